From an optimization exercise on the open Yosys and OpenROAD flow, aimed at small area and a short achievable clock period; shortcuts taken in it are not production practice. The RTL was checked by simulation tests, not by an equivalence proof against the original design. Order is by start time. A run may have started before the one above it ended, and the first run may already hold edits. Not every run is shown, and edits may drop behaviour that the tests do not exercise. Power figures rest on the tool's default switching activity, not on a simulated workload.

<file path="flow/run.sh">
#!/bin/bash
# synth_recipe.tcl (not shown) runs the flow's synth.tcl, then flattens the netlist and writes it again
# the make line also repeats each setting of config.mk as NAME=value (left out here)
make -C /OpenROAD-flow-scripts/flow DESIGN_CONFIG=/design/flow/config.mk WORK_HOME=/design/flow/orfs CLKGATE_MAP_FILE= SYNTH_SCRIPT=/design/flow/synth_recipe.tcl finish
</file>
<file path="flow/config.mk">
export PLATFORM = sky130hd
export DESIGN_NAME = streaming_heap
export DESIGN_NICKNAME = streaming_heap
export VERILOG_FILES = /design/flow/design.v
export SDC_FILE = /design/flow/constraint.sdc
export NUM_CORES = 4
export LEC_CHECK = 0
export CAP_MARGIN = 20
export CORE_MARGIN = 2
export CORE_UTILIZATION = 40
export SLEW_MARGIN = 20
</file>
<file path="flow/constraint.sdc">
create_clock -name core_clock -period 6.0 [get_ports {clk}]
set_input_delay 1.2000 -clock core_clock [delete_from_list [all_inputs] [get_ports {clk}]]
set_output_delay 1.2000 -clock core_clock [all_outputs]
set_load 0.01 [all_outputs]
</file>
<file path="flow/design.v">
package heap_pkg;
	localparam int DATA_W = 16;
	localparam int POS_W = 16;
	typedef logic [DATA_W-1:0] data_t;
	typedef logic [POS_W-1:0] pos_t;
	typedef struct packed {
		logic  valid;
		pos_t  pos;
		data_t data;
	} sift_token_t;
	typedef struct packed {
		logic active;
		pos_t addr;
	} clear_t;
endpackage
`timescale 1ns/1ps
module heap_level_ram #(
	parameter int DEPTH = 1,
	localparam int AW = (DEPTH > 1) ? $clog2(DEPTH) : 1
) (
	input  logic            clk,
	input  logic [AW-1:0]   rd_addr,
	input  logic [AW-1:0]   wr_addr,
	input  logic            wr_en,
	input  heap_pkg::data_t wr_data,
	output heap_pkg::data_t rd_data
);
	heap_pkg::data_t mem [DEPTH];
	always_ff @(posedge clk)
	begin
		if (wr_en)
			mem[wr_addr] <= wr_data;
	end
	always_ff @(posedge clk)
	begin
		rd_data <= mem[rd_addr];
	end
endmodule
`timescale 1ns/1ps
module heap_root #(
	parameter int LEVELS = 6
) (
	input  logic                  clk,
	input  logic                  rst,
	input  logic                  fs,
	input  logic                  rec_en,
	input  heap_pkg::data_t       data_in,
	output heap_pkg::data_t       data_out,
	output logic                  out_valid,
	output logic                  ready,
	output heap_pkg::pos_t        child_addr,
	input  heap_pkg::data_t       child_l,
	input  heap_pkg::data_t       child_r,
	output heap_pkg::sift_token_t token,
	output heap_pkg::clear_t      clear
);
	localparam int CLR_LEN = 1 << (LEVELS - 2);
	logic            fs_s;
	logic            fs_d;
	logic            stb;
	logic            accept;
	logic            in_less;
	logic            ins_q;
	logic            go_right;
	logic            child_wins;
	heap_pkg::data_t root;
	heap_pkg::data_t sample_q;
	heap_pkg::data_t min_child;
	assign stb = fs_s & ~fs_d;
	assign accept = stb & ready;
	assign in_less = data_in < root;
	assign child_addr = '0;
	assign go_right = child_r < child_l;
	assign min_child = go_right ? child_r : child_l;
	assign child_wins = min_child < sample_q;
	always_ff @(posedge clk)
	begin
		if (rst)
		begin
			fs_s <= 1'b0;
			fs_d <= 1'b0;
		end
		else
		begin
			fs_s <= fs;
			fs_d <= fs_s;
		end
	end
	always_ff @(posedge clk)
	begin
		if (rst)
		begin
			clear.active <= 1'b1;
			clear.addr <= '0;
			ready <= 1'b0;
		end
		else if (clear.active)
		begin
			if (clear.addr == heap_pkg::pos_t'(CLR_LEN - 1))
			begin
				clear.active <= 1'b0;
				ready <= 1'b1;
			end
			else
			begin
				clear.addr <= clear.addr + 1'b1;
			end
		end
	end
	always_ff @(posedge clk)
	begin
		if (rst)
		begin
			out_valid <= 1'b0;
			ins_q <= 1'b0;
		end
		else
		begin
			out_valid <= accept;
			ins_q <= accept & rec_en & ~in_less;
		end
	end
	always_ff @(posedge clk)
	begin
		if (accept)
		begin
			data_out <= in_less ? data_in : root;
			sample_q <= data_in;
		end
	end
	always_ff @(posedge clk)
	begin
		if (clear.active)
			root <= '0;
		else if (ins_q)
			root <= child_wins ? min_child : sample_q;
	end
	always_ff @(posedge clk)
	begin
		if (rst)
			token.valid <= 1'b0;
		else
			token.valid <= ins_q & child_wins;
		token.pos <= heap_pkg::pos_t'(go_right);
		token.data <= sample_q;
	end
endmodule
`timescale 1ns/1ps
module sift_stage #(
	parameter int LEVELS = 6,
	parameter int LEVEL = 1
) (
	input  logic                  clk,
	input  logic                  rst,
	input  heap_pkg::sift_token_t token_in,
	output heap_pkg::sift_token_t token_out,
	input  heap_pkg::clear_t      clear,
	output heap_pkg::pos_t        wr_addr,
	output logic                  wr_en_l,
	output logic                  wr_en_r,
	output heap_pkg::data_t       wr_data,
	output heap_pkg::pos_t        child_addr,
	input  heap_pkg::data_t       child_l,
	input  heap_pkg::data_t       child_r
);
	localparam int SIZE = 1 << (LEVEL - 1);
	localparam bit LAST = (LEVEL == LEVELS - 1);
	heap_pkg::sift_token_t tok_q;
	heap_pkg::data_t       min_child;
	logic                  go_right;
	logic                  child_wins;
	assign child_addr = token_in.pos;
	always_ff @(posedge clk)
	begin
		if (rst)
			tok_q.valid <= 1'b0;
		else
			tok_q.valid <= token_in.valid;
		tok_q.pos <= token_in.pos;
		tok_q.data <= token_in.data;
	end
	assign go_right = child_r < child_l;
	assign min_child = go_right ? child_r : child_l;
	assign child_wins = !LAST && (min_child < tok_q.data);
	always_comb
	begin
		if (clear.active)
		begin
			wr_addr = clear.addr & heap_pkg::pos_t'(SIZE - 1);
			wr_en_l = 1'b1;
			wr_en_r = 1'b1;
			wr_data = '0;
		end
		else
		begin
			wr_addr = tok_q.pos >> 1;
			wr_en_l = tok_q.valid & ~tok_q.pos[0];
			wr_en_r = tok_q.valid & tok_q.pos[0];
			wr_data = child_wins ? min_child : tok_q.data;
		end
	end
	always_ff @(posedge clk)
	begin
		if (rst)
			token_out.valid <= 1'b0;
		else
			token_out.valid <= tok_q.valid & child_wins;
		token_out.pos <= {tok_q.pos[heap_pkg::POS_W-2:0], go_right};
		token_out.data <= tok_q.data;
	end
endmodule
`timescale 1ns/1ps
module streaming_heap #(
	parameter int LEVELS = 8
) (
	input  logic            clk,
	input  logic            rst,
	input  logic            fs,
	input  logic            rec_en,
	input  heap_pkg::data_t data_in,
	output heap_pkg::data_t data_out,
	output logic            out_valid,
	output logic            ready
);
	localparam int TW = 1 + heap_pkg::POS_W + heap_pkg::DATA_W;
	localparam int PW = heap_pkg::POS_W;
	localparam int DW = heap_pkg::DATA_W;
	logic [LEVELS*TW-1:0]  tok;
	logic [LEVELS*PW-1:0]  rd_addr;
	logic [LEVELS*DW-1:0]  rd_l;
	logic [LEVELS*DW-1:0]  rd_r;
	logic [LEVELS*PW-1:0]  wr_addr;
	logic [LEVELS-1:0]     wr_en_l;
	logic [LEVELS-1:0]     wr_en_r;
	logic [LEVELS*DW-1:0]  wr_data;
	heap_pkg::clear_t      clear;
	heap_root #(
		.LEVELS(LEVELS)
	) u_root (
		.clk       (clk),
		.rst       (rst),
		.fs        (fs),
		.rec_en    (rec_en),
		.data_in   (data_in),
		.data_out  (data_out),
		.out_valid (out_valid),
		.ready     (ready),
		.child_addr(rd_addr[(0)*PW +: PW]),
		.child_l   (rd_l[(0)*DW +: DW]),
		.child_r   (rd_r[(0)*DW +: DW]),
		.token     (tok[(0)*TW +: TW]),
		.clear     (clear)
	);
	for (genvar k = 1; k < LEVELS; k++)
	begin : g_level
		localparam int DEPTH = 1 << (k - 1);
		localparam int AW = (DEPTH > 1) ? $clog2(DEPTH) : 1;
		heap_level_ram #(.DEPTH(DEPTH)) u_ram_l (
			.clk    (clk),
			.rd_addr(rd_addr[(k-1)*PW +: AW]),
			.wr_addr(wr_addr[(k)*PW +: AW]),
			.wr_en  (wr_en_l[k]),
			.wr_data(wr_data[(k)*DW +: DW]),
			.rd_data(rd_l[(k-1)*DW +: DW])
		);
		heap_level_ram #(.DEPTH(DEPTH)) u_ram_r (
			.clk    (clk),
			.rd_addr(rd_addr[(k-1)*PW +: AW]),
			.wr_addr(wr_addr[(k)*PW +: AW]),
			.wr_en  (wr_en_r[k]),
			.wr_data(wr_data[(k)*DW +: DW]),
			.rd_data(rd_r[(k-1)*DW +: DW])
		);
		sift_stage #(
			.LEVELS(LEVELS),
			.LEVEL (k)
		) u_stage (
			.clk       (clk),
			.rst       (rst),
			.token_in  (tok[(k-1)*TW +: TW]),
			.token_out (tok[(k)*TW +: TW]),
			.clear     (clear),
			.wr_addr   (wr_addr[(k)*PW +: PW]),
			.wr_en_l   (wr_en_l[k]),
			.wr_en_r   (wr_en_r[k]),
			.wr_data   (wr_data[(k)*DW +: DW]),
			.child_addr(rd_addr[(k)*PW +: PW]),
			.child_l   (rd_l[(k)*DW +: DW]),
			.child_r   (rd_r[(k)*DW +: DW])
		);
		if (k == LEVELS - 1)
		begin : g_leaf
			assign rd_l[(k)*DW +: DW] = '0;
			assign rd_r[(k)*DW +: DW] = '0;
		end
	end
endmodule
</file>
==> results.json, run 1 <==
{
  "worst_skew_pair.late_latency_ps": 1030,
  "grt-ovfl-total": 0,
  "clk_pin_slew_ps": 60,
  "layout.nets": 9005,
  "post-place-ws_ps": 505,
  "hold_path.startpoint": "g_level[4].u_stage.tok_q[16]$_DFF_P_",
  "required_ps": 6600,
  "fill_cells": 36400,
  "power.static_leakage_nw": 60.0,
  "yosysSeqAreaShare_pct": 75.9,
  "cts_resized": 0,
  "postSynthCellCount": 8245,
  "arrival_ps": 6130,
  "synth_area_leader_cell": "edfxtp_1",
  "synthFlopType": "edfxtp_1",
  "ant_nets": 0,
  "fp.dieW_microns": 669,
  "gp_congestion": 0.825,
  "die_h_microns": 669,
  "route.vias.total": 84000,
  "dp_hpwl_microns": 254000,
  "setup_tns_ps": 0,
  "drive_gt1_share_pct": 29.1,
  "critical-path-max-stage-delay_ps": 880,
  "crit_path_frequent_cell": "a21o_1",
  "grt_max_degree": 134,
  "multi_input_comb_area_sq_um": 40800,
  "reg2reg_to": "g_level[4].u_ram_r.mem[1][10]$_DFFE_PP_",
  "synth_nets": 8491,
  "avgViaCountPerCell": 5.57,
  "start_util_pct": 40.1,
  "rows": 244,
  "finalWorstSetupSlack_ps": 469,
  "final_common_cell": "edfxtp_1",
  "seq_area_sq_um": 134000,
  "skew_ps": 124,
  "reg2reg_from": "g_level[5].u_ram_l.rd_data[13]$_DFF_P_",
  "start_kind": "flip-flop",
  "finalMaxSlewViolations": 0,
  "drt_iter0_drc": 9127,
  "dr.pass1.iters": 6,
  "place_inst": 14200,
  "critPathSlowestCell": "a211oi_2",
  "hold_viol": 0,
  "crit_path_cell_trace": "inv_1 -> ha_1 -> a21o_1 -> a211o_1 -> a211o_1 -> a21oi_1 -> nor2_1 -> buf_4 -> mux2_1 -> ha_1 -> a21o_1 -> a21o_1 -> a21o_1 -> a21o_1 -> a211oi_1 -> o21ai_1 -> or2_1 -> a211oi_2",
  "synth_seq_cells": 4652,
  "route.detailed.wl_per_inst_microns": 28.3,
  "antenna_found_initial": 34,
  "clock-root-buffer": "clkbuf_16",
  "synth_top_area_share_pct": 69.6,
  "post_cts_buffers": 0,
  "setup_viol": 0,
  "path_max_fanout": 16,
  "cts-htree-levels": 5,
  "hold_depth": 0,
  "clock-sinks": 4652,
  "numCtsBuffers": 462,
  "io_pins": 38,
  "status": "finished clean",
  "grt_pass1_wl_microns": 614000,
  "synth_area_leaders": "edfxtp_1 70%, mux4_2 16%, dfxtp_1 6.3%, ha_1 1.6%, mux2_2 0.96%",
  "synth_edf_count": 4096,
  "drv_cap": 0,
  "final_cell_mix": "4096 x edfxtp_1, 1246 x mux4_2, 536 x dfxtp_1, 477 x clkbuf_16, 371 x buf_4",
  "fin_crit_ps": 5530,
  "syn_to_final_growth_pct": 14.5,
  "totalWireLength_microns": 426000,
  "cts_tree": "done",
  "grt_pass1_vias": 85600,
  "yosysWarnings": 15,
  "relSlewSlack_pct": 27.0,
  "core_sq_um": 441000,
  "netlist_area_sq_um": 177000,
  "ir_drop_mv": 0.352,
  "fmax_mhz": 181,
  "hold_path.class": "flip-flop to flip-flop",
  "synth_cell_types": 77,
  "die_area_sq_um": 447000,
  "drc": 0,
  "period_share_pct": 92.2,
  "cp_top_family": "compound AO/OA/AOI/OAI gates",
  "p_per_area_nw_per_um2": 389,
  "final_core_util_pct": 45.9,
  "rsz0062_at_grt": "no",
  "track_usage_pct": 18.8,
  "rr_worst_depth": 18,
  "cts.path.max_buffers": 4,
  "timing.reg2reg.setup_slack_ps": 470,
  "fin_hold_ws_ps": 287,
  "crit_type": "flip-flop to flip-flop",
  "critPathCaptureType": "flip-flop",
  "syn_area_per_cell_sq_um": 21.4,
  "tightest_slew_ps": 1100,
  "cp_num_buf_inv": 2,
  "cts_hold_buf": 0,
  "critPathLaunch": "g_level[5].u_ram_l.rd_data[13]$_DFF_P_",
  "async_flop_share_pct": 0,
  "finalNonFillerCells": 15100,
  "portBuffers": 37,
  "min_to": "g_level[4].u_stage.token_out[17]$_DFF_P_"
}
[cell usage after synthesis, types with 5 or more instances]
| cell type | n |
|---|---|
| ha_1 | 226 |
| o22ai_1 | 5 |
| a221oi_2 | 9 |
| o31ai_1 | 18 |
| nand2b_1 | 31 |
| nor3b_1 | 6 |
| a21o_1 | 50 |
| nor3_1 | 32 |
| edfxtp_1 | 4096 |
| buf_2 | 66 |
| nand3_1 | 52 |
| nor2_1 | 331 |
| buf_1 | 76 |
| o211ai_1 | 6 |
| a41o_1 | 16 |
| a221oi_1 | 7 |
| o41ai_1 | 8 |
| nor2b_1 | 44 |
| clkbuf_1 | 239 |
| nand4_1 | 61 |
| xor2_1 | 10 |
| a21boi_0 | 8 |
| o21ai_1 | 14 |
| a21oi_1 | 52 |
| o311ai_0 | 6 |
| dfxtp_1 | 556 |
| a31oi_1 | 26 |
| inv_1 | 258 |
| o21ai_0 | 138 |
| and3_1 | 12 |
| a32oi_1 | 5 |
| mux2_1 | 12 |
| o311ai_1 | 25 |
| nand2_1 | 185 |
| mux2_2 | 151 |
| mux4_2 | 1246 |
| a211oi_2 | 12 |
| o21a_1 | 10 |
| mux2i_1 | 37 |
| a211oi_1 | 30 |
[cell type report]
| cell class | instances | area share [%] |
|---|---|---|
| Antenna cell | 10 | 0.0124 |
| Clock buffer | 590 | 6.25 |
| Clock inverter | 276 | 1.31 |
| Inverter | 259 | 0.481 |
| Multi-Input combinational cell | 2947 | 20.2 |
| Sequential cell | 4652 | 66.3 |
| Tap cell | 5904 | 3.65 |
| Timing Repair Buffer | 437 | 1.84 |
[state kept, by name (all words and copies together) (netlist names), 16 cells and up]
name                       flops
g_level.u_ram_l.mem         2032
g_level.u_ram_l.rd_data      112
g_level.u_ram_r.mem         2032
g_level.u_ram_r.rd_data      112
g_level.u_stage.tok_q        147
g_level.u_stage.token_out    129
u_root.clear                  17
u_root.data_out               16
u_root.root                   16
u_root.sample_q               16
u_root.token                  18
[worst reg2reg max path: cells and delay by family (launching register included)]
family                     cells  cell delay, ps
adders and majority gates      2             580
and+or+nand+nor                2             720
DFF                            1             350
buffers and inverters          2             310
muxes                          1             360
AOI/OAI and AO/OA             11            2860
[metrics by stage]
stage / instance area [sq um] / total power (W)
detailed placement: 187000 / 0.0507
CTS: 202000 / 0.0795
finish: 202000 / 0.0787
global route: 202000 / 0.0816
floorplan: 177000 / 0.0465
global placement: 187000 / 0.0506
[cell families after synthesis]
logic type | Yosys count | synth area share (%)
xor gates and xnor gates | 14 | 0.0693
and+or+nand+nor | 779 | 1.99
DFF | 4652 | 75.9
AOI/OAI and AO/OA | 481 | 1.91
muxes | 1447 | 17.1
buffers and inverters | 646 | 1.44
adders and majority gates | 226 | 1.60
[worst max-delay path by stage]
| stage | to | slack, ps | depth (start not counted) |
|---|---|---|---|
| final | g_level[4].u_ram_r.mem[1][10]$_DFFE_PP_ | 470 | 18 |
| after global routing | g_level[4].u_ram_r.mem[3][3]$_DFFE_PP_ | 40 | 18 |
| after CTS | g_level[4].u_ram_r.mem[5][10]$_DFFE_PP_ | 470 | 18 |
| after detailed placement | g_level[4].u_ram_l.mem[3][10]$_DFFE_PP_ | 510 | 18 |
| after global placement | g_level[4].u_ram_r.mem[4][2]$_DFFE_PP_ | 610 | 18 |
| after floorplan | g_level[6].u_ram_l.mem[0][11]$_DFFE_PP_ | 180 | 18 |
[where the power goes]
group	internal [W]	total, W	leakage [nW]	switching, W
registers	0.0357	0.0366	36.9	0.000942
logic	0.00608	0.0132	15.5	0.00713
clock network	0.0165	0.0289	7.56	0.0124
[metal layers]
layer	wire length [microns]	global-route usage [%]
met5	0	0
met3	29200	3.02
met1	181000	26.7
met4	12700	5.34
met2	204000	30.2
==> inputs of run 2 (changes only) <==
==> flow/design.v (replaced) <==
package heap_pkg;
	localparam int DATA_W = 16;
	typedef logic [DATA_W-1:0] data_t;
endpackage
`timescale 1ns/1ps
module streaming_heap (
	input  logic            clk,
	input  logic            rst,
	input  logic            fs,
	input  logic            rec_en,
	input  heap_pkg::data_t data_in,
	output heap_pkg::data_t data_out,
	output logic            out_valid,
	output logic            ready
);
	localparam int DW = heap_pkg::DATA_W;
	localparam int BW = DW / 2;
	function automatic lt;
		input [DW-1:0] a;
		input [DW-1:0] b;
		reg [DW-1:0] l;
		reg [DW-1:0] g;
		reg t;
		integer i;
		integer w;
		begin
			l = ~a & b;
			g = ~a | b;
			for (w = 1; w < DW; w = w * 2)
				for (i = 0; i < DW; i = i + 2 * w)
				begin
					t = l[i+2*w-1];
					l[i+2*w-1] = t | (g[i+2*w-1] & l[i+w-1]);
					g[i+2*w-1] = t | (g[i+2*w-1] & g[i+w-1]);
				end
			lt = l[DW-1];
		end
	endfunction
	logic          fs_s;
	logic          fs_d;
	logic [DW-1:0] din_q;
	logic          rec_q;
	logic          clr;
	logic [5:0]    ccnt;
	logic          accept;
	logic          ph;
	logic          pol;
	always_ff @(posedge clk)
	begin
		din_q <= data_in;
		rec_q <= rec_en;
		if (rst)
		begin
			fs_s <= 1'b0;
			fs_d <= 1'b0;
			ph <= 1'b0;
			pol <= 1'b0;
		end
		else
		begin
			fs_s <= fs;
			fs_d <= fs_s;
			ph <= ~ph;
			pol <= pol ^ ph;
		end
	end
	always_ff @(posedge clk)
	begin
		if (rst)
		begin
			clr <= 1'b1;
			ccnt <= '0;
			ready <= 1'b0;
		end
		else if (clr)
		begin
			ccnt <= ccnt + 1'b1;
			if (&ccnt)
			begin
				clr <= 1'b0;
				ready <= 1'b1;
			end
		end
	end
	assign accept = fs_s & ~fs_d & ready;
	logic [7:0]           sv;      
	logic [7:0][6:0]      sp;      
	logic [7:0][DW-1:0]   ss;      
	logic [7:0][DW-1:0]   sc0;     
	logic [7:0][DW-1:0]   sc1;     
	logic [7:0]           wbv;
	logic [7:0][6:0]      wba;
	logic [7:0][DW-1:0]   wbd;
	logic [248*BW-1:0]    ytap;
	logic [DW-1:0]   root;
	logic [2*DW-1:0] h1;
	logic [4*DW-1:0] h2;
	logic          in_less;
	logic          ins_pend;
	logic          go0;
	logic          r_gr;
	logic          r_wins;
	logic [DW-1:0] r_min;
	logic          r_vb;
	logic          r_grq;
	assign in_less = lt(din_q, root);
	assign go0 = ins_pend & ~ph;
	always_ff @(posedge clk)
	begin
		if (rst)
		begin
			out_valid <= 1'b0;
			ins_pend <= 1'b0;
		end
		else
		begin
			out_valid <= accept;
			if (accept)
				ins_pend <= rec_q & ~in_less;
			else if (go0)
				ins_pend <= 1'b0;
		end
		data_out <= in_less ? din_q : root;
	end
	assign r_gr = lt(h1[DW +: DW], h1[0 +: DW]);
	assign r_min = r_gr ? h1[DW +: DW] : h1[0 +: DW];
	assign r_wins = r_gr ? lt(h1[DW +: DW], din_q) : lt(h1[0 +: DW], din_q);
	always_ff @(posedge clk)
	begin
		if (clr)
			root <= '0;
		else if (go0)
			root <= r_wins ? r_min : din_q;
	end
	always_ff @(posedge clk)
	begin
		if (rst)
			r_vb <= 1'b0;
		else
			r_vb <= go0 & r_wins;
		r_grq <= r_gr;
	end
	always_ff @(posedge clk)
	begin
		if (rst)
			sv[1] <= 1'b0;
		else
			sv[1] <= r_vb;
		if (r_vb)
		begin
			sp[1] <= 7'(r_grq);
			ss[1] <= din_q;
			sc0[1] <= r_grq ? h2[2*DW +: DW] : h2[0 +: DW];
			sc1[1] <= r_grq ? h2[3*DW +: DW] : h2[DW +: DW];
		end
	end
	for (genvar k = 1; k <= 6; k++)
	begin : g_st
		logic          gr;
		logic          wins;
		logic [DW-1:0] nv;
		logic          grq;
		logic          vb;
		assign gr = lt(sc1[k], sc0[k]);
		assign wins = gr ? lt(sc1[k], ss[k]) : lt(sc0[k], ss[k]);
		assign nv = wins ? (gr ? sc1[k] : sc0[k]) : ss[k];
		always_ff @(posedge clk)
		begin
			if (rst)
				vb <= 1'b0;
			else
				vb <= sv[k] & wins;
			grq <= gr;
		end
		if (k == 1) begin : g_w1
			always_ff @(posedge clk)
			begin
				for (int i = 0; i < 2; i++)
					if (clr || (sv[1] && sp[1][0] == 1'(i)))
						h1[i*DW +: DW] <= clr ? '0 : nv;
			end
		end
		else if (k == 2) begin : g_w2
			always_ff @(posedge clk)
			begin
				for (int i = 0; i < 4; i++)
					if (clr || (sv[2] && sp[2][1:0] == 2'(i)))
						h2[i*DW +: DW] <= clr ? '0 : nv;
			end
		end
		else begin : g_wb
			always_ff @(posedge clk)
			begin
				if (rst)
					wbv[k] <= 1'b0;
				else if (sv[k])
					wbv[k] <= 1'b1;
				if (sv[k])
				begin
					wba[k] <= sp[k];
					wbd[k] <= nv;
				end
			end
		end
		if (k == 6) begin : g_leaf
			always_ff @(posedge clk)
			begin
				if (rst)
					wbv[7] <= 1'b0;
				else if (sv[6] & wins)
					wbv[7] <= 1'b1;
				if (sv[6] & wins)
				begin
					wba[7] <= 7'({sp[6][5:0], gr});
					wbd[7] <= ss[6];
				end
			end
		end
		else begin : g_gc
			localparam int N = 1 << k;
			localparam int GL = k + 2;
			localparam int OFS = ((1 << GL) - 8) * BW;
			logic [4*BW-1:0] tap;
			logic [BW-1:0]   gh0;
			logic [BW-1:0]   gh1;
			logic [BW-1:0]   lo0;
			logic [BW-1:0]   lo1;
			logic [DW-1:0]   n0;
			logic [DW-1:0]   n1;
			logic [6:0]      a0;
			logic [6:0]      a1;
			always_comb
			begin
				tap = '0;
				for (int i = 0; i < N; i++)
					if (sp[k][k-1:0] == (k)'(i))
						tap = tap | ytap[OFS + 4*i*BW +: 4*BW];
			end
			always_ff @(posedge clk)
			begin
				gh0 <= (gr ? tap[2*BW +: BW] : tap[0 +: BW]) ^ {BW{pol}};
				gh1 <= (gr ? tap[3*BW +: BW] : tap[BW +: BW]) ^ {BW{pol}};
			end
			assign lo0 = (grq ? tap[2*BW +: BW] : tap[0 +: BW]) ^ {BW{pol}};
			assign lo1 = (grq ? tap[3*BW +: BW] : tap[BW +: BW]) ^ {BW{pol}};
			assign a0 = 7'({sp[k][k-1:0], grq, 1'b0});
			assign a1 = 7'({sp[k][k-1:0], grq, 1'b1});
			assign n0 = (wbv[GL] && wba[GL] == a0) ? wbd[GL] : {gh0, lo0};
			assign n1 = (wbv[GL] && wba[GL] == a1) ? wbd[GL] : {gh1, lo1};
			always_ff @(posedge clk)
			begin
				if (rst)
					sv[k+1] <= 1'b0;
				else
					sv[k+1] <= vb;
				sc0[k+1] <= n0;
				sc1[k+1] <= n1;
				if (vb)
				begin
					sp[k+1] <= 7'({sp[k][k-1:0], grq});
					ss[k+1] <= ss[k];
				end
			end
		end
	end
	for (genvar k = 3; k <= 7; k++)
	begin : g_mem
		localparam int N = 1 << k;
		localparam int OFS = (N - 8) * BW;
		logic [BW-1:0] wbyte;
		logic [N*BW-1:0] x;
		logic [N*BW-1:0] y;
		assign wbyte = (clr ? '0 : (ph ? wbd[k][0 +: BW] : wbd[k][BW +: BW])) ^ {BW{~pol}};
		always_ff @(posedge clk)
		begin
			for (int i = 0; i < N; i++)
			begin
				if (clr || (wbv[k] && wba[k][k-1:0] == (k)'(i)))
					x[i*BW +: BW] <= wbyte;
				else
					x[i*BW +: BW] <= ~y[i*BW +: BW];
			end
			y <= x;
		end
		assign ytap[OFS +: N*BW] = y;
	end
endmodule
--- a/flow/config.mk
+++ b/flow/config.mk
@@ -9,3 +9,4 @@
 export CORE_MARGIN = 2
-export CORE_UTILIZATION = 40
+export CORE_UTILIZATION = 55
+export SETUP_SLACK_MARGIN = 3.0
 export SLEW_MARGIN = 20
==> results.json, run 2 <==
{
  "status": "finished clean",
  "tightest_slew_ps": 1250,
  "die_area_sq_um": 271000,
  "antenna_found_initial": 17,
  "avgViaCountPerCell": 5.94,
  "grt_pass1_wl_microns": 649000,
  "drive_gt1_share_pct": 17.8,
  "cts-htree-levels": 5,
  "drv_cap": 0,
  "p_sw_w": 0.0198,
  "fin_crit_ps": 3110,
  "syn_area_per_cell_sq_um": 13.0,
  "synth_nets": 11300,
  "p_int_w": 0.0569,
  "setup_viol": 0,
  "critPathCaptureType": "flip-flop",
  "route.detailed.wl_per_inst_microns": 28.5,
  "fp.dieW_microns": 521,
  "combPwrFrac_pct": 12.4,
  "period_share_pct": 51.9,
  "synth_common_cells": "4294 x dfxtp_1, 2127 x mux2i_1, 778 x a22oi_1",
  "arrival_ps": 3920,
  "fmax_mhz": 321,
  "finalWorstSetupSlack_ps": 2890,
  "numCtsBuffers": 443,
  "gp_congestion": 0.918,
  "power.static_leakage_nw": 64.2,
  "synth_edf_count": 350,
  "ir_drop_mv": 0.368,
  "portBuffers": 37,
  "syn_to_final_growth_pct": 18.9,
  "dr.pass1.iters": 10,
  "yosysWarnings": 1,
  "p_per_area_nw_per_um2": 439,
  "core_sq_um": 265000,
  "crit_type": "flip-flop to flip-flop",
  "clock_power_share_pct": 38.5,
  "hold_path.class": "flip-flop to flip-flop",
  "rows": 189,
  "seq_power_share_pct": 49.1,
  "route.vias.total": 93600,
  "cts.path.max_buffers": 4,
  "io_pins": 38,
  "track_usage_pct": 32.1,
  "path_max_fanout": 7,
  "netlist_area_sq_um": 147000,
  "hold_viol": 0,
  "grt_pass1_vias": 93800,
  "clock-root-buffer": "clkbuf_16",
  "clock-sinks": 4644,
  "synth_seq_cells": 4644,
  "top_regs": "g_mem.x (1984), g_mem.y (1984)",
  "synthFlopType": "dfxtp_1",
  "synth_area_leader_cell": "dfxtp_1",
  "totalWireLength_microns": 449000,
  "fill_cells": 19700,
  "layout.nets": 11900,
  "totalPowerFinal_w": 0.0767,
  "clk_pin_slew_ps": 70,
  "post-place-ws_ps": 1420,
  "synth_top_area_share_pct": 58.6,
  "required_ps": 6810,
  "final_core_util_pct": 65.8,
  "cts_tree": "done",
  "drc": 0,
  "final_common_cell": "dfxtp_1",
  "final_cell_mix": "4267 x dfxtp_1, 2118 x mux2i_1, 734 x a22oi_1, 489 x buf_4, 463 x clkbuf_16",
  "synth_area_leaders": "dfxtp_1 59%, mux2i_1 15%, edfxtp_1 7.2%, a22oi_1 4.0%, a21oi_1 1.4%",
  "finalMaxSlewViolations": 0,
  "setup_tns_ps": 0,
  "start_util_pct": 55.3,
  "skew_ps": 39.2,
  "die_h_microns": 521,
  "swShare_pct": 25.8,
  "fin_area_sq_um": 175000,
  "synth_cell_types": 91,
  "grt-ovfl-total": 0,
  "dp_hpwl_microns": 281000,
  "drt_iter0_drc": 8576,
  "relSlewSlack_pct": 16.4,
  "async_flop_share_pct": 0,
  "worst_skew_pair.late_latency_ps": 980,
  "yosysMostFrequentCell": "dfxtp_1",
  "postSynthCellCount": 11300,
  "start_kind": "flip-flop",
  "grt_max_degree": 132,
  "yosysSeqAreaShare_pct": 65.7,
  "ant_nets": 0,
  "placed_area_sq_um": 153000,
  "rsz0062_at_grt": "yes"
}
-- run 2: worst paths after layout --
kind / start / cells past startpoint / endpoint / slack (ps)
hold / removal: g_mem[7].x[467]$_DFF_P_ / 0 / g_mem[7].y[467]$_DFF_P_ / 290
setup reg to reg: wbv[7]$_SDFFE_PP0P_ / 5 / g_mem[7].x[464]$_DFF_P_ / 2890
setup / recovery: wbv[7]$_SDFFE_PP0P_ / 5 / g_mem[7].x[464]$_DFF_P_ / 2890
hold reg to reg: g_mem[7].x[467]$_DFF_P_ / 0 / g_mem[7].y[467]$_DFF_P_ / 290
-- run 2: power by group through the flow --
stage               Combinational, W  Clock [W]  Sequential (W)
floorplan                    0.00566          0          0.0370
global placement             0.00735          0          0.0381
detailed placement           0.00746          0          0.0382
CTS                          0.00862     0.0298          0.0376
global route                  0.0101     0.0310          0.0380
finish                       0.00951     0.0295          0.0377
-- run 2: critical path: stages (launching register included) --
cell	delay (ps)
dfxtp_1	600
nand3b_1	610
nor2_1	890
a21oi_1	390
buf_4	310
mux2i_1	130
-- run 2: timing repair --
item	CTS	global route
setup endpoints to repair	1028	462
pin swaps	87	131
endpoints found under the hold margin	0	0
setup buffers	179	118
gates resized for setup	281	286
hold buffers	0	0
gates cloned	27	12
-- run 2: layout make-up --
class / instances / area, sq um / share of cell area (%)
diodes: 7 / 17.5 / 0.0100
flip-flops and latches: 4644 / 96500 / 55.3
well taps: 3533 / 4420 / 2.53
inverters: 263 / 997 / 0.571
repair buffers: 664 / 6420 / 3.68
clock inverters: 190 / 2560 / 1.46
clock buffers: 636 / 13000 / 7.45
multi-input cells: 5814 / 50600 / 29.0
-- run 2: metrics by stage --
stage	instances	hold WS (ps)
6_report	15800	289
3_3_place_gp	14600	310
2_1_floorplan	11300	310
3_5_place_dp	14600	312
5_1_grt	15700	312
4_1_cts	15600	306
-- run 2: kinds of logic after synthesis --
family | count (synthesis) | share of synthesized area [%]
compound gates | 1847 | 8.88
xor+xnor | 225 | 1.34
fa+ha+maj | 153 | 1.05
buf+inv | 877 | 2.28
flops | 4644 | 65.7
mux | 2349 | 16.7
simple gates | 1208 | 4.02
-- run 2: routing by layer --
layer / up-vias / global-route usage, % / wire length (microns)
met2: 3488 / 50.3 / 202000
met4: 2 / 12.2 / 19000
li1: 42000 / - / -
met1: 47200 / 45.2 / 199000
met3: 946 / 4.27 / 28600
met5: - / 0 / 10
==> inputs of run 3 (changes only) <==
--- a/flow/design.v
+++ b/flow/design.v
@@ -45,4 +45,9 @@
 	logic          accept;
+	logic [2:0]    cnt;
 	logic          ph;
+	logic          sw;
 	logic          pol;
+	logic          pol1;
+	logic          pol2;
+	logic          pol3;
 	always_ff @(posedge clk)
@@ -55,4 +60,3 @@
 			fs_d <= 1'b0;
-			ph <= 1'b0;
-			pol <= 1'b0;
+			cnt <= '0;
 		end
@@ -62,4 +66,3 @@
 			fs_d <= fs_s;
-			ph <= ~ph;
-			pol <= pol ^ ph;
+			cnt <= cnt + 1'b1;
 		end
@@ -85,2 +88,11 @@
 	assign accept = fs_s & ~fs_d & ready;
+	assign ph = cnt[0];
+	assign sw = cnt[1];
+	assign pol = cnt[2];
+	always_ff @(posedge clk)
+	begin
+		pol1 <= pol;
+		pol2 <= pol1;
+		pol3 <= pol2;
+	end
 	logic [7:0]           sv;      
@@ -227,2 +239,4 @@
 			logic [BW-1:0]   lo1;
+			logic [DW-1:0]   m0;
+			logic [DW-1:0]   m1;
 			logic [DW-1:0]   n0;
@@ -240,11 +254,15 @@
 			begin
-				gh0 <= (gr ? tap[2*BW +: BW] : tap[0 +: BW]) ^ {BW{pol}};
-				gh1 <= (gr ? tap[3*BW +: BW] : tap[BW +: BW]) ^ {BW{pol}};
+				gh0 <= (gr ? tap[2*BW +: BW] : tap[0 +: BW]) ^ {{4{pol1}}, {4{pol3}}};
+				gh1 <= (gr ? tap[3*BW +: BW] : tap[BW +: BW]) ^ {{4{pol1}}, {4{pol3}}};
 			end
-			assign lo0 = (grq ? tap[2*BW +: BW] : tap[0 +: BW]) ^ {BW{pol}};
-			assign lo1 = (grq ? tap[3*BW +: BW] : tap[BW +: BW]) ^ {BW{pol}};
+			assign lo0 = (grq ? tap[2*BW +: BW] : tap[0 +: BW]) ^ {{4{pol1}}, {4{pol3}}};
+			assign lo1 = (grq ? tap[3*BW +: BW] : tap[BW +: BW]) ^ {{4{pol1}}, {4{pol3}}};
+			assign m0 = sw ? {lo0[3:0], gh0[7:4], lo0[7:4], gh0[3:0]}
+			               : {lo0[7:4], gh0[3:0], lo0[3:0], gh0[7:4]};
+			assign m1 = sw ? {lo1[3:0], gh1[7:4], lo1[7:4], gh1[3:0]}
+			               : {lo1[7:4], gh1[3:0], lo1[3:0], gh1[7:4]};
 			assign a0 = 7'({sp[k][k-1:0], grq, 1'b0});
 			assign a1 = 7'({sp[k][k-1:0], grq, 1'b1});
-			assign n0 = (wbv[GL] && wba[GL] == a0) ? wbd[GL] : {gh0, lo0};
-			assign n1 = (wbv[GL] && wba[GL] == a1) ? wbd[GL] : {gh1, lo1};
+			assign n0 = (wbv[GL] && wba[GL] == a0) ? wbd[GL] : m0;
+			assign n1 = (wbv[GL] && wba[GL] == a1) ? wbd[GL] : m1;
 			always_ff @(posedge clk)
@@ -269,6 +287,19 @@
 		localparam int OFS = (N - 8) * BW;
-		logic [BW-1:0] wbyte;
-		logic [N*BW-1:0] x;
-		logic [N*BW-1:0] y;
-		assign wbyte = (clr ? '0 : (ph ? wbd[k][0 +: BW] : wbd[k][BW +: BW])) ^ {BW{~pol}};
+		logic [3:0]     wnib;
+		logic [N*4-1:0] w0;
+		logic [N*4-1:0] w1;
+		logic [N*4-1:0] w2;
+		logic [N*4-1:0] w3;
+		always_comb
+		begin
+			case (cnt[1:0])
+				2'd0: wnib = wbd[k][15:12];
+				2'd1: wnib = wbd[k][11:8];
+				2'd2: wnib = wbd[k][7:4];
+				default: wnib = wbd[k][3:0];
+			endcase
+			if (clr)
+				wnib = '0;
+			wnib = wnib ^ {4{pol}};
+		end
 		always_ff @(posedge clk)
@@ -278,9 +309,14 @@
 				if (clr || (wbv[k] && wba[k][k-1:0] == (k)'(i)))
-					x[i*BW +: BW] <= wbyte;
+					w0[i*4 +: 4] <= wnib;
 				else
-					x[i*BW +: BW] <= ~y[i*BW +: BW];
+					w0[i*4 +: 4] <= ~w3[i*4 +: 4];
 			end
-			y <= x;
+			w1 <= w0;
+			w2 <= w1;
+			w3 <= w2;
+		end
+		for (genvar i = 0; i < N; i++)
+		begin : g_tap
+			assign ytap[OFS + i*BW +: BW] = {w0[i*4 +: 4], w2[i*4 +: 4]};
 		end
-		assign ytap[OFS +: N*BW] = y;
 	end
--- a/flow/config.mk
+++ b/flow/config.mk
@@ -10,2 +10,4 @@
 export CORE_UTILIZATION = 55
+export CTS_CLUSTER_DIAMETER = 90
+export CTS_CLUSTER_SIZE = 27
 export SETUP_SLACK_MARGIN = 3.0
==> results.json, run 3 <==
{
  "synth_area_leaders": "dfxtp_1 63%, mux2i_1 9.5%, edfxtp_1 7.7%, a22oi_1 4.3%, a21oi_1 1.7%",
  "synthSimpleGateAreaFrac_pct": 4.70,
  "clock-root-buffer": "clkbuf_16",
  "muxShareOfSynthArea_pct": 10.9,
  "period_share_pct": 58.8,
  "route.vias.total": 84200,
  "final_common_cell": "dfxtp_1",
  "totalWireLength_microns": 416000,
  "critPathCaptureType": "flip-flop",
  "synth_cell_types": 86,
  "layout.nets": 10800,
  "p_per_area_nw_per_um2": 375,
  "avgViaCountPerCell": 5.94,
  "portBuffers": 37,
  "synth_nets": 10400,
  "fin_crit_ps": 3530,
  "clock-sinks": 4648,
  "synth_common_cells": "4298 x dfxtp_1, 1304 x mux2i_1, 786 x a22oi_1",
  "io_pins": 38,
  "grt_pass1_vias": 82400,
  "crit_type": "flip-flop to flip-flop",
  "seq_area_sq_um": 96600,
  "drive_gt1_share_pct": 16.0,
  "syn_area_per_cell_sq_um": 13.1,
  "die_area_sq_um": 253000,
  "status": "finished clean",
  "async_flop_share_pct": 0,
  "placed_area_sq_um": 142000,
  "final_cell_mix": "4256 x dfxtp_1, 1241 x mux2i_1, 701 x a22oi_1, 406 x a21oi_1, 401 x nand2_1",
  "path_max_fanout": 4,
  "grt_pass1_wl_microns": 587000,
  "synth_fa_ha_area_share_pct": 1.27,
  "synth_edf_count": 350,
  "ir_drop_mv": 0.343,
  "yosysMostFrequentCell": "dfxtp_1",
  "arrival_ps": 4240,
  "postSynthCellCount": 10400,
  "relSlewSlack_pct": 16.2,
  "netlist_area_sq_um": 137000,
  "fp.dieW_microns": 503,
  "drc": 0,
  "grt-ovfl-total": 0,
  "numCtsBuffers": 195,
  "start_util_pct": 55.2,
  "power.static_leakage_nw": 59.4,
  "rows": 183,
  "dr.pass1.iters": 9,
  "setup_tns_ps": 0,
  "fin_area_sq_um": 157000,
  "synthFlopType": "dfxtp_1",
  "fill_cells": 18800,
  "multi_input_comb_area_sq_um": 42300,
  "synth_xor_area_share_pct": 1.31,
  "tightest_slew_ps": 1240,
  "crit_path_cell_trace": "buf_6 -> nor2b_4 -> maj3_2 -> maj3_2 -> maj3_2 -> maj3_2 -> maj3_2 -> a211oi_4 -> a22oi_2 -> o21ai_4 -> buf_6 -> buf_6 -> mux2i_4",
  "die_h_microns": 503,
  "synth_area_leader_cell": "dfxtp_1",
  "track_usage_pct": 31.8,
  "fmax_mhz": 284,
  "core_sq_um": 248000,
  "yosysWarnings": 1,
  "route.detailed.wl_per_inst_microns": 29.3,
  "synth_top_area_share_pct": 62.8,
  "crit_path_frequent_cell": "maj3_2",
  "gp_congestion": 0.906,
  "syn_to_final_growth_pct": 14.8,
  "cts_tree": "done",
  "antenna_found_initial": 23,
  "dp_hpwl_microns": 262000,
  "synth_comb_area_leader": "multiplexers",
  "synth_seq_cells": 4648,
  "hold_viol": 0,
  "grt_max_degree": 127,
  "critPathSlowestCell": "edfxtp_1",
  "critical-path-max-stage-delay_ps": 440,
  "start_kind": "flip-flop",
  "setup_viol": 0,
  "worst_skew_pair.late_latency_ps": 910,
  "clk_pin_slew_ps": 110,
  "ant_nets": 0,
  "yosysSeqAreaShare_pct": 70.5,
  "synth-compound-area-share_pct": 9.25,
  "final_core_util_pct": 63.3,
  "drt_iter0_drc": 9158,
  "rsz0062_at_grt": "yes",
  "cts-htree-levels": 4,
  "drv_cap": 0,
  "required_ps": 6710,
  "cts.path.max_buffers": 3,
  "finalMaxSlewViolations": 0,
  "hold_path.class": "flip-flop to flip-flop",
  "skew_ps": 68.1
}
## run 3: cell count changes after synthesis, moves of 54 or more
cell      delta
mux2i_1    -823
nand2_1    +161
o21ai_0    +103
clkbuf_1   -101
mux2_2      -64
a221oi_1    -58
a21oi_1     +56
a22o_1      -54
## run 3: through the flow
step | std cells | hold WS, ps | setup slack [ps] | power (W)
3_5_place_dp | 13400 | 312 | 1650 | 0.0404
5_1_grt | 14200 | 318 | 2390 | 0.0608
6_report | 14200 | 306 | 2470 | 0.0589
2_1_floorplan | 10400 | 310 | 2790 | 0.0384
4_1_cts | 14000 | 305 | 2550 | 0.0576
3_3_place_gp | 13400 | 310 | 1780 | 0.0404
## run 3: repair_timing
item                       in CTS  in global routing
hold buffers                    0                  0
pin swaps                     200                213
gates cloned                   40                 15
setup endpoints to repair    1312                770
setup buffers                 302                133
gates resized for setup       667                442
## run 3: power breakdown
| group | switching, W | internal [W] | total, W |
|---|---|---|---|
| combinational | 0.00445 | 0.00404 | 0.00850 |
| sequential | 0.00133 | 0.0335 | 0.0348 |
| clock | 0.00945 | 0.00612 | 0.0156 |
| total | 0.0152 | 0.0437 | 0.0589 |
## run 3: cell families after synthesis
group | Yosys count
AND/OR/NAND/NOR | 1357
flip-flops | 4648
XOR/XNOR | 205
adder cells (fa/ha/maj) | 171
AO/OA/AOI/OAI | 1854
multiplexers | 1432
buffers and inverters | 751
## run 3: worst paths after layout
kind                            slack, ps                startpoint                        to  cells after the start
worst min register to register        310  g_mem[7].w1[429]$_DFF_P_  g_mem[7].w2[429]$_DFF_P_                      0
worst max register to register       2470          ss[96]$_DFFE_PP_        wbd[111]$_DFFE_PP_                     13
worst max-delay path                 2470          ss[96]$_DFFE_PP_        wbd[111]$_DFFE_PP_                     13
worst min-delay path                  310  g_mem[7].w1[429]$_DFF_P_  g_mem[7].w2[429]$_DFF_P_                      0
## run 3: final cells by class
type	count	share of cell area, %
sequential	4648	61.5
clock inverter	29	0.286
tap	3330	2.65
clock buffer	217	3.20
timing repair buffer	671	4.90
antenna	7	0.0111
inverter	237	0.579
multi-input combinational	5041	26.9
## run 3: metal layers
metal  track usage, %  vias to the layer above  wire (microns)
met4             9.64                       20           15000
li1                 -                    37600               -
met2             48.4                     3451          182000
met3             5.22                      791           34100
met1             46.6                    42300          185000
met5                0                        -             157
## run 3: critical path: cells and delay by family, from the launching register on
kind / cells / cell delay, ps
DFF: 1 / 440
and+or+nand+nor: 1 / 110
buffers and inverters: 3 / 380
muxes: 1 / 240
AOI/OAI and AO/OA: 3 / 630
adders and majority gates: 5 / 1560
==> inputs of run 4 (changes only) <==
--- a/flow/design.v
+++ b/flow/design.v
@@ -17,7 +17,7 @@
 	localparam int BW = DW / 2;
-	function automatic lt;
-		input [DW-1:0] a;
-		input [DW-1:0] b;
-		reg [DW-1:0] l;
-		reg [DW-1:0] g;
+	function automatic [1:0] cmp8;
+		input [7:0] a;
+		input [7:0] b;
+		reg [7:0] l;
+		reg [7:0] g;
 		reg t;
@@ -28,4 +28,4 @@
 			g = ~a | b;
-			for (w = 1; w < DW; w = w * 2)
-				for (i = 0; i < DW; i = i + 2 * w)
+			for (w = 1; w < 8; w = w * 2)
+				for (i = 0; i < 8; i = i + 2 * w)
 				begin
@@ -35,3 +35,20 @@
 				end
-			lt = l[DW-1];
+			cmp8 = {l[7], g[7]};
+		end
+	endfunction
+	function automatic lt_lo;
+		input [1:0] hi;
+		input [7:0] a;
+		input [7:0] b;
+		reg [1:0] lo;
+		begin
+			lo = cmp8(a, b);
+			lt_lo = hi[1] | (hi[0] & lo[1]);
+		end
+	endfunction
+	function automatic lt;
+		input [DW-1:0] a;
+		input [DW-1:0] b;
+		begin
+			lt = lt_lo(cmp8(a[15:8], b[15:8]), a[7:0], b[7:0]);
 		end
@@ -46,2 +63,4 @@
 	logic [2:0]    cnt;
+	logic [2:0]    cnt_n;
+	logic          clr_n;
 	logic          ph;
@@ -89,2 +108,4 @@
 	assign ph = cnt[0];
+	assign cnt_n = rst ? 3'd0 : cnt + 1'b1;
+	assign clr_n = rst | (clr & ~(&ccnt));
 	assign sw = cnt[1];
@@ -102,2 +123,5 @@
 	logic [7:0][DW-1:0]   sc1;     
+	logic [7:0][1:0]      hc10;
+	logic [7:0][1:0]      hc0s;
+	logic [7:0][1:0]      hc1s;
 	logic [7:0]           wbv;
@@ -105,2 +129,3 @@
 	logic [7:0][DW-1:0]   wbd;
+	logic [7:0][DW-1:0]   wbn;     
 	logic [248*BW-1:0]    ytap;
@@ -117,2 +142,7 @@
 	logic          r_grq;
+	logic          r_lt10;
+	logic          r_lt0s;
+	logic          r_lt1s;
+	logic [DW-1:0] l2c0;
+	logic [DW-1:0] l2c1;
 	assign in_less = lt(din_q, root);
@@ -136,5 +166,11 @@
 	end
-	assign r_gr = lt(h1[DW +: DW], h1[0 +: DW]);
+	always_ff @(posedge clk)
+	begin
+		r_lt10 <= lt(h1[DW +: DW], h1[0 +: DW]);
+		r_lt0s <= lt(h1[0 +: DW], din_q);
+		r_lt1s <= lt(h1[DW +: DW], din_q);
+	end
+	assign r_gr = r_lt10;
 	assign r_min = r_gr ? h1[DW +: DW] : h1[0 +: DW];
-	assign r_wins = r_gr ? lt(h1[DW +: DW], din_q) : lt(h1[0 +: DW], din_q);
+	assign r_wins = r_gr ? r_lt1s : r_lt0s;
 	always_ff @(posedge clk)
@@ -164,6 +200,11 @@
 			ss[1] <= din_q;
-			sc0[1] <= r_grq ? h2[2*DW +: DW] : h2[0 +: DW];
-			sc1[1] <= r_grq ? h2[3*DW +: DW] : h2[DW +: DW];
 		end
+		sc0[1] <= l2c0;
+		sc1[1] <= l2c1;
+		hc10[1] <= cmp8(l2c1[15:8], l2c0[15:8]);
+		hc0s[1] <= cmp8(l2c0[15:8], din_q[15:8]);
+		hc1s[1] <= cmp8(l2c1[15:8], din_q[15:8]);
 	end
+	assign l2c0 = r_grq ? h2[2*DW +: DW] : h2[0 +: DW];
+	assign l2c1 = r_grq ? h2[3*DW +: DW] : h2[DW +: DW];
 	for (genvar k = 1; k <= 6; k++)
@@ -175,4 +216,5 @@
 		logic          vb;
-		assign gr = lt(sc1[k], sc0[k]);
-		assign wins = gr ? lt(sc1[k], ss[k]) : lt(sc0[k], ss[k]);
+		assign gr = lt_lo(hc10[k], sc1[k][7:0], sc0[k][7:0]);
+		assign wins = gr ? lt_lo(hc1s[k], sc1[k][7:0], ss[k][7:0])
+		                 : lt_lo(hc0s[k], sc0[k][7:0], ss[k][7:0]);
 		assign nv = wins ? (gr ? sc1[k] : sc0[k]) : ss[k];
@@ -215,2 +257,3 @@
 			end
+			assign wbn[k] = sv[k] ? nv : wbd[k];
 		end
@@ -229,2 +272,3 @@
 			end
+			assign wbn[7] = (sv[6] & wins) ? ss[6] : wbd[7];
 		end
@@ -252,13 +296,15 @@
 			end
+			logic [BW-1:0] s0;
+			logic [BW-1:0] s1;
+			assign s0 = ((ph ? grq : gr) ? tap[2*BW +: BW] : tap[0 +: BW]) ^ {{4{pol1}}, {4{pol3}}};
+			assign s1 = ((ph ? grq : gr) ? tap[3*BW +: BW] : tap[BW +: BW]) ^ {{4{pol1}}, {4{pol3}}};
 			always_ff @(posedge clk)
 			begin
-				gh0 <= (gr ? tap[2*BW +: BW] : tap[0 +: BW]) ^ {{4{pol1}}, {4{pol3}}};
-				gh1 <= (gr ? tap[3*BW +: BW] : tap[BW +: BW]) ^ {{4{pol1}}, {4{pol3}}};
+				gh0 <= sw ? s0 : {s0[3:0], s0[7:4]};
+				gh1 <= sw ? s1 : {s1[3:0], s1[7:4]};
 			end
-			assign lo0 = (grq ? tap[2*BW +: BW] : tap[0 +: BW]) ^ {{4{pol1}}, {4{pol3}}};
-			assign lo1 = (grq ? tap[3*BW +: BW] : tap[BW +: BW]) ^ {{4{pol1}}, {4{pol3}}};
-			assign m0 = sw ? {lo0[3:0], gh0[7:4], lo0[7:4], gh0[3:0]}
-			               : {lo0[7:4], gh0[3:0], lo0[3:0], gh0[7:4]};
-			assign m1 = sw ? {lo1[3:0], gh1[7:4], lo1[7:4], gh1[3:0]}
-			               : {lo1[7:4], gh1[3:0], lo1[3:0], gh1[7:4]};
+			assign lo0 = sw ? {s0[3:0], s0[7:4]} : s0;
+			assign lo1 = sw ? {s1[3:0], s1[7:4]} : s1;
+			assign m0 = {gh0, lo0};
+			assign m1 = {gh1, lo1};
 			assign a0 = 7'({sp[k][k-1:0], grq, 1'b0});
@@ -275,2 +321,5 @@
 				sc1[k+1] <= n1;
+				hc10[k+1] <= cmp8(n1[15:8], n0[15:8]);
+				hc0s[k+1] <= cmp8(n0[15:8], ss[k][15:8]);
+				hc1s[k+1] <= cmp8(n1[15:8], ss[k][15:8]);
 				if (vb)
@@ -288,2 +337,3 @@
 		logic [3:0]     wnib;
+		logic [3:0]     wn;
 		logic [N*4-1:0] w0;
@@ -294,13 +344,15 @@
 		begin
-			case (cnt[1:0])
-				2'd0: wnib = wbd[k][15:12];
-				2'd1: wnib = wbd[k][11:8];
-				2'd2: wnib = wbd[k][7:4];
-				default: wnib = wbd[k][3:0];
+			case (cnt_n[1:0])
+				2'd0: wn = wbn[k][7:4];
+				2'd1: wn = wbn[k][15:12];
+				2'd2: wn = wbn[k][3:0];
+				default: wn = wbn[k][11:8];
 			endcase
-			if (clr)
-				wnib = '0;
-			wnib = wnib ^ {4{pol}};
+			if (clr_n)
+				wn = '0;
+			wn = wn ^ {4{cnt_n[2]}};
 		end
 		always_ff @(posedge clk)
+			wnib <= wn;
+		always_ff @(posedge clk)
 		begin
--- a/flow/config.mk
+++ b/flow/config.mk
@@ -7,8 +7,9 @@
 export LEC_CHECK = 0
+export ABC_AREA = 1
 export CAP_MARGIN = 20
 export CORE_MARGIN = 2
-export CORE_UTILIZATION = 55
-export CTS_CLUSTER_DIAMETER = 90
-export CTS_CLUSTER_SIZE = 27
-export SETUP_SLACK_MARGIN = 3.0
+export CORE_UTILIZATION = 60
+export CTS_CLUSTER_DIAMETER = 85
+export CTS_CLUSTER_SIZE = 25
+export SETUP_SLACK_MARGIN = 3.2
 export SLEW_MARGIN = 20
==> results.json, run 4 <==
{
  "avgViaCountPerCell": 5.81,
  "power.static_leakage_nw": 65.2,
  "core_sq_um": 232000,
  "drv_cap": 0,
  "cts_hold_buf": 0,
  "yosysWarnings": 1,
  "track_usage_pct": 35.8,
  "yosysSeqAreaShare_pct": 69.1,
  "layout.nets": 14400,
  "crit_type": "flip-flop to flip-flop",
  "numCtsBuffers": 212,
  "portBuffers": 37,
  "setup_tns_ps": 0,
  "clock-sinks": 4707,
  "fin_crit_ps": 3090,
  "fin_hold_ws_ps": 306,
  "syn_area_per_cell_sq_um": 9.90,
  "timing.reg2reg.setup_slack_ps": 2910,
  "rr_worst_depth": 18,
  "required_ps": 6750,
  "hold_path.class": "flip-flop to flip-flop",
  "cts.path.max_buffers": 3,
  "p_per_area_nw_per_um2": 373,
  "reg2reg_from": "g_st[5].g_gc.a0[4]$_DFFE_PP_",
  "final_cell_mix": "4441 x dfxtp_1, 3948 x nand2_1, 1233 x o21ai_0, 689 x inv_1, 567 x nand3_1",
  "postSynthCellCount": 14100,
  "hold_viol": 0,
  "synth_top_area_share_pct": 64.0,
  "cts_tree": "done",
  "fmax_mhz": 324,
  "route.vias.total": 102000,
  "grt-ovfl-total": 0,
  "path_max_fanout": 7,
  "status": "finished clean",
  "synth_area_leaders": "dfxtp_1 64%, nand2_1 11%, edfxtp_1 5.1%, o21ai_0 4.6%, nand3_1 2.3%",
  "netlist_area_sq_um": 140000,
  "clk_pin_slew_ps": 100,
  "worst_skew_pair.late_latency_ps": 930,
  "route.detailed.wl_per_inst_microns": 25.6,
  "synth_nets": 14100,
  "drc": 0,
  "die_area_sq_um": 237000,
  "reg2reg_to": "sc1[98]$_DFF_P_",
  "totalWireLength_microns": 448000,
  "relSlewSlack_pct": 8.27,
  "cts-htree-levels": 4,
  "clock-root-buffer": "clkbuf_16",
  "grt_pass1_wl_microns": 632000,
  "finalMaxSlewViolations": 0,
  "drive_gt1_share_pct": 11.2,
  "drt_iter0_drc": 12100,
  "die_h_microns": 487,
  "arrival_ps": 3840,
  "critPathLaunch": "g_st[5].g_gc.a0[4]$_DFFE_PP_",
  "dp_hpwl_microns": 287000,
  "grt_max_degree": 161,
  "multi_input_comb_area_sq_um": 42100,
  "start_kind": "flip-flop",
  "critPathCaptureType": "flip-flop",
  "cp-endpoint": "sc1[98]$_DFF_P_",
  "synth_edf_count": 238,
  "synth_cell_types": 62,
  "io_pins": 38,
  "yosysMostFrequentCell": "dfxtp_1",
  "setup_viol": 0,
  "ant_nets": 0,
  "async_flop_share_pct": 0,
  "antenna_found_initial": 20,
  "synthFlopType": "dfxtp_1",
  "fill_cells": 17600,
  "gp_congestion": 0.971,
  "synth_area_leader_cell": "dfxtp_1",
  "hold_depth": 0,
  "syn_to_final_growth_pct": 13.3,
  "seq_area_sq_um": 96700,
  "synth_common_cells": "4469 x dfxtp_1, 4097 x nand2_1, 1272 x o21ai_0",
  "grt_pass1_vias": 95800,
  "ir_drop_mv": 0.320,
  "synth_seq_cells": 4707,
  "fp.dieW_microns": 487,
  "skew_ps": 83.6,
  "rsz0062_at_grt": "yes",
  "tightest_slew_ps": 1380,
  "rows": 177,
  "final_common_cell": "dfxtp_1",
  "start_util_pct": 60.2,
  "dr.pass1.iters": 7,
  "period_share_pct": 51.4
}
## run 4: where the power goes
part           switching [W]  internal (W)
clock network        0.00973       0.00664
logic                0.00502       0.00265
registers            0.00129        0.0338
## run 4: final cells by class
type | count | share of cell area, %
clock buffers | 237 | 3.48
inverters | 769 | 2.10
flip-flops and latches | 4707 | 61.1
repair inverters | 6 | 0.0387
diodes | 8 | 0.0126
repair buffers | 560 | 4.02
multi-input cells | 8145 | 26.6
well taps | 3043 | 2.41
clock inverters | 29 | 0.300
## run 4: cells by family after synthesis
logic type               synth area share [%]
flip-flops                               69.1
multiplexers                            0.129
AO/OA/AOI/OAI                            10.4
buffers and inverters                    3.56
AND/OR/NAND/NOR                          16.7
XOR/XNOR                                0.107
adder cells (fa/ha/maj)                0.0179
## run 4: per-stage QoR
stage,setup WS (ps),total power [W],utilization (%),instance area (sq um),std cells
2_1_floorplan,3250,0.0395,-,140000,14100
3_5_place_dp,1500,0.0418,61.7,143000,16800
4_1_cts,3020,0.0581,66.1,153000,17300
6_report,2910,0.0591,68.2,158000,17500
5_1_grt,2870,0.0612,68.2,158000,17500
3_3_place_gp,1440,0.0417,61.7,143000,16800
## run 4: worst min path at each step
stage,from,end,slack [ps]
2_1_floorplan,g_mem[3].w1[0]$_DFF_P_,g_mem[3].w2[0]$_DFF_P_,310
3_3_place_gp,g_mem[7].w1[237]$_DFF_P_,g_mem[7].w2[237]$_DFF_P_,310
3_5_place_dp,g_mem[6].w1[248]$_DFF_P_,g_mem[6].w2[248]$_DFF_P_,310
4_1_cts,g_mem[5].w1[92]$_DFF_P_,g_mem[5].w2[92]$_DFF_P_,300
5_1_grt,g_mem[5].w1[92]$_DFF_P_,g_mem[5].w2[92]$_DFF_P_,300
6_report,g_mem[7].w1[493]$_DFF_P_,g_mem[7].w2[493]$_DFF_P_,310
## run 4: layer usage
layer | up-vias | share of wire, % | routed length (microns) | GRT usage, %
li1 | 46800 | - | - | -
met1 | 48500 | 41 | 185000 | 49.4
met2 | 5069 | 44 | 196000 | 55.0
met3 | 1267 | 9.3 | 41800 | 6.60
met4 | 20 | 5.6 | 25100 | 16.5
met5 | - | 0.029 | 132 | 0
## run 4: timing repair
action	4_1_cts	5_1_grt
gates cloned	18	32
endpoints found under the setup margin	532	614
setup buffers	179	182
gates resized for setup	564	646
pin swaps	98	210
## run 4: critical path: stages, from the launching register on
cell and delay (ps):
edfxtp_1 380, buf_6 190, buf_6 150, nor2_4 80, buf_12 140, nand3_4 130
clkinv_8 180, buf_16 220, a22o_1 210, nor2_1 110, nand4_1 220, nor2_4 260
nand2_2 100, nand2_2 80, nand2_2 60, nand3_2 140, nand2_2 130, nand2_1 80
nand2_1 40
==> inputs of run 5 (changes only) <==
--- a/flow/design.v
+++ b/flow/design.v
@@ -287,4 +287,2 @@
 			logic [DW-1:0]   n1;
-			logic [6:0]      a0;
-			logic [6:0]      a1;
 			always_comb
@@ -309,6 +307,20 @@
 			assign m1 = {gh1, lo1};
-			assign a0 = 7'({sp[k][k-1:0], grq, 1'b0});
-			assign a1 = 7'({sp[k][k-1:0], grq, 1'b1});
-			assign n0 = (wbv[GL] && wba[GL] == a0) ? wbd[GL] : m0;
-			assign n1 = (wbv[GL] && wba[GL] == a1) ? wbd[GL] : m1;
+			logic       fv;
+			logic [6:0] fa;
+			logic [3:0] hit;
+			if (GL == 7) begin : g_f7
+				assign fv = wbv[7];
+				assign fa = wba[7];
+			end
+			else begin : g_fn
+				assign fv = wbv[GL] | sv[GL];
+				assign fa = sv[GL] ? sp[GL] : wba[GL];
+			end
+			always_ff @(posedge clk)
+			begin
+				for (int j = 0; j < 4; j++)
+					hit[j] <= fv && fa[GL-1:0] == (GL)'({sp[k][k-1:0], 2'(j)});
+			end
+			assign n0 = (grq ? hit[2] : hit[0]) ? wbd[GL] : m0;
+			assign n1 = (grq ? hit[3] : hit[1]) ? wbd[GL] : m1;
 			always_ff @(posedge clk)
@@ -336,22 +348,52 @@
 		localparam int OFS = (N - 8) * BW;
-		logic [3:0]     wnib;
-		logic [3:0]     wn;
-		logic [N*4-1:0] w0;
-		logic [N*4-1:0] w1;
-		logic [N*4-1:0] w2;
-		logic [N*4-1:0] w3;
+		localparam int LB = k / 2;
+		localparam int HB = k - LB;
+		logic [3:0]      wnib;
+		logic [3:0]      wn;
+		logic [N*4-1:0]  w0;
+		logic [N*4-1:0]  w1;
+		logic [N*4-1:0]  w2;
+		logic [N*4-1:0]  w3;
+		logic            ec;
+		logic            ev;
+		logic [6:0]      ea;
+		logic [DW-1:0]   ed;
+		logic [1:0]      eph;
+		logic            epol;
+		logic [(1<<HB)-1:0] weh;
+		logic [(1<<LB)-1:0] wel;
+		if (k == 7) begin : g_e7
+			assign ec = clr;
+			assign ev = wbv[7];
+			assign ea = wba[7];
+			assign ed = wbd[7];
+		end
+		else begin : g_en
+			assign ec = clr_n;
+			assign ev = wbv[k] | sv[k];
+			assign ea = sv[k] ? sp[k] : wba[k];
+			assign ed = wbn[k];
+		end
+		assign eph = cnt_n[1:0];
+		assign epol = cnt_n[2];
 		always_comb
 		begin
-			case (cnt_n[1:0])
-				2'd0: wn = wbn[k][7:4];
-				2'd1: wn = wbn[k][15:12];
-				2'd2: wn = wbn[k][3:0];
-				default: wn = wbn[k][11:8];
+			case (eph)
+				2'd0: wn = ed[7:4];
+				2'd1: wn = ed[15:12];
+				2'd2: wn = ed[3:0];
+				default: wn = ed[11:8];
 			endcase
-			if (clr_n)
+			if (ec)
 				wn = '0;
-			wn = wn ^ {4{cnt_n[2]}};
+			wn = wn ^ {4{epol}};
 		end
 		always_ff @(posedge clk)
+		begin
 			wnib <= wn;
+			for (int j = 0; j < (1 << HB); j++)
+				weh[j] <= ec || (ev && ea[k-1:LB] == (HB)'(j));
+			for (int j = 0; j < (1 << LB); j++)
+				wel[j] <= ec || ea[LB-1:0] == (LB)'(j);
+		end
 		always_ff @(posedge clk)
@@ -360,3 +402,3 @@
 			begin
-				if (clr || (wbv[k] && wba[k][k-1:0] == (k)'(i)))
+				if (weh[i >> LB] && wel[i & ((1 << LB) - 1)])
 					w0[i*4 +: 4] <= wnib;
--- a/flow/config.mk
+++ b/flow/config.mk
@@ -10,3 +10,3 @@
 export CORE_MARGIN = 2
-export CORE_UTILIZATION = 60
+export CORE_UTILIZATION = 55
 export CTS_CLUSTER_DIAMETER = 85
==> results.json, run 5 <==
{
  "hold_viol": 0,
  "route.vias.total": 99900,
  "grt-ovfl-total": 0,
  "route.detailed.wl_per_inst_microns": 25.4,
  "ir_drop_mv": 0.362,
  "synth_nets": 14100,
  "synth_common_cells": "4557 x dfxtp_1, 3100 x nand2_1, 1473 x nor2_1",
  "rows": 185,
  "drv_cap": 0,
  "die_h_microns": 510,
  "tightest_slew_ps": 1260,
  "timing.reg2reg.setup_slack_ps": 2970,
  "gp_congestion": 0.954,
  "numCtsBuffers": 216,
  "multi_input_comb_area_sq_um": 40600,
  "syn_to_final_growth_pct": 12.3,
  "arrival_ps": 3880,
  "setup_viol": 0,
  "final_cell_mix": "4519 x dfxtp_1, 2976 x nand2_1, 1402 x nor2_1, 1047 x a21oi_1, 669 x inv_1",
  "start_util_pct": 55.3,
  "totalWireLength_microns": 451000,
  "start_kind": "flip-flop",
  "place_inst": 17100,
  "period_share_pct": 50.6,
  "avgViaCountPerCell": 5.63,
  "drt_iter0_drc": 10200,
  "synth_area_leader_cell": "dfxtp_1",
  "synth_top_area_share_pct": 64.8,
  "drive_gt1_share_pct": 10.2,
  "antenna_found_initial": 18,
  "cts_hold_buf": 0,
  "grt_max_degree": 81,
  "seq_area_sq_um": 98400,
  "cp-endpoint": "sc1[96]$_DFF_P_",
  "finalWorstSetupSlack_ps": 2970,
  "rr_worst_depth": 21,
  "grt_pass1_wl_microns": 640000,
  "setup_tns_ps": 0,
  "dr.pass1.iters": 8,
  "cts.path.max_buffers": 3,
  "synth_edf_count": 236,
  "final_core_util_pct": 62.1,
  "finalNonFillerCells": 17700,
  "grt_pass1_vias": 94200,
  "ant_nets": 0,
  "path_max_fanout": 5,
  "core_sq_um": 254000,
  "reg2reg_to": "sc1[96]$_DFF_P_",
  "finalMaxSlewViolations": 0,
  "reg2reg_from": "sp[37]$_DFFE_PP_",
  "io_pins": 38,
  "crit_type": "flip-flop to flip-flop",
  "portBuffers": 37,
  "fmax_mhz": 330,
  "worst_skew_pair.late_latency_ps": 930,
  "layout.nets": 14300,
  "async_flop_share_pct": 0,
  "hold_depth": 0,
  "syn_area_per_cell_sq_um": 10.0,
  "required_ps": 6850,
  "power.static_leakage_nw": 67.3,
  "yosysSeqAreaShare_pct": 69.9,
  "fp.dieW_microns": 510,
  "clock-sinks": 4793,
  "final_common_cell": "dfxtp_1",
  "postSynthCellCount": 14100,
  "rsz0062_at_grt": "yes",
  "synth_seq_cells": 4793,
  "drc": 0,
  "synth_area_leaders": "dfxtp_1 65%, nand2_1 8.3%, edfxtp_1 5.0%, nor2_1 3.9%, a21oi_1 3.8%",
  "p_per_area_nw_per_um2": 387,
  "relSlewSlack_pct": 16.2,
  "hold_path.class": "flip-flop to flip-flop",
  "track_usage_pct": 33.4,
  "post-place-ws_ps": 1700,
  "fill_cells": 20600,
  "skew_ps": 80.8,
  "yosysMostFrequentCell": "dfxtp_1",
  "clk_pin_slew_ps": 100,
  "critPathCaptureType": "flip-flop",
  "synth_cell_types": 59,
  "netlist_area_sq_um": 141000,
  "cts-htree-levels": 4,
  "cts_tree": "done",
  "fin_crit_ps": 3030,
  "critPathLaunch": "sp[37]$_DFFE_PP_",
  "yosysWarnings": 1,
  "totalPowerFinal_w": 0.0611,
  "clock-root-buffer": "clkbuf_16",
  "die_area_sq_um": 260000,
  "status": "finished clean",
  "synthFlopType": "dfxtp_1",
  "dp_hpwl_microns": 300000
}
[run 5: area by class of cell]
class                   count  area share (%)
diodes                     10          0.0158
clock buffers             240            3.52
clock inverters            39           0.412
inverters                 748            1.94
multi-input cells        8013            25.7
flip-flops and latches   4793            62.3
well taps                3366            2.66
repair buffers            511            3.46
repair inverters            8          0.0412
[run 5: metal layers]
layer,track usage (%),vias to the layer above,wire length [microns]
li1,-,46400,-
met1,47.3,48400,195000
met2,52.0,4204,199000
met3,4.97,857,36100
met4,12.6,6,20400
met5,0,-,269
[run 5: worst min path at each step]
stage                                           to                startpoint  slack (ps)
after floorplan             g_mem[3].w2[0]$_DFF_P_    g_mem[3].w1[0]$_DFF_P_         310
final                     g_mem[7].w2[329]$_DFF_P_  g_mem[7].w1[329]$_DFF_P_         290
after global routing      g_mem[7].w2[411]$_DFF_P_  g_mem[7].w1[411]$_DFF_P_         300
after detailed placement  g_mem[6].w2[122]$_DFF_P_  g_mem[6].w1[122]$_DFF_P_         310
after global placement     g_mem[7].w2[96]$_DFF_P_   g_mem[7].w1[96]$_DFF_P_         310
after CTS                 g_mem[7].w2[411]$_DFF_P_  g_mem[7].w1[411]$_DFF_P_         290
[run 5: cell families (layout without fill, tap and decap cells)]
kind of cell	count (synthesis)	count (layout)	share of synthesized area, %
buffers and inverters	1262	1546	3.49
XOR/XNOR	22	22	0.137
other	0	10	0
adder cells (fa/ha/maj)	2	2	0.0178
flip-flops	4793	4793	69.9
multiplexers	17	17	0.135
AND/OR/NAND/NOR	5695	5704	16.6
AO/OA/AOI/OAI	2268	2268	9.79
[run 5: what timing repair did]
action                                  CTS  global route
cloned                                   18            19
endpoints found under the setup margin  445           303
setup buffers                           210           115
resized for setup                       578           408
pin swaps                               151           153
[run 5: power breakdown]
group | total, W | internal (W) | switching, W
combinational | 0.00858 | 0.00288 | 0.00570
sequential | 0.0357 | 0.0344 | 0.00132
clock | 0.0168 | 0.00687 | 0.00998
[run 5: stage by stage]
stage / hold slack, ps / instance area (sq um)
after global placement: 309 / 144000
after global routing: 303 / 158000
after detailed placement: 312 / 144000
after floorplan: 310 / 141000
after CTS: 289 / 155000
final: 293 / 158000
[run 5: critical path, stage by stage (launching register included)]
cell	delay, ps
edfxtp_1	460
buf_4	150
buf_6	110
buf_6	100
nor2_4	60
buf_6	140
nand3_4	100
clkinvlp_4	100
buf_12	160
buf_8	130
buf_6	130
nand2_1	60
nand4_1	200
nor2_2	190
nand3_2	100
o21ai_4	260
nand2_1	110
nand2_2	100
nand3_2	90
nand2_2	120
nand2_2	50
nand2_1	50
==> inputs of run 6 (changes only) <==
--- a/flow/design.v
+++ b/flow/design.v
@@ -120,2 +120,3 @@
 	logic [7:0][6:0]      sp;      
+	logic [7:0][31:0]     rsel;    
 	logic [7:0][DW-1:0]   ss;      
@@ -199,2 +200,3 @@
 			sp[1] <= 7'(r_grq);
+			rsel[1] <= {30'd0, r_grq, ~r_grq};
 			ss[1] <= din_q;
@@ -291,14 +293,19 @@
 				for (int i = 0; i < N; i++)
-					if (sp[k][k-1:0] == (k)'(i))
+					if (rsel[k][i])
 						tap = tap | ytap[OFS + 4*i*BW +: 4*BW];
 			end
-			logic [BW-1:0] s0;
-			logic [BW-1:0] s1;
-			assign s0 = ((ph ? grq : gr) ? tap[2*BW +: BW] : tap[0 +: BW]) ^ {{4{pol1}}, {4{pol3}}};
-			assign s1 = ((ph ? grq : gr) ? tap[3*BW +: BW] : tap[BW +: BW]) ^ {{4{pol1}}, {4{pol3}}};
+			logic [4*BW-1:0] tp;
+			logic [4*BW-1:0] g4;
+			logic [BW-1:0]   s0;
+			logic [BW-1:0]   s1;
+			assign tp = tap ^ {4{{4{pol1}}, {4{pol3}}}};
 			always_ff @(posedge clk)
 			begin
-				gh0 <= sw ? s0 : {s0[3:0], s0[7:4]};
-				gh1 <= sw ? s1 : {s1[3:0], s1[7:4]};
+				for (int j = 0; j < 4; j++)
+					g4[j*BW +: BW] <= sw ? tp[j*BW +: BW] : {tp[j*BW +: 4], tp[j*BW+4 +: 4]};
 			end
+			assign gh0 = grq ? g4[2*BW +: BW] : g4[0 +: BW];
+			assign gh1 = grq ? g4[3*BW +: BW] : g4[BW +: BW];
+			assign s0 = grq ? tp[2*BW +: BW] : tp[0 +: BW];
+			assign s1 = grq ? tp[3*BW +: BW] : tp[BW +: BW];
 			assign lo0 = sw ? {s0[3:0], s0[7:4]} : s0;
@@ -339,2 +346,7 @@
 					sp[k+1] <= 7'({sp[k][k-1:0], grq});
+					for (int i = 0; i < N && k < 5; i++)
+					begin
+						rsel[k+1][2*i] <= rsel[k][i] & ~grq;
+						rsel[k+1][2*i+1] <= rsel[k][i] & grq;
+					end
 					ss[k+1] <= ss[k];
==> results.json, run 6 <==
{
  "status": "finished clean",
  "synth_fa_ha_area_share_pct": 0.0171,
  "synth_edf_count": 297,
  "synth_area_leaders": "dfxtp_1 63%, nand2_1 6.6%, edfxtp_1 6.1%, a21oi_1 3.8%, nor2_1 3.6%",
  "clk_pin_slew_ps": 100,
  "yosysSeqAreaShare_pct": 69.5,
  "synth_cell_types": 63,
  "io_pins": 38,
  "period_share_pct": 45.9,
  "rr_worst_depth": 10,
  "setup_tns_ps": 0,
  "synth_seq_cells": 4934,
  "post-place-ws_ps": 2300,
  "synth-compound-area-share_pct": 11.7,
  "start_util_pct": 55.2,
  "synth_top_area_share_pct": 63.4,
  "dp_hpwl_microns": 287000,
  "hold_path.startpoint": "g_mem[4].w1[42]$_DFF_P_",
  "clock-sinks": 4934,
  "arrival_ps": 3570,
  "tightest_slew_ps": 1210,
  "dr.pass1.iters": 25,
  "synthSimpleGateAreaFrac_pct": 14.4,
  "place_inst": 17400,
  "route.detailed.wl_per_inst_microns": 24.0,
  "skew_ps": 79.3,
  "clock_power_share_pct": 27.4,
  "cts-htree-levels": 4,
  "grt_pass1_vias": 95600,
  "ant_nets": 0,
  "crit_type": "flip-flop to flip-flop",
  "swShare_pct": 27.9,
  "synthFlopType": "dfxtp_1",
  "power.static_leakage_nw": 67.1,
  "path_max_fanout": 32,
  "ir_drop_mv": 0.350,
  "syn_area_per_cell_sq_um": 10.3,
  "drc": 0,
  "yosysWarnings": 1,
  "layout.nets": 14200,
  "portBuffers": 37,
  "critPathLaunch": "rsel[177]$_DFFE_PP_",
  "antenna_found_initial": 11,
  "drt_iter0_drc": 9582,
  "cts_tree": "done",
  "hold_path.class": "flip-flop to flip-flop",
  "die_area_sq_um": 270000,
  "p_sw_w": 0.0178,
  "synth_nets": 14300,
  "postSynthCellCount": 14300,
  "async_flop_share_pct": 0,
  "fin_crit_ps": 2750,
  "drive_gt1_share_pct": 6.02,
  "grt_max_degree": 151,
  "numCtsBuffers": 232,
  "fin_hold_ws_ps": 300,
  "yosysMostFrequentCell": "dfxtp_1",
  "hold_depth": 0,
  "cts.path.max_buffers": 4,
  "synth_common_cells": "4637 x dfxtp_1, 2568 x nand2_1, 1414 x nor2_1",
  "grt-ovfl-total": 0,
  "core_sq_um": 265000,
  "die_h_microns": 520,
  "timing.reg2reg.setup_slack_ps": 3250,
  "hold_viol": 0,
  "finalNonFillerCells": 17800,
  "start_kind": "flip-flop",
  "required_ps": 6820,
  "p_per_area_nw_per_um2": 402,
  "finalWorstSetupSlack_ps": 3250,
  "seq_power_share_pct": 58.0,
  "clock-root-buffer": "clkbuf_16",
  "final_core_util_pct": 59.8,
  "final_common_cell": "dfxtp_1",
  "finalMaxSlewViolations": 0,
  "final_cell_mix": "4609 x dfxtp_1, 2559 x nand2_1, 1409 x nor2_1, 1094 x a21oi_1, 711 x inv_1",
  "gp_congestion": 0.916,
  "avgViaCountPerCell": 5.55,
  "synth_comb_area_leader": "simple AND/OR/NAND/NOR gates",
  "fp.dieW_microns": 520,
  "cts_hold_buf": 0,
  "relSlewSlack_pct": 19.3,
  "drv_cap": 0,
  "rows": 189,
  "fmax_mhz": 363,
  "synth_xor_area_share_pct": 0.652,
  "reg2reg_to": "sc0[101]$_DFF_P_",
  "reg2reg_from": "rsel[177]$_DFFE_PP_",
  "rsz0062_at_grt": "yes",
  "worst_skew_pair.late_latency_ps": 940,
  "muxShareOfSynthArea_pct": 0.0478,
  "track_usage_pct": 30.6,
  "totalWireLength_microns": 427000,
  "combPwrFrac_pct": 14.6,
  "p_int_w": 0.0459,
  "syn_to_final_growth_pct": 8.17,
  "grt_pass1_wl_microns": 625000,
  "critPathCaptureType": "flip-flop",
  "synth_area_leader_cell": "dfxtp_1",
  "netlist_area_sq_um": 146000,
  "route.vias.total": 98800,
  "setup_viol": 0,
  "min_to": "g_mem[4].w2[42]$_DFF_P_"
}
## run 6: kinds of logic after synthesis
group / count (synthesis)
simple gates: 5073
flops: 4934
compound gates: 2768
buf+inv: 1364
xor+xnor: 109
mux: 7
fa+ha+maj: 2
## run 6: critical path: stages (launching register included)
cell	delay, ps
edfxtp_1	390
buf_6	260
a22o_1	250
nor2_1	300
nand2_1	120
nor4_2	540
nand3_1	230
nand3_1	190
nand3_1	90
nand3_1	110
o21ai_0	80
## run 6: how the worst max path moves through the flow
| stage | depth (start not counted) | endpoint | slack, ps |
|---|---|---|---|
| floorplan | 9 | g_mem[7].wnib[2]$_DFF_P_ | 3250 |
| global placement | 8 | g_mem[7].wnib[1]$_DFF_P_ | 1910 |
| detailed placement | 9 | g_mem[7].wnib[0]$_DFF_P_ | 2300 |
| CTS | 12 | sc0[103]$_DFF_P_ | 3200 |
| global route | 18 | g_mem[6].wnib[2]$_DFF_P_ | 3170 |
| finish | 10 | sc0[101]$_DFF_P_ | 3250 |
## run 6: layout make-up
type,instances,area [sq um]
Timing Repair inverter,3,15.0
Antenna cell,6,15.0
Multi-Input combinational cell,7963,40000
Clock inverter,35,455
Timing Repair Buffer,302,2830
Fill cell,22200,107000
Sequential cell,4934,102000
Clock buffer,272,6000
Inverter,749,2850
Tap cell,3533,4420
## run 6: what timing repair did
item	CTS	global route
resized for setup	94	138
setup buffers	46	73
endpoints found under the setup margin	271	201
cloned	4	9
pin swaps	19	24
## run 6: layer usage
layer	routed length, microns	vias to the layer above	track usage, %
met5	22	-	0
met4	14000	4	9.26
met3	27000	637	3.56
met2	194000	3311	49.1
met1	191000	47800	43.5
li1	-	47100	-
## run 6: per-stage QoR
step,power (W),cell area [sq um]
floorplan,0.0432,146000
global placement,0.0460,150000
detailed placement,0.0461,150000
CTS,0.0632,157000
global route,0.0662,158000
finish,0.0636,158000
## run 6: power by group through the flow
stage,registers (W),logic [W],clock network (W)
3_3_place_gp,0.0376,0.00840,0
5_1_grt,0.0371,0.0103,0.0188
6_report,0.0369,0.00927,0.0174
3_5_place_dp,0.0376,0.00847,0
4_1_cts,0.0369,0.00867,0.0177
2_1_floorplan,0.0369,0.00630,0
==> inputs of run 7 (changes only) <==
--- a/flow/config.mk
+++ b/flow/config.mk
@@ -13,3 +13,3 @@
 export CTS_CLUSTER_SIZE = 25
-export SETUP_SLACK_MARGIN = 3.2
+export SETUP_SLACK_MARGIN = 3.35
 export SLEW_MARGIN = 20
==> results.json, run 7 <==
{
  "grt_max_degree": 177,
  "hold_viol": 0,
  "setup_tns_ps": 0,
  "antenna_found_initial": 13,
  "critPathSlowestCell": "edfxtp_1",
  "yosysWarnings": 1,
  "die_area_sq_um": 270000,
  "die_h_microns": 520,
  "post-place-ws_ps": 1930,
  "numCtsBuffers": 226,
  "start_kind": "flip-flop",
  "critical-path-max-stage-delay_ps": 430,
  "cts_tree": "done",
  "arrival_ps": 3620,
  "cts-htree-levels": 4,
  "ant_nets": 0,
  "skew_ps": 54.5,
  "final_cell_mix": "4600 x dfxtp_1, 2515 x nand2_1, 1406 x nor2_1, 1090 x a21oi_1, 697 x inv_1",
  "crit_path_cell_trace": "buf_12 -> buf_12 -> buf_16 -> a22o_1 -> a21oi_2 -> nand4_1 -> nor3_4 -> nand4_1 -> or2_4 -> nand3_4 -> nand3_2 -> nand3_2 -> nand2_1",
  "ir_drop_mv": 0.296,
  "reg2reg_to": "sc1[96]$_DFF_P_",
  "layout.nets": 14300,
  "drive_gt1_share_pct": 7.96,
  "drt_iter0_drc": 9570,
  "period_share_pct": 46.5,
  "synth_top_area_share_pct": 63.4,
  "clock-sinks": 4934,
  "reg2reg_from": "rsel[164]$_DFFE_PP_",
  "syn_to_final_growth_pct": 9.62,
  "synthFlopType": "dfxtp_1",
  "worst_skew_pair.late_latency_ps": 950,
  "finalWorstSetupSlack_ps": 3210,
  "grt_pass1_wl_microns": 628000,
  "avgViaCountPerCell": 5.58,
  "grt_pass1_vias": 95000,
  "place_inst": 17400,
  "critPathLaunch": "rsel[164]$_DFFE_PP_",
  "track_usage_pct": 30.8,
  "synth_area_leader_cell": "dfxtp_1",
  "p_per_area_nw_per_um2": 400,
  "status": "finished clean",
  "core_sq_um": 265000,
  "drv_cap": 0,
  "cts_hold_buf": 0,
  "async_flop_share_pct": 0,
  "dp_hpwl_microns": 291000,
  "yosysSeqAreaShare_pct": 69.5,
  "placed_area_sq_um": 150000,
  "rr_worst_depth": 13,
  "netlist_area_sq_um": 146000,
  "gp_congestion": 0.919,
  "fmax_mhz": 358,
  "synth_edf_count": 297,
  "finalMaxSlewViolations": 0,
  "synth_area_leaders": "dfxtp_1 63%, nand2_1 6.6%, edfxtp_1 6.1%, a21oi_1 3.8%, nor2_1 3.6%",
  "totalWireLength_microns": 433000,
  "synth_seq_cells": 4934,
  "fp.dieW_microns": 520,
  "required_ps": 6830,
  "timing.reg2reg.setup_slack_ps": 3210,
  "route.detailed.wl_per_inst_microns": 24.2,
  "route.vias.total": 99900,
  "syn_area_per_cell_sq_um": 10.3,
  "final_common_cell": "dfxtp_1",
  "crit_type": "flip-flop to flip-flop",
  "finalNonFillerCells": 17900,
  "grt-ovfl-total": 0,
  "dr.pass1.iters": 23,
  "hold_path.class": "flip-flop to flip-flop",
  "totalPowerFinal_w": 0.0642,
  "fin_crit_ps": 2790,
  "critPathCaptureType": "flip-flop",
  "setup_viol": 0,
  "synth_common_cells": "4637 x dfxtp_1, 2568 x nand2_1, 1414 x nor2_1",
  "relSlewSlack_pct": 22.0,
  "yosysMostFrequentCell": "dfxtp_1",
  "synth_nets": 14300,
  "cp-endpoint": "sc1[96]$_DFF_P_",
  "start_util_pct": 55.2,
  "io_pins": 38,
  "clk_pin_slew_ps": 100,
  "synth_cell_types": 63,
  "drc": 0,
  "tightest_slew_ps": 1170,
  "rows": 189,
  "rsz0062_at_grt": "yes",
  "portBuffers": 37,
  "cts.path.max_buffers": 4,
  "power.static_leakage_nw": 68.0,
  "clock-root-buffer": "clkbuf_16",
  "fin_area_sq_um": 161000,
  "postSynthCellCount": 14300,
  "path_max_fanout": 6
}
-- run 7: how the worst min path moves through the flow --
stage	start	end	slack, ps	depth (start not counted)
floorplan	g_mem[3].w1[0]$_DFF_P_	g_mem[3].w2[0]$_DFF_P_	310	0
global placement	g_mem[7].w1[416]$_DFF_P_	g_mem[7].w2[416]$_DFF_P_	310	0
detailed placement	g_mem[5].w1[81]$_DFF_P_	g_mem[5].w2[81]$_DFF_P_	310	0
CTS	g_mem[6].w1[17]$_DFF_P_	g_mem[6].w2[17]$_DFF_P_	300	0
global route	g_mem[6].w1[129]$_DFF_P_	g_mem[6].w2[129]$_DFF_P_	310	0
finish	g_mem[6].w1[17]$_DFF_P_	g_mem[6].w2[17]$_DFF_P_	300	0
-- run 7: cell type report --
cell class | instances | area (sq um)
Clock inverter | 25 | 337
Antenna cell | 6 | 15.0
Fill cell | 22100 | 105000
Timing Repair inverter | 4 | 22.5
Tap cell | 3533 | 4420
Timing Repair Buffer | 404 | 4150
Sequential cell | 4934 | 102000
Inverter | 749 | 2860
Multi-Input combinational cell | 7970 | 40900
Clock buffer | 275 | 6000
-- run 7: cell families (layout without fill, tap and decap cells) --
group | Yosys count | after routing | synth area share (%)
AND/OR/NAND/NOR | 5073 | 5084 | 14.4
flip-flops | 4934 | 4934 | 69.5
AO/OA/AOI/OAI | 2768 | 2768 | 11.7
buffers and inverters | 1364 | 1457 | 3.65
XOR/XNOR | 109 | 109 | 0.652
multiplexers | 7 | 7 | 0.0478
adder cells (fa/ha/maj) | 2 | 2 | 0.0171
other | 0 | 6 | 0
-- run 7: through the flow --
step                      util (%)  hold slack [ps]
final                         60.6              298
after detailed placement      56.6              312
after global placement        56.6              310
after floorplan                  -              310
after global routing          60.6              311
after CTS                     59.6              302
-- run 7: worst max-delay path, delay by kind of cell, from the launching register on --
kind,cells,cell delay (ps)
simple gates,8,1420
buf+inv,3,440
flops,1,430
compound gates,2,350
-- run 7: what timing repair did --
item                                   CTS  global route
setup endpoints to repair              346           218
endpoints found under the hold margin    0             0
setup buffers                           97           107
gates resized for setup                262           354
pin swaps                               47           120
cloned                                   8            16
-- run 7: power breakdown --
part / internal (W) / leakage (nW) / switching [W]
Sequential: 0.0355 / 40.9 / 0.00138
Combinational: 0.00347 / 24.1 / 0.00650
Clock: 0.00720 / 3.09 / 0.0102
-- run 7: routing by layer --
metal  share of wire (%)  GRT usage, %
met5                   0             0
met4                 3.4          9.61
met3                 6.6          3.22
met2                  45          48.9
met1                  45          44.5
==> inputs of run 8 (changes only) <==
--- a/flow/config.mk
+++ b/flow/config.mk
@@ -10,6 +10,6 @@
 export CORE_MARGIN = 2
-export CORE_UTILIZATION = 55
+export CORE_UTILIZATION = 62
 export CTS_CLUSTER_DIAMETER = 85
 export CTS_CLUSTER_SIZE = 25
-export SETUP_SLACK_MARGIN = 3.35
+export SETUP_SLACK_MARGIN = 3.2
 export SLEW_MARGIN = 20
==> results.json, run 8 <==
{
  "fin_hold_ws_ps": 265,
  "rr_worst_depth": 9,
  "synth_common_cells": "4637 x dfxtp_1, 2568 x nand2_1, 1414 x nor2_1",
  "numCtsBuffers": 220,
  "grt_pass1_vias": 96200,
  "final_common_cell": "dfxtp_1",
  "fp.dieW_microns": 490,
  "setup_tns_ps": 0,
  "use_met1_pct": 47.4,
  "p_per_area_nw_per_um2": 400,
  "core_sq_um": 235000,
  "use_met2_pct": 52.5,
  "route.vias.total": 100000,
  "post-place-ws_ps": 1650,
  "start_util_pct": 62.3,
  "drv_cap": 0,
  "postSynthCellCount": 14300,
  "io_pins": 38,
  "relSlewSlack_pct": 17.9,
  "cts.path.max_buffers": 3,
  "critPathSlowestCell": "dfxtp_4",
  "crit_path_cell_trace": "inv_2 -> buf_4 -> xor2_1 -> inv_1 -> nand2_1 -> o21ai_0 -> nand2_1 -> nand3_1 -> o21ai_0",
  "required_ps": 6780,
  "synth_edf_count": 297,
  "setup_viol": 0,
  "critPathCaptureType": "flip-flop",
  "rows": 178,
  "final_cell_mix": "4609 x dfxtp_1, 2560 x nand2_1, 1412 x nor2_1, 1091 x a21oi_1, 713 x inv_1",
  "rsz0062_at_grt": "yes",
  "fmax_mhz": 363,
  "antenna_found_initial": 12,
  "die_h_microns": 490,
  "use_met3_pct": 5.32,
  "yosysWarnings": 1,
  "critical-path-max-stage-delay_ps": 790,
  "async_flop_share_pct": 0,
  "clock-sinks": 4934,
  "reg2reg_from": "pol1$_DFF_P_",
  "drc": 0,
  "hold_viol": 0,
  "power.static_leakage_nw": 66.8,
  "drive_gt1_share_pct": 5.60,
  "reg2reg_to": "sc1[54]$_DFF_P_",
  "cp_top_family": "flip-flops",
  "synthFlopType": "dfxtp_1",
  "netlist_area_sq_um": 146000,
  "die_area_sq_um": 240000,
  "synth_seq_cells": 4934,
  "synth_area_leaders": "dfxtp_1 63%, nand2_1 6.6%, edfxtp_1 6.1%, a21oi_1 3.8%, nor2_1 3.6%",
  "synth_cell_types": 63,
  "syn_to_final_growth_pct": 7.40,
  "finalMaxSlewViolations": 0,
  "avgViaCountPerCell": 5.76,
  "multi_input_comb_area_sq_um": 40000,
  "gp_congestion": 0.929,
  "synth_area_leader_cell": "dfxtp_1",
  "route.detailed.wl_per_inst_microns": 23.8,
  "dp_hpwl_microns": 278000,
  "track_usage_pct": 33.3,
  "syn_area_per_cell_sq_um": 10.3,
  "hold_depth": 0,
  "worst_skew_pair.late_latency_ps": 940,
  "ant_nets": 0,
  "hold_path.startpoint": "g_mem[7].w1[281]$_DFF_P_",
  "clk_pin_slew_ps": 100,
  "cp_num_cells": 9,
  "totalWireLength_microns": 413000,
  "hold_path.class": "flip-flop to flip-flop",
  "crit_type": "flip-flop to flip-flop",
  "cts-htree-levels": 4,
  "layout.nets": 14200,
  "grt-ovfl-total": 0,
  "skew_ps": 84.0,
  "clock-root-buffer": "clkbuf_16",
  "synth_nets": 14300,
  "grt_max_degree": 177,
  "yosysMostFrequentCell": "dfxtp_1",
  "drt_iter0_drc": 10100,
  "dr.pass1.iters": 6,
  "yosysSeqAreaShare_pct": 69.5,
  "period_share_pct": 45.9,
  "synth_top_area_share_pct": 63.4,
  "status": "finished clean",
  "fill_cells": 18100,
  "fin_crit_ps": 2750,
  "grt_pass1_wl_microns": 609000,
  "ir_drop_mv": 0.409,
  "path_max_fanout": 33,
  "timing.reg2reg.setup_slack_ps": 3250,
  "cts_tree": "done",
  "grt-busiest-layer": "met2",
  "start_kind": "flip-flop",
  "totalPowerFinal_w": 0.0630,
  "portBuffers": 37,
  "seq_area_sq_um": 102000,
  "cp_num_buf_inv": 3,
  "tightest_slew_ps": 1230,
  "min_to": "g_mem[7].w2[281]$_DFF_P_",
  "finalWorstSetupSlack_ps": 3250,
  "arrival_ps": 3530
}
-- run 8: cell counts after synthesis --
Identical to the previous run, type by type.
-- run 8: timing repair --
item                       4_1_cts  5_1_grt
setup endpoints to repair      312      217
gates resized for setup         84      135
hold buffers                     0        0
setup buffers                   38       52
pin swaps                       16       34
cloned                           2        3
-- run 8: routing by layer --
layer	vias to the layer above	wire length (microns)
li1	46900	-
met1	48400	182000
met2	3911	185000
met3	704	31900
met4	6	13900
met5	-	46
-- run 8: final cells by class --
type / instances / area share [%]
clock buffer: 267 / 3.67
timing repair buffer: 262 / 1.53
clock inverter: 27 / 0.309
multi-input combinational: 7960 / 25.4
sequential: 4934 / 64.7
inverter: 749 / 1.81
tap: 3150 / 2.51
timing repair inverter: 2 / 0.00795
antenna: 3 / 0.00477
-- run 8: where the power goes --
part,internal (W),switching (W),total (W)
Sequential,0.0355,0.00143,0.0370
Clock,0.00696,0.0101,0.0170
Combinational,0.00294,0.00604,0.00897
-- run 8: worst max path at each step --
stage | start | endpoint | slack [ps]
after floorplan | rst | g_mem[7].wnib[2]$_DFF_P_ | 3250
after global placement | rst | g_mem[7].wnib[1]$_DFF_P_ | 1700
after detailed placement | rst | g_mem[7].wnib[1]$_DFF_P_ | 1650
after CTS | rsel[166]$_DFFE_PP_ | sc1[103]$_DFF_P_ | 3200
after global routing | g_st[4].grq$_DFF_P_ | hc0s[11]$_DFF_P_ | 3150
final | pol1$_DFF_P_ | sc1[54]$_DFF_P_ | 3250
-- run 8: per-stage QoR --
| stage | instance area [sq um] | utilization (%) | std cells |
|---|---|---|---|
| 2_1_floorplan | 146000 | - | 14300 |
| 3_3_place_gp | 149000 | 63.6 | 17000 |
| 3_5_place_dp | 149000 | 63.6 | 17000 |
| 4_1_cts | 156000 | 66.5 | 17300 |
| 5_1_grt | 157000 | 66.9 | 17400 |
| 6_report | 157000 | 66.9 | 17400 |
-- run 8: kinds of logic after synthesis --
group           after synthesis  synth area share, %
mux                           7               0.0478
buf+inv                    1364                 3.65
compound gates             2768                 11.7
fa+ha+maj                     2               0.0171
simple gates               5073                 14.4
flops                      4934                 69.5
xor+xnor                    109                0.652
==> inputs of run 9 (changes only) <==
--- a/flow/config.mk
+++ b/flow/config.mk
@@ -10,6 +10,6 @@
 export CORE_MARGIN = 2
-export CORE_UTILIZATION = 62
-export CTS_CLUSTER_DIAMETER = 85
-export CTS_CLUSTER_SIZE = 25
-export SETUP_SLACK_MARGIN = 3.2
+export CORE_UTILIZATION = 58
+export CTS_CLUSTER_DIAMETER = 88
+export CTS_CLUSTER_SIZE = 26
+export SETUP_SLACK_MARGIN = 3.1
 export SLEW_MARGIN = 20
==> results.json, run 9 <==
{
  "fin_crit_ps": 2870,
  "synth_area_leaders": "dfxtp_1 63%, nand2_1 6.6%, edfxtp_1 6.1%, a21oi_1 3.8%, nor2_1 3.6%",
  "cts_tree": "done",
  "avgViaCountPerCell": 5.66,
  "fp.dieW_microns": 507,
  "synth_area_leader_cell": "dfxtp_1",
  "use_met2_pct": 51.0,
  "tightest_slew_ps": 1160,
  "totalWireLength_microns": 420000,
  "synth_edf_count": 297,
  "numCtsBuffers": 216,
  "layout.nets": 14100,
  "path_max_fanout": 32,
  "relSlewSlack_pct": 21.9,
  "ant_nets": 0,
  "finalMaxSlewViolations": 0,
  "crit_type": "flip-flop to flip-flop",
  "p_per_area_nw_per_um2": 401,
  "gp_congestion": 0.941,
  "clk_pin_slew_ps": 100,
  "die_area_sq_um": 257000,
  "use_met1_pct": 45.3,
  "cts-htree-levels": 4,
  "status": "finished clean",
  "rows": 184,
  "timing.reg2reg.setup_slack_ps": 3130,
  "use_met3_pct": 3.61,
  "min_to": "g_mem[6].w3[16]$_DFF_P_",
  "final_common_cell": "dfxtp_1",
  "drt_iter0_drc": 9981,
  "clock-root-buffer": "clkbuf_16",
  "core_sq_um": 251000,
  "yosysWarnings": 1,
  "route.detailed.wl_per_inst_microns": 23.9,
  "ir_drop_mv": 0.320,
  "totalPowerFinal_w": 0.0629,
  "rsz0062_at_grt": "yes",
  "clock-sinks": 4934,
  "die_h_microns": 507,
  "grt-busiest-layer": "met2",
  "setup_viol": 0,
  "synthFlopType": "dfxtp_1",
  "arrival_ps": 3690,
  "synth_seq_cells": 4934,
  "track_usage_pct": 31.9,
  "hold_depth": 0,
  "start_util_pct": 58.3,
  "postSynthCellCount": 14300,
  "grt_max_degree": 145,
  "worst_skew_pair.late_latency_ps": 940,
  "grt_pass1_wl_microns": 618000,
  "route.vias.total": 99300,
  "power.static_leakage_nw": 66.5,
  "reg2reg_from": "rsel[186]$_DFFE_PP_",
  "period_share_pct": 47.8,
  "rr_worst_depth": 10,
  "hold_viol": 0,
  "drc": 0,
  "hold_path.class": "flip-flop to flip-flop",
  "cts.path.max_buffers": 3,
  "fmax_mhz": 349,
  "antenna_found_initial": 12,
  "grt_pass1_vias": 94800,
  "required_ps": 6820,
  "synth_nets": 14300,
  "grt-ovfl-total": 0,
  "cts_hold_buf": 0,
  "reg2reg_to": "sc1[99]$_DFF_P_",
  "drv_cap": 0,
  "final_cell_mix": "4612 x dfxtp_1, 2561 x nand2_1, 1413 x nor2_1, 1096 x a21oi_1, 714 x inv_1",
  "setup_tns_ps": 0,
  "async_flop_share_pct": 0,
  "yosysSeqAreaShare_pct": 69.5,
  "start_kind": "flip-flop",
  "synth_cell_types": 63,
  "hold_path.startpoint": "g_mem[6].w2[16]$_DFF_P_",
  "yosysMostFrequentCell": "dfxtp_1",
  "drive_gt1_share_pct": 5.24,
  "skew_ps": 84.3,
  "synth_common_cells": "4637 x dfxtp_1, 2568 x nand2_1, 1414 x nor2_1",
  "dp_hpwl_microns": 286000,
  "netlist_area_sq_um": 146000,
  "synth_top_area_share_pct": 63.4,
  "syn_area_per_cell_sq_um": 10.3,
  "critPathCaptureType": "flip-flop",
  "syn_to_final_growth_pct": 7.14,
  "dr.pass1.iters": 7,
  "io_pins": 38,
  "portBuffers": 37
}
run 9: cell count changes in the layout (fill, tap and decap cells not counted), sizes merged:
| cell | change |
|---|---|
| clkinv | +1 |
| mux2i | +1 |
| inv | +8 |
| buf | -10 |
| dlygate4sd2 | +3 |
| clkinvlp | +1 |
| clkdlybuf4s15 | -2 |
| bufinv | +1 |
| clkbuf | -11 |
| diode | +1 |
run 9: layout make-up:
cell class / instances / area (sq um)
Timing Repair Buffer: 251 / 2100
Clock buffer: 258 / 5640
Sequential cell: 4934 / 102000
Clock inverter: 37 / 583
Inverter: 749 / 2840
Timing Repair inverter: 3 / 15.0
Tap cell: 3348 / 4190
Antenna cell: 4 / 10.0
Fill cell: 20400 / 94300
Multi-Input combinational cell: 7961 / 39700
run 9: worst max path at each step:
stage                         from                       end  slack [ps]  depth (start not counted)
3_3_place_gp                   rst  g_mem[5].wnib[1]$_DFF_P_        2440                          6
6_report       rsel[186]$_DFFE_PP_           sc1[99]$_DFF_P_        3130                         10
5_1_grt        g_st[5].grq$_DFF_P_          hc1s[13]$_DFF_P_        3080                          9
4_1_cts             cnt[1]$_DFF_P_  g_mem[6].wnib[2]$_DFF_P_        3100                          6
3_5_place_dp                   rst  g_mem[7].wnib[3]$_DFF_P_        2410                          5
2_1_floorplan     sc0[103]$_DFF_P_         wba[49]$_DFFE_PP_        3110                         13
run 9: what timing repair did:
action	in CTS	in global routing
pin swaps	15	18
cloned	3	2
setup buffers	42	37
setup endpoints to repair	205	165
gates resized for setup	59	67
run 9: kinds of logic (layout without fill, tap and decap cells):
logic type,count (synthesis),in the layout,share of synthesized area (%)
muxes,7,8,0.0478
AOI/OAI and AO/OA,2768,2768,11.7
other,0,4,0
buffers and inverters,1364,1298,3.65
adders and majority gates,2,2,0.0171
DFF,4934,4934,69.5
xor gates and xnor gates,109,109,0.652
and+or+nand+nor,5073,5074,14.4
run 9: metal layers:
metal  wire (microns)  vias to the layer above
met4            15800                        2
met1           187000                    48000
met3            26800                      738
li1                 -                    46900
met5               39                        -
met2           190000                     3685
run 9: through the flow:
step                setup WS, ps  util [%]  hold slack [ps]  std cells  cell area, sq um
CTS                         3100      62.2              295      17500            156000
floorplan                   3110         -              310      14300            146000
detailed placement          2410      59.6              312      17200            150000
global placement            2440      59.6              310      17200            150000
global route                3080      62.5              304      17500            157000
finish                      3130      62.5              303      17500            157000
run 9: power breakdown:
group	internal [W]	switching, W
Combinational	0.00291	0.00604
Clock	0.00688	0.0101
Sequential	0.0355	0.00140
run 9: worst max-delay path: stages (launching register included):
cell      delay (ps)
edfxtp_1         380
buf_4            360
a22o_1           290
nor4_1           590
nand4_1          200
buf_4            220
or2_2            300
nand3_1          120
nand3_1          100
nand3_1          120
nand2_1           60
==> inputs of run 10 (changes only) <==
--- a/flow/config.mk
+++ b/flow/config.mk
@@ -10,6 +10,6 @@
 export CORE_MARGIN = 2
-export CORE_UTILIZATION = 58
-export CTS_CLUSTER_DIAMETER = 88
-export CTS_CLUSTER_SIZE = 26
-export SETUP_SLACK_MARGIN = 3.1
+export CORE_UTILIZATION = 65
+export CTS_CLUSTER_DIAMETER = 85
+export CTS_CLUSTER_SIZE = 25
+export SETUP_SLACK_MARGIN = 3.2
 export SLEW_MARGIN = 20
==> results.json, run 10 <==
{
  "status": "finished clean",
  "drv_cap": 0,
  "arrival_ps": 3650,
  "antenna_found_initial": 11,
  "worst_skew_pair.late_latency_ps": 930,
  "p_per_area_nw_per_um2": 401,
  "core_sq_um": 224000,
  "setup_viol": 0,
  "p_sw_w": 0.0175,
  "synth_top_area_share_pct": 63.4,
  "synthFlopType": "dfxtp_1",
  "p_int_w": 0.0454,
  "finalMaxSlewViolations": 0,
  "io_pins": 38,
  "die_area_sq_um": 229000,
  "yosysWarnings": 1,
  "avgViaCountPerCell": 5.83,
  "power.static_leakage_nw": 66.6,
  "yosysMostFrequentCell": "dfxtp_1",
  "layout.nets": 14100,
  "muxShareOfSynthArea_pct": 0.0478,
  "start_util_pct": 65.2,
  "start_kind": "flip-flop",
  "netlist_area_sq_um": 146000,
  "critPathCaptureType": "flip-flop",
  "ir_drop_mv": 0.334,
  "use_met1_pct": 48.4,
  "clock_power_share_pct": 26.9,
  "yosysSeqAreaShare_pct": 69.5,
  "use_met3_pct": 5.01,
  "gp_congestion": 0.978,
  "postSynthCellCount": 14300,
  "syn_to_final_growth_pct": 7.08,
  "synth_area_leader_cell": "dfxtp_1",
  "fp.dieW_microns": 479,
  "hold_path.class": "flip-flop to flip-flop",
  "async_flop_share_pct": 0,
  "synth_nets": 14300,
  "final_common_cell": "dfxtp_1",
  "skew_ps": 82.4,
  "route.detailed.wl_per_inst_microns": 23.7,
  "fin_area_sq_um": 157000,
  "die_h_microns": 479,
  "drive_gt1_share_pct": 5.41,
  "cts.path.max_buffers": 3,
  "rows": 174,
  "cts_hold_buf": 0,
  "clock-sinks": 4934,
  "swShare_pct": 27.8,
  "seq_power_share_pct": 58.7,
  "tightest_slew_ps": 1220,
  "syn_area_per_cell_sq_um": 10.3,
  "path_max_fanout": 24,
  "synth_comb_area_leader": "simple AND/OR/NAND/NOR gates",
  "rsz0062_at_grt": "yes",
  "drc": 0,
  "dr.pass1.iters": 6,
  "required_ps": 6780,
  "route.vias.total": 100000,
  "relSlewSlack_pct": 18.3,
  "totalWireLength_microns": 408000,
  "synth_fa_ha_area_share_pct": 0.0171,
  "dp_hpwl_microns": 274000,
  "final_cell_mix": "4611 x dfxtp_1, 2558 x nand2_1, 1411 x nor2_1, 1095 x a21oi_1, 713 x inv_1",
  "period_share_pct": 47.9,
  "placed_area_sq_um": 149000,
  "hold_viol": 0,
  "setup_tns_ps": 0,
  "synth_cell_types": 63,
  "synth_common_cells": "4637 x dfxtp_1, 2568 x nand2_1, 1414 x nor2_1",
  "grt_pass1_wl_microns": 605000,
  "crit_type": "flip-flop to flip-flop",
  "synth-compound-area-share_pct": 11.7,
  "track_usage_pct": 34.7,
  "synth_area_leaders": "dfxtp_1 63%, nand2_1 6.6%, edfxtp_1 6.1%, a21oi_1 3.8%, nor2_1 3.6%",
  "synth_edf_count": 297,
  "ant_nets": 0,
  "clock-root-buffer": "clkbuf_16",
  "cts_tree": "done",
  "synth_xor_area_share_pct": 0.652,
  "fmax_mhz": 348,
  "grt-ovfl-total": 0,
  "cts-htree-levels": 4,
  "drt_iter0_drc": 10300,
  "fill_cells": 16600,
  "combPwrFrac_pct": 14.4,
  "critical-path-max-stage-delay_ps": 480,
  "grt-busiest-layer": "met2",
  "portBuffers": 37,
  "use_met2_pct": 54.8,
  "numCtsBuffers": 219,
  "synthSimpleGateAreaFrac_pct": 14.4,
  "synth_seq_cells": 4934,
  "crit_path_cell_trace": "buf_4 -> a22o_1 -> nor4_1 -> nand4_1 -> or2_2 -> nand3_1 -> nand3_1 -> nand3_1 -> o21ai_0",
  "clk_pin_slew_ps": 100,
  "crit_path_frequent_cell": "nand3_1",
  "critPathSlowestCell": "edfxtp_1",
  "grt_pass1_vias": 96700,
  "fin_crit_ps": 2870,
  "grt_max_degree": 178
}
run 10: worst paths after layout:
kind / start / to / slack (ps) / cells past startpoint
worst max-delay path: rsel[175]$_DFFE_PP_ / sc0[98]$_DFF_P_ / 3130 / 9
worst max register to register: rsel[175]$_DFFE_PP_ / sc0[98]$_DFF_P_ / 3130 / 9
worst min register to register: g_mem[6].w1[101]$_DFF_P_ / g_mem[6].w2[101]$_DFF_P_ / 280 / 0
worst min-delay path: g_mem[6].w1[101]$_DFF_P_ / g_mem[6].w2[101]$_DFF_P_ / 280 / 0
run 10: logic make-up (layout without fill, tap and decap cells):
| family | after synthesis | after routing |
|---|---|---|
| mux | 7 | 7 |
| compound gates | 2768 | 2768 |
| flops | 4934 | 4934 |
| buf+inv | 1364 | 1313 |
| xor+xnor | 109 | 109 |
| other cells | 0 | 2 |
| simple gates | 5073 | 5074 |
| fa+ha+maj | 2 | 2 |
run 10: worst max-delay path: cells and delay by family, from the launching register on:
kind            cells  cell delay, ps
buf+inv             1             340
flops               1             480
compound gates      2             370
simple gates        6            1510
run 10: timing repair:
item | in CTS | in global routing
setup buffers | 40 | 57
cloned | 1 | 4
pin swaps | 14 | 20
resized for setup | 83 | 97
setup endpoints to repair | 244 | 201
run 10: per-stage QoR:
stage	hold WS, ps	utilization [%]	setup slack, ps	instances	power, W
6_report	281	69.9	3130	17200	0.0629
3_5_place_dp	312	66.4	1730	16800	0.0459
3_3_place_gp	310	66.4	1800	16800	0.0458
2_1_floorplan	310	-	3250	14300	0.0432
5_1_grt	286	69.9	3170	17200	0.0653
4_1_cts	278	69.5	3200	17100	0.0624
run 10: final cells by class:
| class | instances | area, sq um | area share [%] |
|---|---|---|---|
| clock inverters | 24 | 452 | 0.288 |
| inverters | 749 | 2850 | 1.82 |
| diodes | 2 | 5.00 | 0.00319 |
| well taps | 2992 | 3740 | 2.39 |
| repair inverters | 3 | 17.5 | 0.0112 |
| multi-input cells | 7960 | 39800 | 25.4 |
| clock buffers | 277 | 5790 | 3.69 |
| flip-flops and latches | 4934 | 102000 | 64.9 |
| repair buffers | 260 | 2310 | 1.47 |
run 10: metal layers:
layer | up-vias | part of all wire, %
met5 | - | 0.0064
met4 | 4 | 4.5
met3 | 884 | 8.2
met2 | 4246 | 45
met1 | 48300 | 42
li1 | 46900 | -
run 10: power by group through the flow:
stage / registers (W) / clock network, W / logic, W
floorplan: 0.0369 / 0 / 0.00630
global placement: 0.0375 / 0 / 0.00827
detailed placement: 0.0376 / 0 / 0.00835
global route: 0.0371 / 0.0181 / 0.0100
finish: 0.0369 / 0.0169 / 0.00905
CTS: 0.0369 / 0.0170 / 0.00858
==> inputs of run 11 (changes only) <==
--- a/flow/design.v
+++ b/flow/design.v
@@ -71,2 +71,4 @@
 	logic          pol3;
+	logic          pa1;
+	logic          pa3;
 	always_ff @(posedge clk)
@@ -117,2 +119,4 @@
 		pol3 <= pol2;
+		pa1 <= pol1;
+		pa3 <= pol3;
 	end
@@ -296,3 +300,2 @@
 			end
-			logic [4*BW-1:0] tp;
 			logic [4*BW-1:0] g4;
@@ -300,12 +303,12 @@
 			logic [BW-1:0]   s1;
-			assign tp = tap ^ {4{{4{pol1}}, {4{pol3}}}};
+			logic [BW-1:0] r0;
+			logic [BW-1:0] r1;
 			always_ff @(posedge clk)
-			begin
-				for (int j = 0; j < 4; j++)
-					g4[j*BW +: BW] <= sw ? tp[j*BW +: BW] : {tp[j*BW +: 4], tp[j*BW+4 +: 4]};
-			end
-			assign gh0 = grq ? g4[2*BW +: BW] : g4[0 +: BW];
-			assign gh1 = grq ? g4[3*BW +: BW] : g4[BW +: BW];
-			assign s0 = grq ? tp[2*BW +: BW] : tp[0 +: BW];
-			assign s1 = grq ? tp[3*BW +: BW] : tp[BW +: BW];
+				g4 <= tap;
+			assign r0 = (grq ? g4[2*BW +: BW] : g4[0 +: BW]) ^ {{4{pa1}}, {4{pa3}}};
+			assign r1 = (grq ? g4[3*BW +: BW] : g4[BW +: BW]) ^ {{4{pa1}}, {4{pa3}}};
+			assign gh0 = sw ? r0 : {r0[3:0], r0[7:4]};
+			assign gh1 = sw ? r1 : {r1[3:0], r1[7:4]};
+			assign s0 = (grq ? tap[2*BW +: BW] : tap[0 +: BW]) ^ {{4{pol1}}, {4{pol3}}};
+			assign s1 = (grq ? tap[3*BW +: BW] : tap[BW +: BW]) ^ {{4{pol1}}, {4{pol3}}};
 			assign lo0 = sw ? {s0[3:0], s0[7:4]} : s0;
--- a/flow/config.mk
+++ b/flow/config.mk
@@ -10,3 +10,3 @@
 export CORE_MARGIN = 2
-export CORE_UTILIZATION = 65
+export CORE_UTILIZATION = 62
 export CTS_CLUSTER_DIAMETER = 85
==> results.json, run 11 <==
{
  "status": "finished clean",
  "totalWireLength_microns": 422000,
  "ir_drop_mv": 0.343,
  "cts_tree": "done",
  "finalMaxSlewViolations": 0,
  "grt_max_degree": 129,
  "portBuffers": 37,
  "numCtsBuffers": 222,
  "start_util_pct": 62.3,
  "drt_iter0_drc": 10900,
  "cts-htree-levels": 4,
  "placed_area_sq_um": 149000,
  "reg2reg_to": "sc1[97]$_DFF_P_",
  "crit_path_frequent_cell": "nand3_1",
  "relSlewSlack_pct": 18.6,
  "hold_path.class": "flip-flop to flip-flop",
  "rr_worst_depth": 10,
  "netlist_area_sq_um": 146000,
  "setup_viol": 0,
  "multi_input_comb_area_sq_um": 40000,
  "synth_area_leader_cell": "dfxtp_1",
  "die_h_microns": 490,
  "critPathSlowestCell": "nor4_2",
  "drc": 0,
  "cp_top_family": "simple AND/OR/NAND/NOR gates",
  "hold_path.startpoint": "g_mem[7].w1[271]$_DFF_P_",
  "path_max_fanout": 19,
  "grt-ovfl-total": 0,
  "seq_area_sq_um": 102000,
  "crit_type": "flip-flop to flip-flop",
  "dr.pass1.iters": 6,
  "p_per_area_nw_per_um2": 400,
  "critPathCaptureType": "flip-flop",
  "period_share_pct": 46.7,
  "fill_cells": 18200,
  "critical-path-max-stage-delay_ps": 470,
  "min_to": "g_mem[7].w2[271]$_DFF_P_",
  "tightest_slew_ps": 1220,
  "rows": 178,
  "io_pins": 38,
  "synth_cell_types": 63,
  "timing.reg2reg.setup_slack_ps": 3200,
  "drive_gt1_share_pct": 6.23,
  "dp_hpwl_microns": 289000,
  "die_area_sq_um": 240000,
  "final_common_cell": "dfxtp_1",
  "rsz0062_at_grt": "yes",
  "synthFlopType": "dfxtp_1",
  "fp.dieW_microns": 490,
  "grt_pass1_vias": 95800,
  "fin_crit_ps": 2800,
  "worst_skew_pair.late_latency_ps": 940,
  "postSynthCellCount": 14400,
  "grt_pass1_wl_microns": 619000,
  "route.vias.total": 100000,
  "clk_pin_slew_ps": 100,
  "fin_area_sq_um": 158000,
  "cts.path.max_buffers": 3,
  "async_flop_share_pct": 0,
  "fmax_mhz": 357,
  "hold_depth": 0,
  "hold_viol": 0,
  "avgViaCountPerCell": 5.72,
  "arrival_ps": 3560,
  "synth_nets": 14400,
  "synth_common_cells": "4638 x dfxtp_1, 2871 x nand2_1, 1416 x nor2_1",
  "setup_tns_ps": 0,
  "synth_area_leaders": "dfxtp_1 63%, nand2_1 7.4%, edfxtp_1 6.1%, a21oi_1 4.0%, nor2_1 3.6%",
  "drv_cap": 0,
  "synth_edf_count": 297,
  "syn_area_per_cell_sq_um": 10.2,
  "route.detailed.wl_per_inst_microns": 24.1,
  "antenna_found_initial": 12,
  "cts_hold_buf": 0,
  "start_kind": "flip-flop",
  "power.static_leakage_nw": 67.8,
  "yosysWarnings": 1,
  "yosysSeqAreaShare_pct": 69.5,
  "gp_congestion": 0.951,
  "clock-sinks": 4935,
  "cp_num_buf_inv": 2,
  "required_ps": 6760,
  "yosysMostFrequentCell": "dfxtp_1",
  "synth_seq_cells": 4935,
  "ant_nets": 0,
  "clock-root-buffer": "clkbuf_16",
  "track_usage_pct": 34.1,
  "final_cell_mix": "4602 x dfxtp_1, 2855 x nand2_1, 1398 x nor2_1, 1143 x a21oi_1, 786 x inv_1",
  "skew_ps": 76.6,
  "critPathLaunch": "rsel[181]$_DFFE_PP_",
  "syn_to_final_growth_pct": 7.70,
  "synth_top_area_share_pct": 63.4,
  "reg2reg_from": "rsel[181]$_DFFE_PP_",
  "core_sq_um": 235000,
  "layout.nets": 14300,
  "crit_path_cell_trace": "buf_6 -> buf_4 -> a22o_1 -> nor4_2 -> nand3_2 -> o21ai_1 -> or2_2 -> nand3_1 -> nand3_1 -> o21ai_0"
}
run 11: changes by cell type in the layout (fill, tap and decap cells not counted), moves of 48 or more:
cell	previous run	this run
nand2_1	2558	2855
nand3_1	636	471
o21ai_0	633	519
inv_1	713	786
nor4_1	79	24
a221oi_1	165	112
a21oi_1	1095	1143
run 11: cell families (layout without fill, tap and decap cells):
kind of cell | count (synthesis) | count (layout) | synth area share, %
buf+inv | 1418 | 1401 | 3.83
mux | 25 | 25 | 0.173
compound gates | 2698 | 2699 | 11.3
other cells | 0 | 3 | 0
flops | 4935 | 4935 | 69.5
xor+xnor | 127 | 127 | 0.760
simple gates | 5166 | 5169 | 14.5
fa+ha+maj | 2 | 2 | 0.0171
run 11: through the flow:
step	utilization, %	hold WS [ps]	setup WS (ps)	std cells	power (W)
global route	67.1	282	3170	17500	0.0655
CTS	66.6	260	3120	17500	0.0626
floorplan	-	310	3260	14400	0.0431
global placement	63.6	309	2300	17100	0.0457
finish	67.1	270	3200	17500	0.0631
detailed placement	63.6	312	2360	17100	0.0459
run 11: timing repair:
action                     in CTS  in global routing
setup endpoints to repair     221                216
pin swaps                       7                 24
cloned                          1                  5
setup buffers                  42                 51
resized for setup             113                184
run 11: where the power goes:
group          total [W]  leakage, nW  internal, W  switching, W
Combinational    0.00924         23.9      0.00306       0.00618
Sequential        0.0367         40.8       0.0354       0.00132
Clock             0.0171         3.05      0.00694        0.0102
Total             0.0631         67.8       0.0454        0.0177
run 11: layout make-up:
cell class,count,area share [%]
multi-input combinational,8022,25.4
timing repair inverter,1,0.00476
clock inverter,36,0.404
inverter,828,1.99
antenna,3,0.00476
tap,3150,2.50
clock buffer,263,3.62
sequential,4935,64.6
timing repair buffer,273,1.54
run 11: worst max path at each step:
stage / to / cells past startpoint
3_5_place_dp: data_out[0]$_DFF_P_ / 11
5_1_grt: sc1[102]$_DFF_P_ / 12
2_1_floorplan: wba[49]$_DFFE_PP_ / 12
3_3_place_gp: g_mem[7].wnib[3]$_DFF_P_ / 9
4_1_cts: data_out[0]$_DFF_P_ / 11
6_report: sc1[97]$_DFF_P_ / 10
run 11: worst register-to-register path, delay by kind of cell, from the launching register on:
| family | cells | cell delay, ps |
|---|---|---|
| AND/OR/NAND/NOR | 5 | 1090 |
| AO/OA/AOI/OAI | 3 | 560 |
| buffers and inverters | 2 | 520 |
| flip-flops | 1 | 460 |
run 11: metal layers:
metal	global-route usage [%]	part of all wire [%]
met5	0	0.0031
met4	9.73	3.2
met3	5.03	8.7
met2	52.0	43
met1	50.5	45

[re-timing with driven ports]
Ports are ideal in the flow. The routed layouts listed here were re-timed in OpenROAD.
Step 1 sets driving cells, clkbuf_16 on the clock port and buf_2 on the other inputs (assumed; they add their load-dependent delay and slew).
Step 2 times the ports against the registers' clock, not the clock port: input delays grow and output delays shrink by t, the midpoint of the rising clock arrivals with the driver on.
a / b / c = ideal / step 1 / step 2; a / b = the first two.
run | shift t [ns] | setup WS [ns] | worst register clock-pin slew, ns | worst data-port slew with drivers (ns)
run 1 | 1.081 | 0.469 / 0.469 / 0.469 | 0.07 / 0.07 | 0.18
run 2 | 1.059 | 2.887 / 2.887 / 2.887 | 0.07 / 0.07 | 0.07
run 3 | 0.962 | 2.475 / 2.475 / 2.475 | 0.11 / 0.11 | 0.04
run 4 | 0.986 | 2.914 / 2.914 / 2.608 | 0.11 / 0.11 | 0.09
run 5 | 0.982 | 2.967 / 2.967 / 2.396 | 0.10 / 0.10 | 0.05
run 6 | 1.006 | 3.248 / 3.168 / 2.589 | 0.11 / 0.11 | 0.04
run 7 | 1.022 | 3.210 / 3.210 / 2.642 | 0.11 / 0.11 | 0.04
run 8 | 0.982 | 3.248 / 3.194 / 2.571 | 0.11 / 0.11 | 0.04
run 9 | 0.993 | 3.134 / 3.111 / 2.500 | 0.11 / 0.11 | 0.05
run 10 | 0.978 | 3.127 / 3.127 / 2.339 | 0.11 / 0.11 | 0.04
run 11 | 0.993 | 3.201 / 3.159 / 2.422 | 0.11 / 0.11 | 0.10
After both steps setup and hold are still met in every run listed. For run 10, which loses most, drivers alone change the setup slack by 0.000 ns; drivers and shift together by -0.788 ns.
